This is an optimization exercise on Yosys and OpenROAD, whose aim is small area, a short achievable clock period and few clock cycles per item, not a production implementation. RTL that was checked went through simulation tests only; none was proved equivalent to the original. Runs are listed by start time; runs that overlapped did not see each other's results, and the first one shown may already differ from the original design. Some runs may be left out. An edit can pass the tests and still lose a function that they never use. Function not checked in runs 2 and 3: the RTL went through the layout flow alone. No driver is modelled on the clock port, so clocking that relies on it looks cheaper here than on a real chip. Power and IR drop assume default switching activity.

==> flow/design.v <==
package imem_pkg;
  localparam int INSTR_W = 32;
  localparam logic [INSTR_W-1:0] IMEM_NOP_WORD = 32'h0000_0013;
  typedef enum logic {
    IMEM_INIT = 1'b0,
    IMEM_RUN  = 1'b1
  } imem_state_e;
  typedef enum logic [1:0] {
    FAULT_NONE       = 2'd0,
    FAULT_MISALIGNED = 2'd1,
    FAULT_RANGE      = 2'd2
  } fault_reason_e;
  function automatic logic [1:0] fetch_fault_reason(input logic [31:0] pc,
                                                     input int          aw);
    if (pc[1:0] != 2'b00) begin
      fetch_fault_reason = imem_pkg::FAULT_MISALIGNED;
    end else if ((pc >> (aw + 2)) != 32'd0) begin
      fetch_fault_reason = imem_pkg::FAULT_RANGE;
    end else begin
      fetch_fault_reason = imem_pkg::FAULT_NONE;
    end
  endfunction
endpackage
module imem_ram
#(
  parameter  int DEPTH = 64,
  localparam int AW    = $clog2(DEPTH),
  localparam int NB    = imem_pkg::INSTR_W / 8
) (
  input  logic               clk,
  input  logic               we,
  input  logic [AW-1:0]      waddr,
  input  logic [imem_pkg::INSTR_W-1:0] wdata,
  input  logic [NB-1:0]      be,
  input  logic               re,
  input  logic [AW-1:0]      raddr,
  output logic [imem_pkg::INSTR_W-1:0] rdata
);
  logic [imem_pkg::INSTR_W-1:0] mem [DEPTH];
  always_ff @(posedge clk) begin
    if (re) begin
      rdata <= mem[raddr];
    end
  end
  always_ff @(posedge clk) begin
    if (we) begin
      for (int b = 0; b < NB; b++) begin
        if (be[b]) begin
          mem[waddr][8*b +: 8] <= wdata[8*b +: 8];
        end
      end
    end
  end
endmodule
module instr_mem_fetch
#(
  parameter  int                 DEPTH    = 64,
  parameter  logic [imem_pkg::INSTR_W-1:0] NOP_WORD = imem_pkg::IMEM_NOP_WORD,
  localparam int                 AW       = $clog2(DEPTH)
) (
  input  logic               clk,
  input  logic               reset,
  output logic               init_done,
  input  logic               load_en,
  input  logic [AW-1:0]      load_addr,
  input  logic [imem_pkg::INSTR_W-1:0] load_data,
  input  logic               fetch_req_valid,
  output logic               fetch_req_ready,
  input  logic [31:0]        fetch_pc,
  output logic               fetch_rsp_valid,
  input  logic               fetch_rsp_ready,
  output logic [imem_pkg::INSTR_W-1:0] fetch_instr,
  output logic               fetch_fault
);
  imem_pkg::imem_state_e        state;
  logic [AW-1:0]      fill_cnt;
  logic               rsp_valid_q;
  logic               fault_q;
  logic               use_ram_q;
  logic               req_fault;
  logic               accept;
  logic [3:0]         load_be_eff;
  logic               ram_we;
  logic [AW-1:0]      ram_waddr;
  logic [imem_pkg::INSTR_W-1:0] ram_wdata;
  logic [3:0]         ram_be;
  logic               ram_re;
  logic [AW-1:0]      ram_raddr;
  logic [imem_pkg::INSTR_W-1:0] ram_rdata;
  assign load_be_eff = 4'hF;
  assign req_fault = (imem_pkg::fetch_fault_reason(fetch_pc, AW) != imem_pkg::FAULT_NONE);
  assign fetch_req_ready = init_done && (!rsp_valid_q || fetch_rsp_ready);
  assign accept                = fetch_req_valid && fetch_req_ready;
  always_comb begin
    ram_we    = 1'b0;
    ram_waddr = '0;
    ram_wdata = '0;
    ram_be    = 4'h0;
    if (state == imem_pkg::IMEM_INIT) begin
      ram_we    = 1'b1;
      ram_waddr = fill_cnt;
      ram_wdata = NOP_WORD;
      ram_be    = 4'hF;
    end else begin
      ram_we    = load_en;
      ram_waddr = load_addr;
      ram_wdata = load_data;
      ram_be    = load_be_eff;
    end
  end
  assign ram_re    = accept && !req_fault;
  assign ram_raddr = fetch_pc[AW+1:2];
  imem_ram #(
    .DEPTH (DEPTH)
  ) u_ram (
    .clk   (clk),
    .we    (ram_we),
    .waddr (ram_waddr),
    .wdata (ram_wdata),
    .be    (ram_be),
    .re    (ram_re),
    .raddr (ram_raddr),
    .rdata (ram_rdata)
  );
  always_ff @(posedge clk) begin
    if (reset) begin
      state       <= imem_pkg::IMEM_INIT;
      fill_cnt    <= '0;
      init_done   <= 1'b0;
      rsp_valid_q <= 1'b0;
      fault_q     <= 1'b0;
      use_ram_q   <= 1'b0;
    end else begin
      case (state)
        imem_pkg::IMEM_INIT: begin
          fill_cnt <= fill_cnt + 1'b1;
          if (fill_cnt == AW'(DEPTH - 1)) begin
            state     <= imem_pkg::IMEM_RUN;
            init_done <= 1'b1;
          end
        end
        imem_pkg::IMEM_RUN: begin
          if (accept) begin
            rsp_valid_q <= 1'b1;
            fault_q     <= req_fault;
            use_ram_q   <= !req_fault;
          end else if (fetch_rsp_ready) begin
            rsp_valid_q <= 1'b0;
          end
        end
        default: begin
          state <= imem_pkg::IMEM_INIT;
        end
      endcase
    end
  end
  assign fetch_rsp_valid = rsp_valid_q;
  assign fetch_fault     = fault_q;
  assign fetch_instr     = use_ram_q ? ram_rdata : NOP_WORD;
endmodule
==> flow/run.sh <==
#!/bin/bash
# synth_recipe.tcl (not shown) runs the flow's synth.tcl, then flattens the netlist and writes it again
# the make line also repeats each setting of config.mk as NAME=value (left out here)
make -C /OpenROAD-flow-scripts/flow DESIGN_CONFIG=/design/flow/config.mk WORK_HOME=/design/flow/orfs CLKGATE_MAP_FILE= SYNTH_SCRIPT=/design/flow/synth_recipe.tcl finish
==> flow/config.mk <==
export PLATFORM = sky130hd
export DESIGN_NAME = instr_mem_fetch
export DESIGN_NICKNAME = instr_mem_fetch
export VERILOG_FILES = /design/flow/design.v
export SDC_FILE = /design/flow/constraint.sdc
export NUM_CORES = 4
export LEC_CHECK = 0
export CAP_MARGIN = 20
export CORE_MARGIN = 2
export CORE_UTILIZATION = 50
export SLEW_MARGIN = 20
==> flow/constraint.sdc <==
create_clock -name core_clock -period 3.2 [get_ports {clk}]
set_input_delay 0.6400 -clock core_clock [delete_from_list [all_inputs] [get_ports {clk}]]
set_output_delay 0.6400 -clock core_clock [all_outputs]
set_load 0.01 [all_outputs]
==> results of run 1 <==
==> power by group through the flow <==
stage | registers (mW) | logic (mW) | clock network (mW)
2_1_floorplan | 30.4 | 1.44 | 0
3_3_place_gp | 30.4 | 2.67 | 0
3_5_place_dp | 30.4 | 2.70 | 0
4_1_cts | 29.9 | 2.70 | 24.1
5_1_grt | 29.9 | 2.81 | 25.1
6_report | 29.9 | 2.70 | 23.7
==> flip-flops by register name, indices dropped and copies added, names as in the netlist <==
name and cells:
u_ram.mem 2048, u_ram.rdata 32, fill_cnt 6, fault_q 1, init_done 1, rsp_valid_q 1
state 1, use_ram_q 1
==> layout make-up <==
class / instances / area, sq um
inverters: 5 / 18.8
repair buffers: 498 / 5590
clock buffers: 255 / 5360
fillers: 11000 / 64300
clock inverters: 127 / 1280
well taps: 2072 / 2590
multi-input cells: 1239 / 16500
flip-flops and latches: 2091 / 62700
==> worst register-to-register path: cells and delay by family, from the launching register on <==
kind,cells,cell delay (ns)
flops,1,0.71
compound gates,1,0.35
buf+inv,1,0.29
simple gates,3,1.03
==> per-stage QoR <==
step	cell area, sq um	utilization, %	hold slack [ns]
after floorplan	79700	-	0.482
after global placement	87300	55.2	0.458
after detailed placement	87400	55.2	0.482
after CTS	94000	59.4	0.493
after global routing	94100	59.4	0.506
final	94100	59.4	0.489
==> kinds of logic after synthesis <==
| family | share of synthesized area, % |
|---|---|
| flops | 78.6 |
| buf+inv | 1.39 |
| compound gates | 2.88 |
| mux | 15.0 |
| simple gates | 2.00 |
| xor+xnor | 0.0440 |
| fa+ha+maj | 0.0157 |
==> routing by layer <==
| metal | GRT usage [%] | part of all wire, % | vias up |
|---|---|---|---|
| met1 | 37.3 | 39 | 21600 |
| met4 | 9.78 | 3.7 | 2 |
| met2 | 42.6 | 48 | 2088 |
| met5 | 0 | 0.0050 | - |
| li1 | - | - | 16200 |
| met3 | 6.74 | 9.6 | 320 |
==> worst max-delay path by stage <==
| stage | end | startpoint | cells after the start | slack, ns |
|---|---|---|---|---|
| after floorplan | u_ram.mem[19][0] | state | 6 | 0.04 |
| after global placement | u_ram.rdata[0] | fetch_pc[2] | 8 | -0.36 |
| after detailed placement | u_ram.rdata[3] | fetch_pc[2] | 7 | -0.33 |
| after CTS | fetch_instr[14] | use_ram_q | 3 | 0.08 |
| after global routing | fetch_instr[14] | use_ram_q | 3 | 0.04 |
| final | fetch_instr[14] | use_ram_q | 3 | 0.14 |
==> cell usage in the layout, fill, tap and decap left out, drive strengths merged, types with 28 or more instances in the layout <==
cell,count
and2,59
nor4,28
mux2i,40
o22ai,161
a21oi,39
o221ai,42
edfxtp,2080
nor2,110
clkinv,89
clkdlybuf4s50,104
mux2,61
nand2,37
buf,394
clkbuf,255
mux4,484
==> impl_metrics.tcl, run 1 <==
set metrics [dict create \
    ys_async_sr_fraction_pct 0 \
    yosysTopAreaCellShare_pct 78.4 \
    gp_congestion 0.849 \
    sequentialPowerShare_pct 53.1 \
    cp-start-kind "flip-flop" \
    num_antenna_cells 0 \
    dp_cells 5904 \
    yosysSeqAreaShare_pct 78.6 \
    vias_per_cell 6.38 \
    crit_required_ns 2.56 \
    syn-num-nets 3609 \
    overflow 0 \
    die_w_um 403 \
    synthCells 3533 \
    fin_cells 6287 \
    post_cts_buffers 0 \
    yosysUniqueCellTypes 52 \
    fin_ws_ns 0.140 \
    tightestPinTransition_ns 1.24 \
    clk_pin_slew_ns 0.06 \
    critPathKind "flip-flop to output port" \
    min_to "fault_q" \
    grt_pass1_vias 40400 \
    route.vias.total 40100 \
    row_count 146 \
    total_power_mw 56.3 \
    cp_top_family "buffers and inverters" \
    htreeDepth 4 \
    finalHoldViolations 0 \
    min_path_type "flip-flop to flip-flop" \
    avgSynthCellArea_sq_um 22.6 \
    crit_slowest_cell "dfxtp_4" \
    cts_made_buffers 207 \
    post-synth-top-area-cell "edfxtp_1" \
    cp_max_fo 19 \
    min_from "fault_q" \
    drt_iter0_drc 5325 \
    grt.total_usage_pct 27.2 \
    crit_arrival_ns 2.42 \
    setup_viol 0 \
    relSlewSlack_pct 16.5 \
    yosys_warnings 2 \
    core_area_sq_um 158000 \
    finalCritPeriodShare_pct 95.6 \
    timing.rr.start "state" \
    finalMaxSlewViolations 0 \
    cts_resized 1 \
    cp_cell_sequence "buf_4, and2_1, clkdlybuf4s50_1" \
    critPathMaxStageDelay_ns 0.57 \
    first_pass_iters 5 \
    irDropWorstVdd_v 0.000559 \
    fin_nets 4118 \
    end_kind "output port" \
    finClkSkew_ns 0.0437 \
    die_area_sq_um 163000 \
    ant_nets 0 \
    drt_drc_violations_left 0 \
    switching_share_pct 21.0 \
    cts_num_sinks 2091 \
    cp_num_buf_inv 2 \
    rr_worst_depth 5 \
    ios 111 \
    power_leakage_nw 31.0 \
    antenna_found_initial 12 \
    power_switching_mw 11.8 \
    start_util_pct 50.3 \
    hold_depth 2 \
    hold_buffers 0 \
    min_period_ns 3.06 \
    synth_seq_cells 2091 \
    maxCapViolations 0 \
    clkPwrFrac_pct 42.1 \
    post-dp-hpwl_mm 135 \
    r2r-end "u_ram.mem[41][6]" \
    synth_most_common_cell "edfxtp_1" \
    clk-insertion-delay-late_ns 0.85 \
    status "complete, no violations" \
    area_growth_pct 18.0 \
    root_buffer "clkbuf_16" \
    synth-edff-count 2080 \
    tns_ns 0 \
    grt_max_degree 96 \
    synth_top_cells_by_count "2080 x edfxtp_1, 484 x mux4_2, 161 x o22ai_1" \
    place_ws_ns -0.334 \
    rsz0062_at_grt "no" \
    p_per_area_nw_per_um2 599 \
    netlist_top_cells_area "edfxtp_1 78%, mux4_2 14%, o22ai_1 1.3%" \
    io_buffers 110 \
    drive_gt1_share_pct 32.0 \
    cts_tree "built" \
    routed_wirelength_mm 220 \
    p_int_mw 44.5 \
    r2r_setup_slack_ns 0.48 \
    max_freq_mhz 327 \
    wl_per_cell_um 35.0 \
    p_comb_share_pct 4.8 \
    synth_area_sq_um 79700 \
    grt_pass1_wl_mm 306 \
    synthFlopType "edfxtp_1" \
    dieHeight_um 403 \
    clockBufferDepth 3 \
]
Testbench counts, summed over its fixed seeds: cycles 18,291, fetches 16,000.
==> run 2, diff against run 1 <==
==> flow/design.v (replaced) <==
package imem_pkg;
  localparam int INSTR_W = 32;
  localparam logic [INSTR_W-1:0] IMEM_NOP_WORD = 32'h0000_0013;
  typedef enum logic {
    IMEM_INIT = 1'b0,
    IMEM_RUN  = 1'b1
  } imem_state_e;
  typedef enum logic [1:0] {
    FAULT_NONE       = 2'd0,
    FAULT_MISALIGNED = 2'd1,
    FAULT_RANGE      = 2'd2
  } fault_reason_e;
  function automatic logic [1:0] fetch_fault_reason(input logic [31:0] pc,
                                                     input int          aw);
    if (pc[1:0] != 2'b00) begin
      fetch_fault_reason = imem_pkg::FAULT_MISALIGNED;
    end else if ((pc >> (aw + 2)) != 32'd0) begin
      fetch_fault_reason = imem_pkg::FAULT_RANGE;
    end else begin
      fetch_fault_reason = imem_pkg::FAULT_NONE;
    end
  endfunction
endpackage
module imem_ram
#(
  parameter  int DEPTH = 64,
  parameter  logic [imem_pkg::INSTR_W-1:0] FILL_WORD = imem_pkg::IMEM_NOP_WORD,
  localparam int AW    = $clog2(DEPTH)
) (
  input  logic               clk,
  input  logic               fill,
  input  logic               we,
  input  logic [AW-1:0]      waddr,
  input  logic [imem_pkg::INSTR_W-1:0] wdata,
  input  logic [AW-1:0]      raddr,
  output logic [imem_pkg::INSTR_W-1:0] rdata
);
  logic [imem_pkg::INSTR_W-1:0] mem [DEPTH];
  assign rdata = mem[raddr];
  logic [imem_pkg::INSTR_W-1:0] wdata_eff;
  logic [DEPTH-1:0]             wen;
  assign wdata_eff = fill ? FILL_WORD : wdata;
  always_comb begin
    for (int w = 0; w < DEPTH; w++) begin
      wen[w] = fill || (we && waddr == AW'(w));
    end
  end
  always_ff @(posedge clk) begin
    for (int w = 0; w < DEPTH; w++) begin
      if (wen[w]) begin
        mem[w] <= wdata_eff;
      end
    end
  end
endmodule
module instr_mem_fetch
#(
  parameter  int                 DEPTH    = 64,
  parameter  logic [imem_pkg::INSTR_W-1:0] NOP_WORD = imem_pkg::IMEM_NOP_WORD,
  localparam int                 AW       = $clog2(DEPTH)
) (
  input  logic               clk,
  input  logic               reset,
  output logic               init_done,
  input  logic               load_en,
  input  logic [AW-1:0]      load_addr,
  input  logic [imem_pkg::INSTR_W-1:0] load_data,
  input  logic               fetch_req_valid,
  output logic               fetch_req_ready,
  input  logic [31:0]        fetch_pc,
  output logic               fetch_rsp_valid,
  input  logic               fetch_rsp_ready,
  output logic [imem_pkg::INSTR_W-1:0] fetch_instr,
  output logic               fetch_fault
);
  logic                         out_v, skid_v, ready_q;
  logic [imem_pkg::INSTR_W:0]   out_d, skid_d;
  logic [imem_pkg::INSTR_W-1:0] ram_rdata;
  logic                         req_fault;
  logic [imem_pkg::INSTR_W:0]   new_rsp;
  logic                         accept, pop;
  logic                         out_free;
  logic                         init_next;
  logic [1:0]                   count_next;
  assign req_fault = (imem_pkg::fetch_fault_reason(fetch_pc, AW) != imem_pkg::FAULT_NONE);
  imem_ram #(
    .DEPTH     (DEPTH),
    .FILL_WORD (NOP_WORD)
  ) u_ram (
    .clk   (clk),
    .fill  (!init_done),
    .we    (load_en),
    .waddr (load_addr),
    .wdata (load_data),
    .raddr (fetch_pc[AW+1:2]),
    .rdata (ram_rdata)
  );
  assign new_rsp  = {req_fault, req_fault ? NOP_WORD : ram_rdata};
  assign accept   = fetch_req_valid && ready_q;
  assign pop      = out_v && fetch_rsp_ready;
  assign out_free = !out_v || pop;
  assign init_next  = !reset;
  assign count_next = 2'(out_v) + 2'(skid_v) + 2'(accept) - 2'(pop);
  always_ff @(posedge clk) begin
    if (reset) begin
      init_done <= 1'b0;
      out_v     <= 1'b0;
      skid_v    <= 1'b0;
      ready_q   <= 1'b0;
    end else begin
      init_done <= 1'b1;
      ready_q   <= init_done && (count_next <= 2'd1);
      if (out_free) begin
        out_v  <= skid_v || accept;
        skid_v <= skid_v && accept;
      end else begin
        skid_v <= skid_v || accept;
      end
    end
  end
  always_ff @(posedge clk) begin
    if (out_free) begin
      if (skid_v) begin
        out_d <= skid_d;
      end else if (accept) begin
        out_d <= new_rsp;
      end
    end
    if (accept && (skid_v || !out_free)) begin
      skid_d <= new_rsp;
    end
  end
  assign fetch_req_ready = ready_q;
  assign fetch_rsp_valid = out_v;
  assign fetch_fault     = out_d[imem_pkg::INSTR_W];
  assign fetch_instr     = out_d[imem_pkg::INSTR_W-1:0];
endmodule
--- a/flow/config.mk
+++ b/flow/config.mk
@@ -10,2 +10,3 @@
 export CORE_UTILIZATION = 50
+export SETUP_SLACK_MARGIN = 1.2
 export SLEW_MARGIN = 20
==> impl_metrics.tcl, run 2 <==
set metrics [dict create \
    rsz0062_at_grt "yes" \
    first_pass_iters 7 \
    yosysSeqAreaShare_pct 76.3 \
    drt_drc_violations_left 0 \
    final-seq-area_sq_um 63600 \
    cts_tree "built" \
    clkPwrFrac_pct 38.9 \
    syn-num-nets 5400 \
    relSlewSlack_pct 21.1 \
    cp_max_fo 3 \
    final_common_cell "edfxtp_1" \
    post-synth-top-area-cell "edfxtp_1" \
    start_util_pct 50.4 \
    post-dp-hpwl_mm 241 \
    finalCritPeriodShare_pct 81.5 \
    end_kind "output port" \
    fin_nets 6600 \
    synth_seq_cells 2118 \
    maxCapViolations 0 \
    fin_ws_ns 0.592 \
    switching_share_pct 24.6 \
    critPathKind "flip-flop to output port" \
    sequentialPowerShare_pct 50.9 \
    core_area_sq_um 165000 \
    place_ws_ns -0.584 \
    io_buffers 110 \
    route.vias.total 66200 \
    gp_congestion 1.01 \
    dieHeight_um 412 \
    cts_made_buffers 211 \
    regMostFlops "u_ram.mem" \
    yosysTopAreaCellShare_pct 76.2 \
    finClkSkew_ns 0.0692 \
    cp-start-kind "flip-flop" \
    clk-insertion-delay-late_ns 0.92 \
    synth_area_sq_um 83300 \
    hold_buffers 0 \
    yosys_warnings 3 \
    biggestRegsByFlops "u_ram.mem (2048), out_d (33), skid_d (33)" \
    synthFlopType "edfxtp_1" \
    clockBufferDepth 3 \
    p_int_mw 49.6 \
    status "complete, no violations" \
    cp_top_family "flip-flops" \
    clk_pin_slew_ns 0.06 \
    max_freq_mhz 383 \
    grt_pass1_wl_mm 524 \
    p_comb_share_pct 10.1 \
    utilization_pct 67.8 \
    netlist_top_cells_area "edfxtp_1 76%, nand3_1 5.6%, and3_1 2.9%" \
    avgSynthCellArea_sq_um 15.6 \
    finalMaxSlewViolations 0 \
    hold_slack_ns 0.351 \
    power_switching_mw 16.2 \
    synth_most_common_cell "edfxtp_1" \
    row_count 149 \
    tightestPinTransition_ns 1.18 \
    ant_nets 0 \
    antenna_found_initial 39 \
    synthCells 5323 \
    synth-edff-count 2114 \
    final_cell_mix "2114 x edfxtp_1, 870 x nand3_1, 718 x buf_4" \
    crit_arrival_ns 1.97 \
    cp_cell_sequence "buf_2" \
    vias_per_cell 7.43 \
    min_period_ns 2.61 \
    grt_max_degree 65 \
    power_leakage_nw 40.4 \
    finalHoldViolations 0 \
    yosysUniqueCellTypes 86 \
    critPathMaxStageDelay_ns 0.79 \
    min_path_type "input pin to flip-flop" \
    multi_input_area_sq_um 21500 \
    p_per_area_nw_per_um2 587 \
    largest_reg_flops 2048 \
    die_area_sq_um 170000 \
    irDropWorstVdd_v 0.000623 \
    crit_required_ns 2.56 \
    setup_viol 0 \
    ios 111 \
    routed_wirelength_mm 402 \
    crit_slowest_cell "edfxtp_1" \
    area_growth_pct 34.4 \
    ys_async_sr_fraction_pct 0 \
    die_w_um 412 \
    overflow 0 \
    grt.total_usage_pct 46.2 \
    cts_num_sinks 2118 \
    drt_iter0_drc 14900 \
    grt_pass1_vias 60300 \
    synth_top_cells_by_count "2114 x edfxtp_1, 926 x nand3_1, 388 x and3_1" \
    htreeDepth 4 \
    root_buffer "clkbuf_16" \
    fillers 10900 \
    drive_gt1_share_pct 33.3 \
    wl_per_cell_um 45.1 \
    cp_num_buf_inv 1 \
]
## run 2: cell count changes after synthesis, sizes merged, moves of 54 or more
cell	previous run	this run
nand3	8	926
mux4	484	0
and3	5	390
nand4	1	305
o22ai	161	10
clkbuf	64	211
a2111oi	3	119
o21ai	16	110
buf	134	207
nand3b	1	55
## run 2: worst paths after layout
kind / startpoint / end / slack (ns) / depth (start not counted)
setup reg to reg: u_ram.mem[1][11] / skid_d[11] / 0.66 / 8
hold reg to reg: skid_d[11] / out_d[11] / 0.50 / 2
hold / removal: reset / init_done / 0.35 / 2
setup / recovery: out_d[24] / fetch_instr[24] / 0.59 / 1
## run 2: layout make-up
class,count,area share [%]
Timing Repair Buffer,1400,15.2
Antenna cell,23,0.0514
Clock inverter,127,1.37
Tap cell,2189,2.45
Multi-Input combinational cell,2784,19.2
Inverter,8,0.0268
Clock buffer,265,4.92
Sequential cell,2118,56.8
## run 2: metrics by stage
stage	TNS [ns]	cell area, sq um	cells	total power, mW
after floorplan	0	83800	5323	35.6
after global placement	-21.35	96900	8174	39.1
after global routing	0	112000	8894	66.5
after CTS	0	110000	8811	64.9
after detailed placement	-20.08	96900	8174	39.2
final	0	112000	8914	65.7
## run 2: repair_timing
action | CTS | global route
resized for setup | 839 | 227
setup buffers | 207 | 72
cloned | 38 | 8
setup endpoints to repair | 1341 | 814
pin swaps | 260 | 163
## run 2: metal layers
| layer | vias up | part of all wire (%) | global-route usage, % |
|---|---|---|---|
| met2 | 7650 | 40 | 63.8 |
| met5 | - | 0.029 | 0.565 |
| met1 | 32500 | 32 | 58.8 |
| met3 | 1983 | 18 | 18.8 |
| li1 | 24100 | - | - |
| met4 | 18 | 9.5 | 33.3 |
## run 2: power by group through the flow
stage / combinational (mW) / clock, mW / sequential (mW)
finish: 6.66 / 25.6 / 33.5
global route: 6.49 / 26.4 / 33.6
CTS: 6.05 / 25.4 / 33.4
detailed placement: 5.30 / 0 / 33.9
global placement: 5.26 / 0 / 33.9
floorplan: 1.83 / 0 / 33.8
## run 2: cells by family (layout without fill, tap and decap cells)
logic type,count (synthesis),after routing,synth area share (%)
buffers and inverters,426,1800,2.45
AO/OA/AOI/OAI,525,525,4.75
AND/OR/NAND/NOR,2133,2138,14.9
other,0,23,0
flip-flops,2118,2118,76.3
XOR/XNOR,1,1,0.0105
adder cells (fa/ha/maj),2,2,0.0300
multiplexers,118,118,1.53
==> run 3, diff against run 2 <==
--- a/flow/design.v
+++ b/flow/design.v
@@ -23,2 +23,47 @@
 endpackage
+module imem_aoi222 (
+  input  logic [2:0] d,
+  input  logic [2:0] s,
+  output logic       y
+);
+  assign y = !((d[0] && s[0]) || (d[1] && s[1]) || (d[2] && s[2]));
+endmodule
+module imem_nand4 (
+  input  logic [3:0] a,
+  output logic       y
+);
+  assign y = !(&a);
+endmodule
+module imem_nand2 (
+  input  logic [1:0] a,
+  output logic       y
+);
+  assign y = !(&a);
+endmodule
+module imem_nor3 (
+  input  logic [2:0] a,
+  output logic       y
+);
+  assign y = !(|a);
+endmodule
+module imem_rd_bit (
+  input  logic [63:0] d,
+  input  logic [63:0] sel,
+  output logic        y
+);
+  logic [21:0] t;    
+  logic [5:0]  u;    
+  logic [1:0]  v;    
+  for (genvar i = 0; i < 21; i++) begin : g_aoi
+    imem_aoi222 u_g (.d(d[3*i +: 3]), .s(sel[3*i +: 3]), .y(t[i]));
+  end
+  imem_nand2 u_g21 (.a({d[63], sel[63]}), .y(t[21]));
+  for (genvar i = 0; i < 5; i++) begin : g_n4
+    imem_nand4 u_g (.a(t[4*i +: 4]), .y(u[i]));
+  end
+  imem_nand2 u_n2 (.a(t[21:20]), .y(u[5]));
+  imem_nor3 u_o0 (.a(u[2:0]), .y(v[0]));
+  imem_nor3 u_o1 (.a(u[5:3]), .y(v[1]));
+  imem_nand2 u_y (.a(v), .y(y));
+endmodule
 module imem_ram
@@ -34,3 +79,3 @@
   input  logic [imem_pkg::INSTR_W-1:0] wdata,
-  input  logic [AW-1:0]      raddr,
+  input  logic [DEPTH-1:0]   rsel,
   output logic [imem_pkg::INSTR_W-1:0] rdata
@@ -38,3 +83,2 @@
   logic [imem_pkg::INSTR_W-1:0] mem [DEPTH];
-  assign rdata = mem[raddr];
   logic [imem_pkg::INSTR_W-1:0] wdata_eff;
@@ -53,2 +97,9 @@
     end
+  end
+  for (genvar b = 0; b < imem_pkg::INSTR_W; b++) begin : g_rd
+    logic [DEPTH-1:0] col;
+    for (genvar w = 0; w < DEPTH; w++) begin : g_col
+      assign col[w] = mem[w][b];
+    end
+    imem_rd_bit u_bit (.d(col), .sel(rsel), .y(rdata[b]));
   end
@@ -78,2 +129,3 @@
   logic [imem_pkg::INSTR_W-1:0] ram_rdata;
+  logic [DEPTH-1:0]             rsel;
   logic                         req_fault;
@@ -94,6 +146,11 @@
     .wdata (load_data),
-    .raddr (fetch_pc[AW+1:2]),
+    .rsel  (rsel),
     .rdata (ram_rdata)
   );
-  assign new_rsp  = {req_fault, req_fault ? NOP_WORD : ram_rdata};
+  always_comb begin
+    for (int w = 0; w < DEPTH; w++) begin
+      rsel[w] = !req_fault && (fetch_pc[AW+1:2] == AW'(w));
+    end
+  end
+  assign new_rsp  = {req_fault, ram_rdata | (req_fault ? NOP_WORD : '0)};
   assign accept   = fetch_req_valid && ready_q;
--- a/flow/config.mk
+++ b/flow/config.mk
@@ -9,4 +9,6 @@
 export CORE_MARGIN = 2
-export CORE_UTILIZATION = 50
-export SETUP_SLACK_MARGIN = 1.2
+export CORE_UTILIZATION = 60
+export SETUP_SLACK_MARGIN = 1.0
 export SLEW_MARGIN = 20
+export SYNTH_HIERARCHICAL = 1
+export TNS_END_PERCENT = 0
==> impl_metrics.tcl, run 3 <==
set metrics [dict create \
    status "complete, no violations" \
    fillers 6814 \
    grt_pass1_wl_mm 319 \
    yosysSeqAreaShare_pct 85.2 \
    ios 111 \
    routed_wirelength_mm 229 \
    area_growth_pct 26.6 \
    hold_buffers 0 \
    synth_seq_cells 2118 \
    grt_pass1_vias 43800 \
    cp_max_fo 14 \
    cp-endpoint "out_d[0]" \
    regMostFlops "u_ram.mem" \
    drt_iter0_drc 10200 \
    die_area_sq_um 127000 \
    cts_num_sinks 2118 \
    finalCritPeriodShare_pct 96.7 \
    synth_comb_area_leader "compound AO/OA/AOI/OAI gates" \
    multi_input_area_sq_um 12300 \
    final_cell_mix "2114 x edfxtp_1, 672 x a222oi_1, 569 x buf_4" \
    grt_max_degree 65 \
    synthFlopType "edfxtp_1" \
    hold_depth 2 \
    min_path_type "input pin to flip-flop" \
    ant_nets 0 \
    synthCells 3440 \
    place_ws_ns -1.40 \
    dieHeight_um 357 \
    core_area_sq_um 123000 \
    crit_arrival_ns 3.64 \
    route.vias.total 45400 \
    post-dp-hpwl_mm 137 \
    fin_area_sq_um 94400 \
    synth-edff-count 2114 \
    synth_compound_area_share_pct 9.75 \
    crit_slowest_cell "a222oi_1" \
    wl_per_cell_um 36.1 \
    rsz0062_at_grt "yes" \
    syn-num-nets 3517 \
    largest_reg_flops 2048 \
    first_pass_iters 14 \
    cpMostUsedCell "buf_12" \
    cts_tree "built" \
    vias_per_cell 7.15 \
    finClkSkew_ns 0.0282 \
    fin_nets 4617 \
    relSlewSlack_pct 35.6 \
    finalHoldViolations 0 \
    utilization_pct 76.5 \
    synth_top_cells_by_count "2114 x edfxtp_1, 672 x a222oi_1, 164 x nand4_1" \
    setup_viol 0 \
    antenna_found_initial 11 \
    irDropWorstVdd_v 0.000577 \
    synth_area_sq_um 74600 \
    drive_gt1_share_pct 30.0 \
    power_leakage_nw 34.7 \
    clk_pin_slew_ns 0.06 \
    finalMaxSlewViolations 0 \
    synth_fa_ha_area_share_pct 0.0335 \
    yosysTopAreaCellShare_pct 85.1 \
    critPathMaxStageDelay_ns 0.46 \
    synth_mux_area_share_pct 0.438 \
    min_period_ns 3.09 \
    maxCapViolations 0 \
    post-synth-top-area-cell "edfxtp_1" \
    grt.total_usage_pct 36.0 \
    root_buffer "clkbuf_16" \
    row_count 129 \
    die_w_um 357 \
    max_freq_mhz 323 \
    post_dp_cell_area_sq_um 86300 \
    p_per_area_nw_per_um2 610 \
    rr_worst_depth 8 \
    final-seq-area_sq_um 63600 \
    start_util_pct 60.4 \
    fin_ws_ns 0.106 \
    drt_drc_violations_left 0 \
    synthSimpleGateAreaFrac_pct 4.30 \
    avgSynthCellArea_sq_um 21.7 \
    htreeDepth 4 \
    final_common_cell "edfxtp_1" \
    gp_congestion 0.872 \
    cp-start-kind "input pin" \
    overflow 0 \
    end_kind "flip-flop" \
    timing.rr.start "u_ram.mem[30][10]" \
    yosysUniqueCellTypes 43 \
    ys_async_sr_fraction_pct 0 \
    cp_cell_sequence "buf_8, nor4_4, buf_4, nand4_4, buf_12, buf_12, buf_6, buf_4, nor3_4, buf_12, buf_12, a222oi_1, nand4_1, nor3_2, buf_4, nand2_1, o41a_1" \
    r2r_setup_slack_ns 0.71 \
    synth_xor_area_share_pct 0.0117 \
    yosys_warnings 9 \
    io_buffers 110 \
    cts_made_buffers 199 \
    netlist_top_cells_area "edfxtp_1 85%, a222oi_1 9.0%, nand4_1 1.4%" \
    clockBufferDepth 3 \
    crit_required_ns 3.74 \
    tightestPinTransition_ns 0.963 \
    setup.worst_path.start "fetch_pc[10]" \
    biggestRegsByFlops "u_ram.mem (2048), out_d (33), skid_d (33)" \
    synth_most_common_cell "edfxtp_1" \
    critPathKind "input pin to flip-flop" \
    r2r-end "out_d[10]" \
    total_power_mw 57.6 \
    clk-insertion-delay-late_ns 0.83 \
]
==> run 3: kinds of logic after synthesis <==
kind of cell    count (synthesis)
flops                        2118
compound gates                745
simple gates                  502
buf+inv                        43
mux                            29
fa+ha+maj                       2
xor+xnor                        1
==> run 3: layout make-up <==
cell class	count	share of cell area, %
Antenna cell	4	0.0106
Sequential cell	2118	67.3
Multi-Input combinational cell	1279	13.0
Clock inverter	110	1.06
Tap cell	1637	2.17
Inverter	5	0.0225
Timing Repair Buffer	937	10.8
Clock buffer	250	5.61
==> run 3: what timing repair did <==
item | 4_1_cts | 5_1_grt
resized for setup | 168 | 59
endpoints found under the setup margin | 404 | 709
setup buffers | 95 | 42
gates cloned | 1 | 2
pin swaps | 64 | 49
hold endpoints to repair | 0 | 0
==> run 3: routing by layer <==
| metal | up-vias | global-route usage [%] | wire (um) |
|---|---|---|---|
| li1 | 18300 | - | - |
| met4 | 8 | 13.7 | 8860 |
| met2 | 3580 | 53.3 | 103000 |
| met3 | 429 | 8.78 | 31100 |
| met1 | 23100 | 52.9 | 85600 |
| met5 | - | 0 | 49 |
==> run 3: worst min-delay path by stage <==
stage | startpoint | end | slack, ns
2_1_floorplan | skid_d[32] | out_d[32] | 0.52
3_3_place_gp | skid_d[20] | out_d[20] | 0.53
3_5_place_dp | skid_d[15] | out_d[15] | 0.53
4_1_cts | reset | init_done | 0.38
5_1_grt | reset | init_done | 0.43
6_report | reset | init_done | 0.43
==> run 3: critical path, delay by kind of cell <==
kind | cells | cell delay, ns
AO/OA/AOI/OAI | 2 | 0.92
buffers and inverters | 9 | 1.15
AND/OR/NAND/NOR | 6 | 0.89
==> run 3: power breakdown <==
| group | internal [mW] | total [mW] | switching [mW] | leakage [nW] |
|---|---|---|---|---|
| clock | 13.0 | 22.8 | 9.87 | 3.09 |
| combinational | 0.492 | 2.01 | 1.52 | 10.1 |
| sequential | 32.3 | 32.7 | 0.443 | 21.5 |
==> run 3: Yosys stat by module, one instance, submodules excluded, a selection <==
module           cells  flops+latches
imem_nor3            1              0
imem_aoi222          1              0
imem_nand4           1              0
instr_mem_fetch    262             70
imem_nand2           1              0
==> run 3: per-stage QoR <==
step           hold slack [ns]  cells  TNS (ns)
2_1_floorplan            0.518   3440    -0.659
3_3_place_gp             0.533   5826    -72.92
3_5_place_dp             0.533   5836    -65.61
4_1_cts                  0.375   6292         0
5_1_grt                  0.431   6337         0
6_report                 0.433   6340         0
==> run 4, diff against run 3 <==
--- a/flow/design.v
+++ b/flow/design.v
@@ -23,8 +23,14 @@
 endpackage
-module imem_aoi222 (
-  input  logic [2:0] d,
-  input  logic [2:0] s,
+module imem_rd8 (
+  input  logic [7:0] d,
+  input  logic [7:0] sel,
   output logic       y
 );
-  assign y = !((d[0] && s[0]) || (d[1] && s[1]) || (d[2] && s[2]));
+  assign y = |(d & sel);
+endmodule
+module imem_nor2 (
+  input  logic [1:0] a,
+  output logic       y
+);
+  assign y = !(|a);
 endmodule
@@ -35,14 +41,2 @@
   assign y = !(&a);
-endmodule
-module imem_nand2 (
-  input  logic [1:0] a,
-  output logic       y
-);
-  assign y = !(&a);
-endmodule
-module imem_nor3 (
-  input  logic [2:0] a,
-  output logic       y
-);
-  assign y = !(|a);
 endmodule
@@ -53,16 +47,11 @@
 );
-  logic [21:0] t;    
-  logic [5:0]  u;    
-  logic [1:0]  v;    
-  for (genvar i = 0; i < 21; i++) begin : g_aoi
-    imem_aoi222 u_g (.d(d[3*i +: 3]), .s(sel[3*i +: 3]), .y(t[i]));
-  end
-  imem_nand2 u_g21 (.a({d[63], sel[63]}), .y(t[21]));
-  for (genvar i = 0; i < 5; i++) begin : g_n4
-    imem_nand4 u_g (.a(t[4*i +: 4]), .y(u[i]));
-  end
-  imem_nand2 u_n2 (.a(t[21:20]), .y(u[5]));
-  imem_nor3 u_o0 (.a(u[2:0]), .y(v[0]));
-  imem_nor3 u_o1 (.a(u[5:3]), .y(v[1]));
-  imem_nand2 u_y (.a(v), .y(y));
+  logic [7:0] u;    
+  logic [3:0] v;    
+  for (genvar i = 0; i < 8; i++) begin : g_grp
+    imem_rd8 u_g (.d(d[8*i +: 8]), .sel(sel[8*i +: 8]), .y(u[i]));
+  end
+  for (genvar i = 0; i < 4; i++) begin : g_or
+    imem_nor2 u_g (.a(u[2*i +: 2]), .y(v[i]));
+  end
+  imem_nand4 u_y (.a(v), .y(y));
 endmodule
@@ -104,2 +93,14 @@
     imem_rd_bit u_bit (.d(col), .sel(rsel), .y(rdata[b]));
+  end
+endmodule
+module imem_oreg
+#(
+  parameter int W = 33
+) (
+  input  logic         clk,
+  input  logic [W-1:0] d,
+  output logic [W-1:0] q
+);
+  always_ff @(posedge clk) begin
+    q <= d;
   end
@@ -126,4 +127,7 @@
 );
-  logic                         out_v, skid_v, ready_q;
-  logic [imem_pkg::INSTR_W:0]   out_d, skid_d;
+  logic                         fill_q, ready_q;
+  logic                         rd_v, rd_f;
+  logic [imem_pkg::INSTR_W-1:0] rd_d;
+  logic                         out_v, skid_v;
+  logic [imem_pkg::INSTR_W:0]   out_d, out_q, skid_d;
   logic [imem_pkg::INSTR_W-1:0] ram_rdata;
@@ -131,8 +135,20 @@
   logic                         req_fault;
-  logic [imem_pkg::INSTR_W:0]   new_rsp;
-  logic                         accept, pop;
-  logic                         out_free;
-  logic                         init_next;
+  logic [imem_pkg::INSTR_W:0]   rd_rsp;
+  logic                         accept, pop, out_free;
+  logic                         rd_to_out, rd_to_skid, rd_move;
+  logic                         out_load;
+  logic [imem_pkg::INSTR_W:0]   out_in;
+  logic                         out_v_next, skid_v_next, rd_v_next;
   logic [1:0]                   count_next;
   assign req_fault = (imem_pkg::fetch_fault_reason(fetch_pc, AW) != imem_pkg::FAULT_NONE);
+  logic [7:0] sel_hi, sel_lo;
+  always_comb begin
+    for (int i = 0; i < 8; i++) begin
+      sel_hi[i] = (fetch_pc[7:5] == 3'(i));
+      sel_lo[i] = (fetch_pc[4:2] == 3'(i));
+    end
+    for (int w = 0; w < DEPTH; w++) begin
+      rsel[w] = sel_hi[w / 8] && sel_lo[w % 8];
+    end
+  end
   imem_ram #(
@@ -142,3 +158,3 @@
     .clk   (clk),
-    .fill  (!init_done),
+    .fill  (fill_q),
     .we    (load_en),
@@ -149,8 +165,2 @@
   );
-  always_comb begin
-    for (int w = 0; w < DEPTH; w++) begin
-      rsel[w] = !req_fault && (fetch_pc[AW+1:2] == AW'(w));
-    end
-  end
-  assign new_rsp  = {req_fault, ram_rdata | (req_fault ? NOP_WORD : '0)};
   assign accept   = fetch_req_valid && ready_q;
@@ -158,4 +168,12 @@
   assign out_free = !out_v || pop;
-  assign init_next  = !reset;
-  assign count_next = 2'(out_v) + 2'(skid_v) + 2'(accept) - 2'(pop);
+  assign rd_rsp = {rd_f, rd_f ? NOP_WORD : rd_d};
+  assign rd_to_out  = rd_v && out_free && !skid_v;
+  assign rd_to_skid = rd_v && (skid_v ? out_free : !out_free);
+  assign rd_move    = rd_to_out || rd_to_skid;
+  assign out_load    = out_free && (skid_v || rd_v);
+  assign out_in      = skid_v ? skid_d : rd_rsp;
+  assign out_v_next  = out_free ? (skid_v || rd_v) : 1'b1;
+  assign skid_v_next = rd_to_skid || (skid_v && !out_free);
+  assign rd_v_next   = accept || (rd_v && !rd_move);
+  assign count_next  = 2'(out_v_next) + 2'(skid_v_next) + 2'(rd_v_next);
   always_ff @(posedge clk) begin
@@ -163,32 +181,37 @@
       init_done <= 1'b0;
+      fill_q    <= 1'b1;
+      ready_q   <= 1'b0;
+      rd_v      <= 1'b0;
       out_v     <= 1'b0;
       skid_v    <= 1'b0;
-      ready_q   <= 1'b0;
     end else begin
       init_done <= 1'b1;
-      ready_q   <= init_done && (count_next <= 2'd1);
-      if (out_free) begin
-        out_v  <= skid_v || accept;
-        skid_v <= skid_v && accept;
-      end else begin
-        skid_v <= skid_v || accept;
-      end
-    end
-  end
-  always_ff @(posedge clk) begin
-    if (out_free) begin
-      if (skid_v) begin
-        out_d <= skid_d;
-      end else if (accept) begin
-        out_d <= new_rsp;
-      end
-    end
-    if (accept && (skid_v || !out_free)) begin
-      skid_d <= new_rsp;
-    end
-  end
+      fill_q    <= 1'b0;
+      ready_q   <= init_done && (count_next != 2'd3);
+      rd_v      <= rd_v_next;
+      out_v     <= out_v_next;
+      skid_v    <= skid_v_next;
+    end
+  end
+  always_ff @(posedge clk) begin
+    if (accept) begin
+      rd_d <= ram_rdata;
+      rd_f <= req_fault;
+    end
+    if (out_load) begin
+      out_d <= out_in;
+    end
+    if (rd_to_skid) begin
+      skid_d <= rd_rsp;
+    end
+  end
+  imem_oreg #(.W(imem_pkg::INSTR_W + 1)) u_oreg (
+    .clk (clk),
+    .d   (out_load ? out_in : out_d),
+    .q   (out_q)
+  );
   assign fetch_req_ready = ready_q;
   assign fetch_rsp_valid = out_v;
-  assign fetch_fault     = out_d[imem_pkg::INSTR_W];
-  assign fetch_instr     = out_d[imem_pkg::INSTR_W-1:0];
-endmodule
+  assign fetch_fault     = out_q[imem_pkg::INSTR_W];
+  assign fetch_instr     = out_q[imem_pkg::INSTR_W-1:0];
+endmodule
--- a/flow/config.mk
+++ b/flow/config.mk
@@ -9,3 +9,5 @@
 export CORE_MARGIN = 2
-export CORE_UTILIZATION = 60
+export CORE_UTILIZATION = 50
+export CTS_CLUSTER_DIAMETER = 80
+export CTS_CLUSTER_SIZE = 30
 export SETUP_SLACK_MARGIN = 1.0
==> impl_metrics.tcl, run 4 <==
set metrics [dict create \
    finalCritPeriodShare_pct 73.9 \
    final_common_cell "edfxtp_1" \
    dieHeight_um 398 \
    ios 111 \
    avgSynthCellArea_sq_um 19.2 \
    grt.total_usage_pct 29.2 \
    total_power_mw 52.0 \
    final_cell_mix "2114 x edfxtp_1, 1019 x a22oi_1, 342 x buf_4" \
    max_freq_mhz 423 \
    tightestPinTransition_ns 0.916 \
    regMostFlops "u_ram.mem" \
    netlist_top_cells_area "edfxtp_1 82%, a22oi_1 9.9%, nand4_1 2.3%" \
    ys_async_sr_fraction_pct 0 \
    cts_num_sinks 2186 \
    cp-start-kind "input pin" \
    htreeDepth 3 \
    irDropWorstVdd_v 0.000452 \
    clk_pin_slew_ns 0.11 \
    yosys_warnings 10 \
    place_ws_ns -0.992 \
    end_kind "flip-flop" \
    clk-insertion-delay-late_ns 0.76 \
    cts_made_buffers 92 \
    setup_viol 0 \
    hold_buffers 0 \
    critPathMaxStageDelay_ns 0.31 \
    antenna_found_initial 27 \
    synth_seq_cells 2186 \
    synth_top_cells_by_count "2114 x edfxtp_1, 1024 x a22oi_1, 290 x nand4_1" \
    tns_ns 0 \
    status "complete, no violations" \
    synthFlopType "edfxtp_1" \
    cts_tree "built" \
    cp_cell_sequence "dlygate4sd2_1, buf_12, nand3_4, buf_4, buf_4, nor2_2, buf_12, buf_4, a22oi_1, nand4_1, nor2_4, nand4_1" \
    yosysSeqAreaShare_pct 83.8 \
    start_util_pct 50.3 \
    maxCapViolations 0 \
    grt_pass1_vias 41900 \
    hold_slack_ns 0.358 \
    finalHoldViolations 0 \
    row_count 144 \
    syn-num-nets 4105 \
    overflow 0 \
    yosysUniqueCellTypes 45 \
    min_period_ns 2.36 \
    p_per_area_nw_per_um2 570 \
    cp_max_fo 20 \
    die_w_um 398 \
    finalMaxSlewViolations 0 \
    yosysTopAreaCellShare_pct 81.9 \
    crit_arrival_ns 2.81 \
    ant_nets 0 \
    relSlewSlack_pct 38.8 \
    min_path_type "input pin to flip-flop" \
    area_growth_pct 17.8 \
    first_pass_iters 6 \
    post-dp-hpwl_mm 133 \
    wl_per_cell_um 34.1 \
    root_buffer "clkbuf_16" \
    fin_ws_ns 0.836 \
    cp_top_family "buffers and inverters" \
    io_buffers 110 \
    routed_wirelength_mm 233 \
    rsz0062_at_grt "yes" \
    grt_max_degree 65 \
    clockBufferDepth 3 \
    post-synth-top-area-cell "edfxtp_1" \
    utilization_pct 59.2 \
    vias_per_cell 6.55 \
    drt_iter0_drc 6685 \
    synth_area_sq_um 77500 \
    synthCells 4029 \
    finClkSkew_ns 0.0486 \
    cp_num_buf_inv 6 \
    fin_nets 4804 \
    drive_gt1_share_pct 17.9 \
    largest_reg_flops 2048 \
    crit_required_ns 3.65 \
    die_area_sq_um 158000 \
    core_area_sq_um 154000 \
    cpMostUsedCell "buf_4" \
    drt_drc_violations_left 0 \
    synth_most_common_cell "edfxtp_1" \
    crit_slowest_cell "nor2_4" \
    power_leakage_nw 30.8 \
    grt_pass1_wl_mm 324 \
    route.vias.total 44700 \
    critPathKind "input pin to flip-flop" \
    gp_congestion 0.875 \
    synth-edff-count 2114 \
]
[run 4: changes by cell type after synthesis, moves of 29 or more]
cell and delta:
dfxtp_1 +68, mux2i_1 +30, nor3_1 -51, a22oi_1 +1024, nand2_1 -108, nor2_1 +188, o21ai_0 +29, a222oi_1 -672
o21ai_1 +29, nand4_1 +126, nor3_2 -64
[run 4: final timing paths]
path                                  start           endpoint  depth (start not counted)  slack [ns]
worst min register to register     out_d[6]           out_d[6]                          2        0.48
worst min-delay path                  reset             fill_q                          1        0.36
worst max-delay path            fetch_pc[5]           rd_d[19]                         12        0.84
worst max register to register       fill_q  u_ram.mem[54][20]                          3        1.03
[run 4: final cells by class]
| class | count | area, sq um |
|---|---|---|
| Fill cell | 11200 | 62800 |
| Clock inverter | 37 | 533 |
| Clock buffer | 110 | 2480 |
| Sequential cell | 2186 | 64900 |
| Inverter | 1 | 3.75 |
| Tap cell | 2044 | 2560 |
| Multi-Input combinational cell | 1800 | 13300 |
| Antenna cell | 4 | 10.0 |
| Timing Repair Buffer | 647 | 7510 |
[run 4: kinds of logic (layout without fill, tap and decap cells)]
| family | count (synthesis) | in the layout | share of synthesized area [%] |
|---|---|---|---|
| flip-flops | 2186 | 2186 | 83.8 |
| AO/OA/AOI/OAI | 1149 | 1149 | 10.9 |
| AND/OR/NAND/NOR | 606 | 612 | 4.41 |
| buffers and inverters | 49 | 795 | 0.320 |
| multiplexers | 36 | 36 | 0.489 |
| adder cells (fa/ha/maj) | 2 | 2 | 0.0388 |
| XOR/XNOR | 1 | 1 | 0.0113 |
| other | 0 | 4 | 0 |
[run 4: power by group]
| group | switching, mW | internal (mW) | total, mW |
|---|---|---|---|
| combinational | 2.31 | 1.03 | 3.34 |
| sequential | 0.466 | 33.3 | 33.8 |
| clock | 8.78 | 6.11 | 14.9 |
| total | 11.6 | 40.4 | 52.0 |
[run 4: worst reg2reg max path: cells and delay by family (launching register included)]
kind	cells	cell delay (ns)
and+or+nand+nor	1	0.74
buffers and inverters	2	0.68
DFF	1	0.59
[run 4: Yosys stat by module (local to each module, per instance), excerpt]
module	cell area, sq um	cells	flops+latches	copies in the design
imem_rd8	36.3	5	0	256
instr_mem_fetch	4350	370	105	1
imem_nand4	6.26	1	0	32
imem_nor2	3.75	1	0	128
[run 4: metrics by stage]
stage	instances	area, sq um
final	6829	91300
after floorplan	4029	77700
after global placement	6606	87100
after global routing	6825	91300
after detailed placement	6606	87100
after CTS	6817	91100
[run 4: per-layer routing]
metal  GRT usage (%)  vias to the layer above  routed length [um]  part of all wire (%)
met5               0                        -                 207                 0.089
met4            9.69                       32                7880                   3.4
met3            5.99                      314               23600                    10
met2            44.8                     2460              107000                    46
met1            42.0                    23300               94200                    40
li1                -                    18600                   -                     -
[run 4: what timing repair did]
action,CTS,global route
setup buffers,54,7
gates resized for setup,70,16
endpoints found under the setup margin,68,137
pin swaps,28,13
hold endpoints to repair,0,0
gates cloned,10,1
Testbench counts for the RTL of run 4, summed over its fixed seeds: cycles 18,356, fetches 16,000.
==> run 5, diff against run 4 <==
--- a/flow/design.v
+++ b/flow/design.v
@@ -23,3 +23,3 @@
 endpackage
-module imem_rd8 (
+module imem_ao8 (
   input  logic [7:0] d,
@@ -30,17 +30,6 @@
 endmodule
-module imem_nor2 (
-  input  logic [1:0] a,
-  output logic       y
-);
-  assign y = !(|a);
-endmodule
-module imem_nand4 (
-  input  logic [3:0] a,
-  output logic       y
-);
-  assign y = !(&a);
-endmodule
 module imem_rd_bit (
   input  logic [63:0] d,
-  input  logic [63:0] sel,
+  input  logic [7:0]  sel_lo,
+  input  logic [7:0]  sel_hi,
   output logic        y
@@ -48,10 +37,6 @@
   logic [7:0] u;    
-  logic [3:0] v;    
-  for (genvar i = 0; i < 8; i++) begin : g_grp
-    imem_rd8 u_g (.d(d[8*i +: 8]), .sel(sel[8*i +: 8]), .y(u[i]));
-  end
-  for (genvar i = 0; i < 4; i++) begin : g_or
-    imem_nor2 u_g (.a(u[2*i +: 2]), .y(v[i]));
-  end
-  imem_nand4 u_y (.a(v), .y(y));
+  for (genvar g = 0; g < 8; g++) begin : g_grp
+    imem_ao8 u_g (.d(d[8*g +: 8]), .sel(sel_lo), .y(u[g]));
+  end
+  imem_ao8 u_y (.d(u), .sel(sel_hi), .y(y));
 endmodule
@@ -68,3 +53,4 @@
   input  logic [imem_pkg::INSTR_W-1:0] wdata,
-  input  logic [DEPTH-1:0]   rsel,
+  input  logic [7:0]         sel_lo,
+  input  logic [7:0]         sel_hi,
   output logic [imem_pkg::INSTR_W-1:0] rdata
@@ -92,3 +78,3 @@
     end
-    imem_rd_bit u_bit (.d(col), .sel(rsel), .y(rdata[b]));
+    imem_rd_bit u_bit (.d(col), .sel_lo(sel_lo), .sel_hi(sel_hi), .y(rdata[b]));
   end
@@ -133,3 +119,2 @@
   logic [imem_pkg::INSTR_W-1:0] ram_rdata;
-  logic [DEPTH-1:0]             rsel;
   logic                         req_fault;
@@ -149,5 +134,2 @@
     end
-    for (int w = 0; w < DEPTH; w++) begin
-      rsel[w] = sel_hi[w / 8] && sel_lo[w % 8];
-    end
   end
@@ -162,3 +144,4 @@
     .wdata (load_data),
-    .rsel  (rsel),
+    .sel_lo (sel_lo),
+    .sel_hi (sel_hi),
     .rdata (ram_rdata)
==> flow/flow/run.sh (new file) <==
#!/bin/bash
# Layout flow: the standard flow (standard.sh: the standard synthesis and
# the ORFS steps) with two changes to how the layout is made:
#   - the input and output ports get buf_4 buffers rather than the delay-cell
#     buffers ORFS picks by default;
#   - the resizer may swap a cell for one of another footprint at every step
#     (MATCH_CELL_FOOTPRINT=0), so it can replace a slow buffer.
# Everything else (synthesis, floorplan, power grid, taps, CTS, routing) is
# the standard flow's. Each step's full output goes to its own log file in
# orfs/logs; the make output goes to flow_make.log here.
set -euo pipefail
bash standard.sh \
  MATCH_CELL_FOOTPRINT=0 \
  "BUFFER_PORTS_ARGS=-buffer_cell sky130_fd_sc_hd__buf_4" \
  finish > flow_make.log 2>&1
==> flow/standard.sh (new file) <==
#!/bin/bash
# synth_recipe.tcl (not shown) runs the flow's synth.tcl, then flattens the netlist and writes it again
# the make line also repeats each setting of config.mk as NAME=value (left out here)
make -C /OpenROAD-flow-scripts/flow DESIGN_CONFIG=/design/flow/config.mk WORK_HOME=/design/flow/orfs CLKGATE_MAP_FILE= SYNTH_SCRIPT=/design/flow/synth_recipe.tcl "${@:-finish}"
removed: flow/run.sh
==> impl_metrics.tcl, run 5 <==
set metrics [dict create \
    status "complete, no violations" \
    total_power_mw 53.5 \
    yosysSeqAreaShare_pct 83.6 \
    yosys_warnings 10 \
    tightestPinTransition_ns 1.17 \
    hold_slack_ns 0.177 \
    finalMaxSlewViolations 0 \
    die_w_um 398 \
    finClkSkew_ns 0.0524 \
    fin_nets 4542 \
    synth-edff-count 2114 \
    yosysTopAreaCellShare_pct 81.7 \
    cts_tree "built" \
    antenna_found_initial 25 \
    io_buffers 110 \
    cp_num_buf_inv 3 \
    yosysUniqueCellTypes 43 \
    tns_ns 0 \
    cts_made_buffers 98 \
    min_path_type "input pin to flip-flop" \
    final_cell_mix "2114 x edfxtp_1, 1146 x a22oi_1, 322 x buf_4" \
    synth_fa_ha_area_share_pct 0.0387 \
    post-synth-top-area-cell "edfxtp_1" \
    rsz0062_at_grt "yes" \
    synth_mux_area_share_pct 0.488 \
    cts_num_sinks 2186 \
    cp-start-kind "input pin" \
    ios 111 \
    synth_area_sq_um 77700 \
    gp_congestion 0.829 \
    timing.rr.start "fill_q" \
    dp_cells 6408 \
    drt_drc_violations_left 0 \
    min_period_ns 2.36 \
    avgSynthCellArea_sq_um 19.6 \
    core_area_sq_um 154000 \
    route.vias.total 44700 \
    critPathMaxStageDelay_ns 0.61 \
    netlist_top_cells_area "edfxtp_1 82%, a22oi_1 11%, nand4_1 2.3%" \
    synth_most_common_cell "edfxtp_1" \
    final_common_cell "edfxtp_1" \
    syn-num-nets 4029 \
    synthFlopType "edfxtp_1" \
    synth_xor_area_share_pct 0.0113 \
    rr_worst_depth 3 \
    setup_viol 0 \
    end_kind "flip-flop" \
    dieHeight_um 398 \
    p_per_area_nw_per_um2 602 \
    synthCells 3953 \
    cp_max_fo 36 \
    drt_iter0_drc 6601 \
    synth_compound_area_share_pct 12.2 \
    power_leakage_nw 29.7 \
    synthSimpleGateAreaFrac_pct 3.47 \
    relSlewSlack_pct 21.8 \
    drive_gt1_share_pct 16.5 \
    area_growth_pct 14.4 \
    synth_seq_cells 2186 \
    root_buffer "clkbuf_16" \
    maxCapViolations 0 \
    start_util_pct 50.4 \
    grt_max_degree 83 \
    critPathKind "input pin to flip-flop" \
    post-dp-hpwl_mm 134 \
    ys_async_sr_fraction_pct 0 \
    routed_wirelength_mm 236 \
    grt.total_usage_pct 29.4 \
    clk-insertion-delay-late_ns 0.77 \
    ant_nets 0 \
    overflow 0 \
    die_area_sq_um 158000 \
    crit_slowest_cell "a22oi_1" \
    fin_cells 6581 \
    r2r-end "u_ram.mem[12][11]" \
    crit_required_ns 3.67 \
    row_count 144 \
    hold_depth 3 \
    htreeDepth 3 \
    grt_pass1_vias 42100 \
    first_pass_iters 5 \
    min_to "rd_f" \
    r2r_setup_slack_ns 0.91 \
    crit_arrival_ns 2.83 \
    clockBufferDepth 3 \
    cp_cell_sequence "buf_4, and3b_4, buf_12, buf_12, a22oi_1, nand4_1, a22oi_1, nand4_1" \
    clk_pin_slew_ns 0.11 \
    synth_top_cells_by_count "2114 x edfxtp_1, 1152 x a22oi_1, 290 x nand4_1" \
    regMostFlops "u_ram.mem" \
    finalCritPeriodShare_pct 73.8 \
    max_freq_mhz 424 \
    irDropWorstVdd_v 0.000477 \
    wl_per_cell_um 35.8 \
    synth_comb_area_leader "compound AO/OA/AOI/OAI gates" \
    min_from "fetch_pc[13]" \
    finalHoldViolations 0 \
    cp_top_family "compound AO/OA/AOI/OAI gates" \
    grt_pass1_wl_mm 328 \
    largest_reg_flops 2048 \
    vias_per_cell 6.79 \
]
[run 5: worst reg2reg max path: stages, from the launching register on]
cell     delay [ns]
dfxtp_4        0.56
buf_12         0.30
nor2b_4        0.86
buf_12         0.38
[run 5: repair_timing]
action	in CTS	in global routing
setup buffers	0	0
endpoints found under the hold margin	1	0
hold buffers	1	0
endpoints found under the setup margin	103	258
resized for setup	6	0
pin swaps	1	0
[run 5: stage by stage]
stage	setup WS (ns)	area [sq um]	util (%)
finish	0.840	88900	57.6
global route	0.857	88900	57.6
global placement	-0.496	85500	55.5
CTS	0.908	88800	57.6
detailed placement	-0.239	85500	55.5
floorplan	-3.11	77700	-
[run 5: routing by layer]
| metal | global-route usage [%] | share of wire [%] |
|---|---|---|
| met5 | 0 | 0.078 |
| met4 | 8.85 | 3.2 |
| met3 | 5.52 | 10 |
| met2 | 46.0 | 47 |
| met1 | 42.2 | 40 |
[run 5: worst max path at each step]
stage                           start                 to  slack, ns  cells past startpoint
final                     fetch_pc[3]           rd_d[16]       0.84                      8
after global routing           fill_q  u_ram.mem[12][11]       0.86                      3
after CTS                 fetch_pc[4]           rd_d[27]       0.91                      8
after detailed placement  fetch_pc[4]            rd_d[2]      -0.24                      8
after global placement    fetch_pc[3]            rd_d[3]      -0.50                      8
after floorplan           fetch_pc[3]            rd_d[0]      -3.11                      5
[run 5: cell type report]
type,instances,area [sq um]
fillers,11500,65400
flip-flops and latches,2186,64900
repair buffers,449,4940
clock inverters,57,699
well taps,2044,2560
multi-input cells,1730,13200
clock buffers,107,2550
diodes,7,17.5
inverters,1,3.75
[run 5: cell families (layout without fill, tap and decap cells)]
kind of cell,count (synthesis),count (layout)
buffers and inverters,37,614
other,0,7
and+or+nand+nor,414,414
DFF,2186,2186
adders and majority gates,2,2
AOI/OAI and AO/OA,1277,1277
xor gates and xnor gates,1,1
muxes,36,36
[run 5: per-module statistics from Yosys, one instance, submodules excluded, a selection]
| module | cell area [sq um] | cells inside |
|---|---|---|
| imem_ao8 | 36.3 | 5 |
| instr_mem_fetch | 4050 | 294 |
[run 5: power by group]
part           switching, mW  total, mW  internal (mW)
logic                   2.92       4.14           1.22
clock network           9.33       15.6           6.25
registers              0.495       33.8           33.3
Testbench counts for the RTL of run 5, summed over its fixed seeds: cycles 18,356, fetches 16,000.
==> run 6, diff against run 5 <==
--- a/flow/design.v
+++ b/flow/design.v
@@ -46,2 +46,3 @@
   parameter  logic [imem_pkg::INSTR_W-1:0] FILL_WORD = imem_pkg::IMEM_NOP_WORD,
+  parameter  int NLO   = 4,
   localparam int AW    = $clog2(DEPTH)
@@ -53,3 +54,3 @@
   input  logic [imem_pkg::INSTR_W-1:0] wdata,
-  input  logic [7:0]         sel_lo,
+  input  logic [8*NLO-1:0]   sel_lo,
   input  logic [7:0]         sel_hi,
@@ -78,3 +79,8 @@
     end
-    imem_rd_bit u_bit (.d(col), .sel_lo(sel_lo), .sel_hi(sel_hi), .y(rdata[b]));
+    imem_rd_bit u_bit (
+      .d      (col),
+      .sel_lo (sel_lo[8*(b/(imem_pkg::INSTR_W/NLO)) +: 8]),
+      .sel_hi (sel_hi),
+      .y      (rdata[b])
+    );
   end
@@ -93,2 +99,12 @@
 endmodule
+module imem_dec3 (
+  input  logic [2:0] a,
+  output logic [7:0] y
+);
+  always_comb begin
+    for (int i = 0; i < 8; i++) begin
+      y[i] = (a == 3'(i));
+    end
+  end
+endmodule
 module instr_mem_fetch
@@ -97,3 +113,4 @@
   parameter  logic [imem_pkg::INSTR_W-1:0] NOP_WORD = imem_pkg::IMEM_NOP_WORD,
-  localparam int                 AW       = $clog2(DEPTH)
+  localparam int                 AW       = $clog2(DEPTH),
+  localparam int                 NLO      = 4
 ) (
@@ -113,50 +130,55 @@
 );
-  logic                         fill_q, ready_q;
+  localparam int RW = imem_pkg::INSTR_W + 1;    
+  logic                         ready_q;
   logic                         rd_v, rd_f;
   logic [imem_pkg::INSTR_W-1:0] rd_d;
-  logic                         out_v, skid_v;
-  logic [imem_pkg::INSTR_W:0]   out_d, out_q, skid_d;
+  logic [2:0]                   q_v;
+  logic [RW-1:0]                q_d [3];
+  logic [RW-1:0]                out_q;
+  logic [1:0]                   flags_q;
   logic [imem_pkg::INSTR_W-1:0] ram_rdata;
   logic                         req_fault;
-  logic [imem_pkg::INSTR_W:0]   rd_rsp;
-  logic                         accept, pop, out_free;
-  logic                         rd_to_out, rd_to_skid, rd_move;
-  logic                         out_load;
-  logic [imem_pkg::INSTR_W:0]   out_in;
-  logic                         out_v_next, skid_v_next, rd_v_next;
-  logic [1:0]                   count_next;
+  logic [RW-1:0]                rd_rsp;
+  logic                         accept, pop;
+  logic [2:0]                   q_v_next;
+  logic [RW-1:0]                q_d_next [3];
+  logic                         ready_next;
   assign req_fault = (imem_pkg::fetch_fault_reason(fetch_pc, AW) != imem_pkg::FAULT_NONE);
-  logic [7:0] sel_hi, sel_lo;
-  always_comb begin
-    for (int i = 0; i < 8; i++) begin
-      sel_hi[i] = (fetch_pc[7:5] == 3'(i));
-      sel_lo[i] = (fetch_pc[4:2] == 3'(i));
-    end
-  end
+  logic [8*NLO-1:0] sel_lo;
+  logic [7:0]       sel_hi;
+  for (genvar c = 0; c < NLO; c++) begin : g_dec_lo
+    imem_dec3 u_dec (.a(fetch_pc[4:2]), .y(sel_lo[8*c +: 8]));
+  end
+  imem_dec3 u_dec_hi (.a(fetch_pc[7:5]), .y(sel_hi));
   imem_ram #(
     .DEPTH     (DEPTH),
-    .FILL_WORD (NOP_WORD)
+    .FILL_WORD (NOP_WORD),
+    .NLO       (NLO)
   ) u_ram (
-    .clk   (clk),
-    .fill  (fill_q),
-    .we    (load_en),
-    .waddr (load_addr),
-    .wdata (load_data),
+    .clk    (clk),
+    .fill   (reset),
+    .we     (load_en),
+    .waddr  (load_addr),
+    .wdata  (load_data),
     .sel_lo (sel_lo),
     .sel_hi (sel_hi),
-    .rdata (ram_rdata)
+    .rdata  (ram_rdata)
   );
-  assign accept   = fetch_req_valid && ready_q;
-  assign pop      = out_v && fetch_rsp_ready;
-  assign out_free = !out_v || pop;
+  assign accept = fetch_req_valid && ready_q;
+  assign pop    = q_v[0] && fetch_rsp_ready;
   assign rd_rsp = {rd_f, rd_f ? NOP_WORD : rd_d};
-  assign rd_to_out  = rd_v && out_free && !skid_v;
-  assign rd_to_skid = rd_v && (skid_v ? out_free : !out_free);
-  assign rd_move    = rd_to_out || rd_to_skid;
-  assign out_load    = out_free && (skid_v || rd_v);
-  assign out_in      = skid_v ? skid_d : rd_rsp;
-  assign out_v_next  = out_free ? (skid_v || rd_v) : 1'b1;
-  assign skid_v_next = rd_to_skid || (skid_v && !out_free);
-  assign rd_v_next   = accept || (rd_v && !rd_move);
-  assign count_next  = 2'(out_v_next) + 2'(skid_v_next) + 2'(rd_v_next);
+  always_comb begin
+    logic [2:0] v;
+    v = pop ? {1'b0, q_v[2:1]} : q_v;
+    for (int i = 0; i < 3; i++) begin
+      q_d_next[i] = (pop && i < 2) ? q_d[i+1] : q_d[i];
+    end
+    for (int i = 0; i < 3; i++) begin
+      if (rd_v && !v[i] && (i == 0 || v[i-1])) begin
+        q_d_next[i] = rd_rsp;
+      end
+    end
+    q_v_next = {v[2] || (rd_v && v[1]), v[1] || (rd_v && v[0]), v[0] || rd_v};
+  end
+  assign ready_next = init_done && !q_v_next[2] && !(q_v_next[1] && accept);
   always_ff @(posedge clk) begin
@@ -164,35 +186,31 @@
       init_done <= 1'b0;
-      fill_q    <= 1'b1;
       ready_q   <= 1'b0;
       rd_v      <= 1'b0;
-      out_v     <= 1'b0;
-      skid_v    <= 1'b0;
+      q_v       <= '0;
     end else begin
       init_done <= 1'b1;
-      fill_q    <= 1'b0;
-      ready_q   <= init_done && (count_next != 2'd3);
-      rd_v      <= rd_v_next;
-      out_v     <= out_v_next;
-      skid_v    <= skid_v_next;
-    end
-  end
-  always_ff @(posedge clk) begin
-    if (accept) begin
-      rd_d <= ram_rdata;
-      rd_f <= req_fault;
-    end
-    if (out_load) begin
-      out_d <= out_in;
-    end
-    if (rd_to_skid) begin
-      skid_d <= rd_rsp;
-    end
-  end
-  imem_oreg #(.W(imem_pkg::INSTR_W + 1)) u_oreg (
+      ready_q   <= ready_next;
+      rd_v      <= accept;
+      q_v       <= q_v_next;
+    end
+  end
+  always_ff @(posedge clk) begin
+    rd_d <= ram_rdata;
+    rd_f <= req_fault;
+    for (int i = 0; i < 3; i++) begin
+      q_d[i] <= q_d_next[i];
+    end
+  end
+  imem_oreg #(.W(RW)) u_oreg (
     .clk (clk),
-    .d   (out_load ? out_in : out_d),
+    .d   (q_d_next[0]),
     .q   (out_q)
   );
-  assign fetch_req_ready = ready_q;
-  assign fetch_rsp_valid = out_v;
+  imem_oreg #(.W(2)) u_oflags (
+    .clk (clk),
+    .d   (reset ? 2'b00 : {q_v_next[0], ready_next}),
+    .q   (flags_q)
+  );
+  assign fetch_req_ready = flags_q[0];
+  assign fetch_rsp_valid = flags_q[1];
   assign fetch_fault     = out_q[imem_pkg::INSTR_W];
--- a/flow/config.mk
+++ b/flow/config.mk
@@ -9,3 +9,3 @@
 export CORE_MARGIN = 2
-export CORE_UTILIZATION = 50
+export CORE_UTILIZATION = 62
 export CTS_CLUSTER_DIAMETER = 80
==> impl_metrics.tcl, run 6 <==
set metrics [dict create \
    status "complete, no violations" \
    avgSynthCellArea_sq_um 19.7 \
    yosysSeqAreaShare_pct 82.8 \
    root_buffer "clkbuf_16" \
    grt_pass1_wl_mm 322 \
    yosysUniqueCellTypes 44 \
    clkPwrFrac_pct 26.9 \
    synth_top_cells_by_count "2114 x edfxtp_1, 1153 x a22oi_1, 290 x nand4_1" \
    max_freq_mhz 440 \
    post-synth-top-area-cell "edfxtp_1" \
    cts_num_sinks 2221 \
    maxCapViolations 0 \
    row_count 131 \
    crit_slowest_cell "a22oi_1" \
    ys_async_sr_fraction_pct 0 \
    fillers 8051 \
    synth_most_common_cell "edfxtp_1" \
    finClkSkew_ns 0.0346 \
    cp_top_family "buffers and inverters" \
    clockBufferDepth 3 \
    power_leakage_nw 28.9 \
    final-seq-area_sq_um 65600 \
    utilization_pct 69.9 \
    area_growth_pct 12.2 \
    cp-start-kind "input pin" \
    finalHoldViolations 0 \
    vias_per_cell 7.31 \
    final_common_cell "edfxtp_1" \
    syn-num-nets 4098 \
    gp_congestion 0.805 \
    hold_buffers 0 \
    synth_seq_cells 2221 \
    cp_max_fo 64 \
    tns_ns 0 \
    yosysTopAreaCellShare_pct 80.1 \
    cp_cell_sequence "buf_4, buf_12, and3b_2, buf_12, a22oi_1, nand4_1, a22oi_1, nand4_1" \
    critPathKind "input pin to flip-flop" \
    finalMaxSlewViolations 0 \
    crit_required_ns 3.76 \
    irDropWorstVdd_v 0.000594 \
    setup_viol 0 \
    io_buffers 110 \
    antenna_found_initial 11 \
    grt_max_degree 66 \
    synthCells 4023 \
    htreeDepth 3 \
    regMostFlops "u_ram.mem" \
    drt_iter0_drc 6988 \
    cts_made_buffers 91 \
    largest_reg_flops 2048 \
    routed_wirelength_mm 230 \
    crit_arrival_ns 2.83 \
    netlist_top_cells_area "edfxtp_1 80%, a22oi_1 11%, dfxtp_1 2.7%" \
    tightestPinTransition_ns 0.879 \
    p_int_mw 41.4 \
    post-dp-hpwl_mm 121 \
    power_switching_mw 12.4 \
    synth_area_sq_um 79200 \
    critPathMaxStageDelay_ns 0.37 \
    route.vias.total 45200 \
    synthFlopType "edfxtp_1" \
    dieHeight_um 361 \
    core_area_sq_um 127000 \
    die_area_sq_um 131000 \
    clk-insertion-delay-late_ns 0.74 \
    relSlewSlack_pct 41.4 \
    p_per_area_nw_per_um2 606 \
    synth-edff-count 2114 \
    yosys_warnings 18 \
    biggestRegsByFlops "u_ram.mem (2048), q_d (99), u_oreg.q (33)" \
    ios 111 \
    post_cts_buffers 0 \
    rsz0062_at_grt "yes" \
    hold_slack_ns 0.106 \
    switching_share_pct 23.1 \
    fin_nets 4518 \
    final_cell_mix "2114 x edfxtp_1, 1153 x a22oi_1, 290 x nand4_1" \
    grt.total_usage_pct 35.0 \
    sequentialPowerShare_pct 65.4 \
    multi_input_area_sq_um 14100 \
    min_path_type "input pin to flip-flop" \
    drt_drc_violations_left 0 \
    clk_pin_slew_ns 0.12 \
    overflow 0 \
    finalCritPeriodShare_pct 71.0 \
    p_comb_share_pct 7.7 \
    cp_num_buf_inv 3 \
    start_util_pct 62.3 \
    first_pass_iters 7 \
    end_kind "flip-flop" \
    die_w_um 361 \
    grt_pass1_vias 43000 \
    drive_gt1_share_pct 16.4 \
    ant_nets 0 \
    min_period_ns 2.27 \
    cts_tree "built" \
    wl_per_cell_um 37.3 \
]
-- run 6: stage by stage --
stage,total power [mW],setup slack (ns),instance area (sq um),std cells
global route,55.2,0.951,88800,6177
CTS,53.8,1.08,88800,6177
detailed placement,39.9,0.308,86000,6012
floorplan,37.4,0.245,79500,4023
global placement,39.8,0.322,86000,6012
finish,53.8,0.928,88800,6183
-- run 6: per-module statistics from Yosys, one instance, submodules excluded, a selection --
module,copies in the design,cells inside,area (sq um),flops+latches
instr_mem_fetch,1,322,5250,138
imem_dec3,5,8,65.1,0
imem_ao8,288,5,36.3,0
-- run 6: cells by family after synthesis --
logic type	count (synthesis)	share of synthesized area, %
AO/OA/AOI/OAI	1227	11.6
buffers and inverters	34	0.280
flip-flops	2221	82.8
multiplexers	99	1.54
AND/OR/NAND/NOR	442	3.69
-- run 6: metal layers --
metal  GRT usage [%]  wire length, um
met1            50.5            87900
met5               0               13
met2            54.4           107000
met3            6.80            26400
met4            12.3             9380
-- run 6: path summary, 6_finish.rpt --
| path | start | end | slack, ns | cells past startpoint |
|---|---|---|---|---|
| max | fetch_pc[3] | rd_d[28] | 0.93 | 8 |
| min | fetch_pc[12] | rd_f | 0.11 | 3 |
| max reg2reg | rd_v | q_d[1][1] | 1.22 | 4 |
| min reg2reg | ready_q | rd_v | 0.50 | 2 |
-- run 6: worst reg2reg max path: stages (launching register included) --
cell and delay (ns):
dfxtp_1 0.53, nand2_1 0.14, a21oi_4 0.14, buf_4 0.52
mux2_2 0.42
-- run 6: what timing repair did --
item | CTS | global route
endpoints found under the setup margin | 0 | 8
hold endpoints to repair | 0 | 0
resized for setup | 0 | 1
-- run 6: final cells by class --
type	count	share of cell area, %
flip-flops and latches	2221	73.9
multi-input cells	1768	15.9
repair buffers	359	4.70
clock buffers	138	2.87
well taps	1662	2.34
clock inverters	27	0.338
diodes	6	0.0169
inverters	2	0.00845
-- run 6: power by group through the flow --
stage               clock, mW  combinational [mW]  sequential, mW
floorplan                   0                1.84            35.5
global placement            0                4.02            35.7
detailed placement          0                4.06            35.8
CTS                      14.6                4.06            35.2
global route             15.5                4.29            35.4
finish                   14.5                4.13            35.2
Testbench counts for the RTL of run 6, summed over its fixed seeds: cycles 18,356, fetches 16,000.
==> run 7, diff against run 6 <==
--- a/flow/design.v
+++ b/flow/design.v
@@ -46,3 +46,3 @@
   parameter  logic [imem_pkg::INSTR_W-1:0] FILL_WORD = imem_pkg::IMEM_NOP_WORD,
-  parameter  int NLO   = 4,
+  parameter  int NLO   = 8,
   localparam int AW    = $clog2(DEPTH)
@@ -99,2 +99,8 @@
 endmodule
+module imem_and3 (
+  input  logic [2:0] a,
+  output logic       y
+);
+  assign y = &a;
+endmodule
 module imem_dec3 (
@@ -103,6 +109,7 @@
 );
-  always_comb begin
-    for (int i = 0; i < 8; i++) begin
-      y[i] = (a == 3'(i));
-    end
+  for (genvar i = 0; i < 8; i++) begin : g_out
+    imem_and3 u_and (
+      .a ({i[2] ? a[2] : !a[2], i[1] ? a[1] : !a[1], i[0] ? a[0] : !a[0]}),
+      .y (y[i])
+    );
   end
@@ -114,3 +121,3 @@
   localparam int                 AW       = $clog2(DEPTH),
-  localparam int                 NLO      = 4
+  localparam int                 NLO      = 8
 ) (
==> flow/flow/run.sh (replaced) <==
#!/bin/bash
# Layout flow: the standard flow (standard.sh: the standard synthesis and
# the ORFS steps) with these changes to how the layout is made:
#   - the input and output ports get buf_4 buffers rather than the delay-cell
#     buffers ORFS picks by default;
#   - the resizer may swap a cell for one of another footprint at every step
#     (MATCH_CELL_FOOTPRINT=0);
#   - after CTS, post_cts.tcl upsizes the cells on the worst setup paths one
#     drive strength at a time (gsize.tcl) and legalizes the placement.
# Everything else (synthesis, floorplan, power grid, taps, CTS, routing) is
# the standard flow's. Each step's full output goes to its own log file in
# orfs/logs; the make output goes to flow_make.log here.
set -euo pipefail
here="$(cd "$(dirname "$0")" && pwd)"
bash standard.sh \
  MATCH_CELL_FOOTPRINT=0 \
  "BUFFER_PORTS_ARGS=-buffer_cell sky130_fd_sc_hd__buf_4" \
  "POST_CTS_TCL=$here/post_cts.tcl" \
  finish > flow_make.log 2>&1
==> flow/flow/gsize.tcl (new file) <==
# Greedy upsizing of the cells on the worst setup paths. Sourced as an ORFS
# step hook: each round takes the worst path and, for every cell driving a net
# on it, tries the next larger drive strength of the same cell, keeping a swap
# only if that path's endpoint slack improves. Flip-flops keep their cell type
# (only the drive strength changes); clock buffers are left alone. The
# placement is legalized again at the end.
proc gs_bigger {master} {
  if {![regexp {^(sky130_fd_sc_hd__[a-z0-9]+)_(\d+)$} $master -> base n]} { return {} }
  set res {}
  foreach c [get_lib_cells ${base}_*] {
    set nm [get_name $c]
    if {[regexp "^${base}_(\\d+)\$" $nm -> m] && $m > $n} { lappend res [list $m $nm] }
  }
  set out {}
  foreach r [lsort -integer -index 0 $res] { lappend out [lindex $r 1] }
  return $out
}

proc gs_ep_slack {ep} {
  set pe [lindex [find_timing_paths -path_delay max -to $ep -group_path_count 1] 0]
  return [get_property $pe slack]
}

proc gs_run {max_rounds} {
  estimate_parasitics -placement
  set swaps 0
  set start [sta::worst_slack -max]
  for {set r 0} {$r < $max_rounds} {incr r} {
    set pe [lindex [find_timing_paths -path_delay max -group_path_count 1 -sort_by_slack] 0]
    set ep [get_property $pe endpoint]
    set best [get_property $pe slack]
    set improved 0
    foreach p [get_property $pe points] {
      set pin [get_property $p pin]
      if {[get_property $pin direction] ne "output"} continue
      if {[catch {set inst [get_cells -of_objects $pin]}] || $inst eq ""} continue
      set master [get_property $inst ref_name]
      if {[string match *clkbuf* $master] || [string match *clkinv* $master]} continue
      foreach cand [gs_bigger $master] {
        replace_cell $inst $cand
        set s [gs_ep_slack $ep]
        if {$s > $best + 0.001} {
          set best $s
          set master $cand
          set improved 1
          incr swaps
        } else {
          replace_cell $inst $master
          break
        }
      }
    }
    if {!$improved} { break }
  }
  puts "gsize: $swaps swaps in $r rounds, worst slack [format %.3f $start] -> [format %.3f [sta::worst_slack -max]]"
}
==> flow/flow/post_cts.tcl (new file) <==
# POST_CTS hook: greedy upsizing along the worst setup paths (gsize.tcl), then
# legalize the placement again; three rounds, since legalizing moves cells.
source [file join [file dirname [info script]] gsize.tcl]
set_propagated_clock [all_clocks]
for {set i 0} {$i < 3} {incr i} {
  gs_run 400
  detailed_placement
  estimate_parasitics -placement
  puts "post_cts round $i: worst setup slack [format %.3f [sta::worst_slack -max]]"
}
check_placement -verbose
puts "post_cts: worst setup slack [format %.3f [sta::worst_slack -max]], worst hold slack [format %.3f [sta::worst_slack -min]]"
==> impl_metrics.tcl, run 7 <==
set metrics [dict create \
    finalHoldViolations 0 \
    switching_share_pct 23.2 \
    cp_cell_sequence "buf_6, inv_1, and3_1, buf_4, a22oi_1, nand4_1, a22oi_1, nand4_1" \
    avgSynthCellArea_sq_um 19.5 \
    yosys_warnings 17 \
    final-seq-area_sq_um 65700 \
    cp-start-kind "input pin" \
    cp_num_buf_inv 3 \
    regMostFlops "u_ram.mem" \
    crit_required_ns 3.78 \
    p_per_area_nw_per_um2 611 \
    row_count 131 \
    tightestPinTransition_ns 1.08 \
    grt.total_usage_pct 34.1 \
    synth_fa_ha_area_share_pct 0 \
    maxCapViolations 0 \
    antenna_found_initial 12 \
    crit_slowest_cell "a22oi_1" \
    die_area_sq_um 131000 \
    total_power_mw 54.3 \
    first_pass_iters 6 \
    biggestRegsByFlops "u_ram.mem (2048), q_d (99), u_oreg.q (33)" \
    cp_top_family "buffers and inverters" \
    die_w_um 362 \
    drive_gt1_share_pct 16.7 \
    clk_pin_slew_ns 0.11 \
    netlist_top_cells_area "edfxtp_1 80%, a22oi_1 11%, dfxtp_1 2.7%" \
    min_period_ns 2.04 \
    synthCells 4082 \
    synth_area_sq_um 79400 \
    critPathMaxStageDelay_ns 0.41 \
    min_from "fetch_pc[13]" \
    cp-endpoint "rd_d[14]" \
    status "complete, no violations" \
    utilization_pct 69.8 \
    wl_per_cell_um 36.1 \
    power_leakage_nw 29.2 \
    finClkSkew_ns 0.0227 \
    grt_pass1_vias 42700 \
    setup_viol 0 \
    rsz0062_at_grt "no" \
    post-synth-top-area-cell "edfxtp_1" \
    synth_most_common_cell "edfxtp_1" \
    fin_nets 4587 \
    synth_compound_area_share_pct 11.6 \
    p_comb_share_pct 7.5 \
    tns_ns 0 \
    cts_tree "built" \
    relSlewSlack_pct 27.8 \
    synthFlopType "edfxtp_1" \
    cp_max_fo 40 \
    drt_drc_violations_left 0 \
    overflow 0 \
    routed_wirelength_mm 226 \
    clkPwrFrac_pct 27.7 \
    grt_pass1_wl_mm 314 \
    num_antenna_cells 0 \
    yosysSeqAreaShare_pct 82.6 \
    area_growth_pct 11.9 \
    p_int_mw 41.7 \
    final_common_cell "edfxtp_1" \
    timing.rr.start "q_v[0]" \
    io_buffers 110 \
    synth_comb_area_leader "compound AO/OA/AOI/OAI gates" \
    r2r_setup_slack_ns 1.44 \
    crit_arrival_ns 2.62 \
    setup.worst_path.start "fetch_pc[3]" \
    core_area_sq_um 127000 \
    fillers 8131 \
    cp.depth 8 \
    post_dp_cell_area_sq_um 85600 \
    fin_area_sq_um 88900 \
    dieHeight_um 362 \
    yosysUniqueCellTypes 42 \
    critPathKind "input pin to flip-flop" \
    vias_per_cell 7.25 \
    yosysTopAreaCellShare_pct 79.9 \
    start_util_pct 62.4 \
    multi_input_area_sq_um 14100 \
    gp_congestion 0.826 \
    synth_top_cells_by_count "2114 x edfxtp_1, 1153 x a22oi_1, 290 x nand4_1" \
    final_cell_mix "2114 x edfxtp_1, 1146 x a22oi_1, 284 x nand4_1" \
    min_path_type "input pin to flip-flop" \
    cts_num_sinks 2221 \
    power_switching_mw 12.6 \
    synth_xor_area_share_pct 0 \
    ant_nets 0 \
    drt_iter0_drc 7703 \
    post-dp-hpwl_mm 123 \
    synth_seq_cells 2221 \
    synth_mux_area_share_pct 1.54 \
    ios 111 \
    clk-insertion-delay-late_ns 0.76 \
    route.vias.total 45300 \
    rr_worst_depth 4 \
    synth-edff-count 2114 \
    finalMaxSlewViolations 0 \
    finalCritPeriodShare_pct 63.9 \
    largest_reg_flops 2048 \
    sequentialPowerShare_pct 64.8 \
    ys_async_sr_fraction_pct 0 \
    syn-num-nets 4157 \
    synthSimpleGateAreaFrac_pct 3.84 \
    irDropWorstVdd_v 0.000533 \
    hold_slack_ns 0.111 \
    max_freq_mhz 489 \
    r2r-end "u_oreg.q[10]" \
    end_kind "flip-flop" \
    grt_max_degree 65 \
]
==> run 7: power by group through the flow <==
stage                     sequential, mW  clock (mW)  combinational [mW]
after floorplan                     35.5           0                1.84
after global placement              35.7           0                3.90
after detailed placement            35.8           0                3.94
after global routing                35.4        16.1                4.24
final                               35.2        15.1                4.07
==> run 7: layout make-up <==
type / count / area share (%)
inverters: 29 / 0.122
flip-flops and latches: 2221 / 73.9
clock inverters: 41 / 0.498
well taps: 1662 / 2.34
multi-input cells: 1800 / 15.9
repair buffers: 367 / 4.34
clock buffers: 135 / 2.94
==> run 7: kinds of logic after synthesis <==
family / Yosys count
mux: 99
compound gates: 1227
buf+inv: 61
flops: 2221
simple gates: 474
==> run 7: worst min-delay path, cell delays in order <==
cell     delay (ns)
buf_4          0.07
nor3_1         0.04
nand4_1        0.07
==> run 7: worst min path at each step <==
stage,to,slack (ns),cells past startpoint
after floorplan,rd_v,0.44,2
after global placement,rd_v,0.46,2
after detailed placement,rd_v,0.46,2
after global routing,rd_f,0.11,3
final,rd_f,0.11,3
==> run 7: per-module statistics from Yosys, one instance, submodules excluded, a selection <==
module / cells / cell area [sq um] / times used
imem_dec3: 3 / 11.3 / 9
imem_ao8: 5 / 36.3 / 288
instr_mem_fetch: 322 / 5250 / 1
imem_and3: 1 / 6.26 / 72
==> run 7: per-stage QoR <==
stage / instances / worst slack (ns)
2_1_floorplan: 4082 / 0.245
3_3_place_gp: 6079 / 0.303
3_5_place_dp: 6079 / 0.180
5_1_grt: 6255 / 1.15
6_report: 6255 / 1.16
==> run 7: layer usage <==
metal  GRT usage, %  routed length, um
met5              0                 47
met4           9.58               6190
met3           7.00              27600
met2           52.5             105000
met1           50.4              87000
Testbench counts for the RTL of run 7, summed over its fixed seeds: cycles 18,356, fetches 16,000.
==> run 8, diff against run 7 <==
--- a/flow/flow/run.sh
+++ b/flow/flow/run.sh
@@ -8,3 +8,5 @@
 #   - after CTS, post_cts.tcl upsizes the cells on the worst setup paths one
-#     drive strength at a time (gsize.tcl) and legalizes the placement.
+#     drive strength at a time (gsize.tcl) and legalizes the placement;
+#   - after global routing, post_grt.tcl does the same with global-route
+#     parasitics and re-routes the changed nets incrementally.
 # Everything else (synthesis, floorplan, power grid, taps, CTS, routing) is
@@ -18,2 +20,3 @@
   "POST_CTS_TCL=$here/post_cts.tcl" \
+  "POST_GLOBAL_ROUTE_TCL=$here/post_grt.tcl" \
   finish > flow_make.log 2>&1
--- a/flow/flow/gsize.tcl
+++ b/flow/flow/gsize.tcl
@@ -23,4 +23,4 @@
 
-proc gs_run {max_rounds} {
-  estimate_parasitics -placement
+proc gs_run {max_rounds {parasitics placement}} {
+  estimate_parasitics -$parasitics
   set swaps 0
==> flow/flow/post_grt.tcl (new file) <==
# POST_GLOBAL_ROUTE hook: greedy upsizing along the worst setup paths with
# global-route parasitics (gsize.tcl), legalizing and re-routing the changed
# nets incrementally; three rounds, since legalizing moves cells. Then the
# route guides are written again.
source [file join [file dirname [info script]] gsize.tcl]
set_propagated_clock [all_clocks]
for {set i 0} {$i < 3} {incr i} {
  global_route -start_incremental
  gs_run 400 global_routing
  detailed_placement
  global_route -end_incremental
  estimate_parasitics -global_routing
  puts "post_grt round $i: worst setup slack [format %.3f [sta::worst_slack -max]]"
}
check_placement -verbose
write_guides $::env(RESULTS_DIR)/route.guide
puts "post_grt: worst setup slack [format %.3f [sta::worst_slack -max]], worst hold slack [format %.3f [sta::worst_slack -min]]"
--- a/flow/config.mk
+++ b/flow/config.mk
@@ -9,3 +9,3 @@
 export CORE_MARGIN = 2
-export CORE_UTILIZATION = 62
+export CORE_UTILIZATION = 70
 export CTS_CLUSTER_DIAMETER = 80
==> impl_metrics.tcl, run 8 <==
set metrics [dict create \
    status "complete, no violations" \
    fillers 5896 \
    critPathKind "input pin to flip-flop" \
    drt_iter0_drc 7668 \
    synth_area_sq_um 79400 \
    clk_pin_slew_ns 0.11 \
    grt_pass1_vias 42700 \
    clkPwrFrac_pct 25.5 \
    p_per_area_nw_per_um2 595 \
    post-dp-hpwl_mm 125 \
    yosysUniqueCellTypes 42 \
    die_area_sq_um 116000 \
    cts_tree "built" \
    synth_top_cells_by_count "2114 x edfxtp_1, 1153 x a22oi_1, 290 x nand4_1" \
    avgSynthCellArea_sq_um 19.5 \
    max_freq_mhz 508 \
    finClkSkew_ns 0.0190 \
    drive_gt1_share_pct 17.8 \
    p_comb_share_pct 8.0 \
    area_growth_pct 12.0 \
    netlist_top_cells_area "edfxtp_1 80%, a22oi_1 11%, dfxtp_1 2.7%" \
    post-synth-top-area-cell "edfxtp_1" \
    finalMaxSlewViolations 0 \
    yosysTopAreaCellShare_pct 79.9 \
    grt_max_degree 71 \
    gp_congestion 0.873 \
    power_switching_mw 11.9 \
    wl_per_cell_um 35.8 \
    synthFlopType "edfxtp_1" \
    synth_most_common_cell "edfxtp_1" \
    syn-num-nets 4157 \
    setup_viol 0 \
    crit_arrival_ns 2.55 \
    final_common_cell "edfxtp_1" \
    overflow 0 \
    regMostFlops "u_ram.mem" \
    power_leakage_nw 29.2 \
    grt.total_usage_pct 37.4 \
    tns_ns 0 \
    cts_num_sinks 2221 \
    ys_async_sr_fraction_pct 0 \
    yosysSeqAreaShare_pct 82.6 \
    maxCapViolations 0 \
    finalHoldViolations 0 \
    start_util_pct 70.6 \
    io_buffers 110 \
    dieHeight_um 341 \
    irDropWorstVdd_v 0.000758 \
    finalCritPeriodShare_pct 61.5 \
    p_int_mw 41.1 \
    largest_reg_flops 2048 \
    ios 111 \
    grt_pass1_wl_mm 306 \
    synthCells 4082 \
    drt_drc_violations_left 0 \
    utilization_pct 79.1 \
    biggestRegsByFlops "u_ram.mem (2048), q_d (99), u_oreg.q (33)" \
    cp-start-kind "input pin" \
    vias_per_cell 7.49 \
    route.vias.total 45500 \
    core_area_sq_um 112000 \
    relSlewSlack_pct 30.0 \
    cp_max_fo 27 \
    final-seq-area_sq_um 65700 \
    min_path_type "input pin to flip-flop" \
    antenna_found_initial 10 \
    min_period_ns 1.97 \
    first_pass_iters 6 \
    synth-edff-count 2114 \
    tightestPinTransition_ns 1.05 \
    r2r_setup_slack_ns 1.36 \
    switching_share_pct 22.4 \
    routed_wirelength_mm 218 \
    clk-insertion-delay-late_ns 0.72 \
    ant_nets 0 \
    multi_input_area_sq_um 14700 \
    final_cell_mix "2114 x edfxtp_1, 1115 x a22oi_1, 257 x nand4_1" \
    crit_required_ns 3.78 \
    fin_nets 4575 \
    yosys_warnings 17 \
    die_w_um 341 \
    synth_seq_cells 2221 \
    sequentialPowerShare_pct 66.4 \
    row_count 123 \
    end_kind "flip-flop" \
]
[run 8: changes by cell type in the layout (fill, tap and decap cells not counted), moves of 20 or more]
cell / before / now
buf_4: 260 / 240
clkbuf_1: 35 / 62
a22oi_1: 1146 / 1115
nand4_1: 284 / 257
a22oi_2: 6 / 32
and3_1: 58 / 36
[run 8: final timing paths]
kind,startpoint,to,cells after the start
min,fetch_pc[12],rd_f,3
max reg2reg,u_ram.mem[21][2],rd_d[2],5
max,fetch_pc[4],rd_d[12],9
min reg2reg,ready_q,rd_v,2
[run 8: cells by family (layout without fill, tap and decap cells)]
| logic type | Yosys count | count (layout) | share of synthesized area, % |
|---|---|---|---|
| compound gates | 1227 | 1227 | 11.6 |
| buf+inv | 61 | 548 | 0.406 |
| flops | 2221 | 2221 | 82.6 |
| mux | 99 | 99 | 1.54 |
| other cells | 0 | 5 | 0 |
| simple gates | 474 | 474 | 3.84 |
[run 8: layout make-up]
| cell class | count | area share [%] |
|---|---|---|
| Timing Repair Buffer | 364 | 4.60 |
| Multi-Input combinational cell | 1800 | 16.5 |
| Clock inverter | 3 | 0.0380 |
| Tap cell | 1500 | 2.11 |
| Antenna cell | 5 | 0.0141 |
| Clock buffer | 152 | 2.79 |
| Inverter | 29 | 0.167 |
| Sequential cell | 2221 | 73.8 |
[run 8: critical path, cell delays in order]
cell     delay, ns
buf_16        0.19
buf_16        0.19
inv_1         0.09
and3_2        0.29
buf_12        0.20
a22oi_1       0.21
nand4_1       0.17
a22oi_2       0.39
nand4_4       0.13
[run 8: per-layer routing]
layer	GRT usage [%]	part of all wire, %	up-vias
met2	56.7	46	3671
met1	53.0	36	22900
met4	12.5	3.4	9
li1	-	-	18500
met3	11.3	15	443
met5	1.02	0.10	-
[run 8: power groups by stage]
stage	sequential (mW)	clock (mW)	combinational, mW
final	35.2	13.5	4.25
after detailed placement	35.8	0	3.92
after global placement	35.7	0	3.84
after floorplan	35.5	0	1.84
[run 8: per-module statistics from Yosys, one instance, submodules excluded, excerpt]
module | times used | cells inside | cell area [sq um] | flops+latches
instr_mem_fetch | 1 | 322 | 5250 | 138
imem_dec3 | 9 | 3 | 11.3 | 0
imem_and3 | 72 | 1 | 6.26 | 0
imem_ao8 | 288 | 5 | 36.3 | 0
[run 8: stage by stage]
stage	instances	setup WS [ns]	hold slack, ns	instance area (sq um)	power, mW
after global placement	5914	0.157	0.473	85300	39.5
final	6074	1.23	0.125	89000	53.0
after floorplan	4082	0.245	0.438	79500	37.4
after detailed placement	5914	0.0997	0.478	85300	39.7
==> run 9, diff against run 8 <==
--- a/flow/config.mk
+++ b/flow/config.mk
@@ -9,3 +9,3 @@
 export CORE_MARGIN = 2
-export CORE_UTILIZATION = 70
+export CORE_UTILIZATION = 78
 export CTS_CLUSTER_DIAMETER = 80
==> impl_metrics.tcl, run 9 <==
set metrics [dict create \
    status "complete, no violations" \
    rr_worst_depth 4 \
    synth_seq_cells 2221 \
    ant_nets 0 \
    final_cell_mix "2114 x edfxtp_1, 1135 x a22oi_1, 270 x nand4_1" \
    crit_arrival_ns 2.54 \
    start_util_pct 78.3 \
    syn-num-nets 4157 \
    drive_gt1_share_pct 16.5 \
    core_area_sq_um 101000 \
    synth-edff-count 2114 \
    power_leakage_nw 28.9 \
    routed_wirelength_mm 222 \
    cp-start-kind "input pin" \
    cp_max_fo 34 \
    post-dp-hpwl_mm 123 \
    first_pass_iters 6 \
    grt_pass1_vias 45100 \
    row_count 117 \
    final-seq-area_sq_um 65700 \
    finalMaxSlewViolations 0 \
    place_ws_ns 0.230 \
    synth_most_common_cell "edfxtp_1" \
    min_period_ns 1.97 \
    post-synth-top-area-cell "edfxtp_1" \
    multi_input_area_sq_um 14400 \
    io_buffers 110 \
    setup_viol 0 \
    netlist_top_cells_area "edfxtp_1 80%, a22oi_1 11%, dfxtp_1 2.7%" \
    max_freq_mhz 508 \
    cts_num_sinks 2221 \
    largest_reg_flops 2048 \
    ios 111 \
    yosysTopAreaCellShare_pct 79.9 \
    irDropWorstVdd_v 0.000694 \
    finClkSkew_ns 0.0235 \
    regMostFlops "u_ram.mem" \
    final_common_cell "edfxtp_1" \
    dieHeight_um 323 \
    clk-insertion-delay-late_ns 0.72 \
    yosys_warnings 17 \
    biggestRegsByFlops "u_ram.mem (2048), q_d (99), u_oreg.q (33)" \
    end_kind "flip-flop" \
    hold_depth 3 \
    fillers 4089 \
    antenna_found_initial 5 \
    cts_tree "built" \
    vias_per_cell 7.96 \
    avgSynthCellArea_sq_um 19.5 \
    critPathKind "input pin to flip-flop" \
    synth_top_cells_by_count "2114 x edfxtp_1, 1153 x a22oi_1, 290 x nand4_1" \
    drt_iter0_drc 8752 \
    die_w_um 323 \
    die_area_sq_um 104000 \
    clk_pin_slew_ns 0.11 \
    tightestPinTransition_ns 1.14 \
    synthCells 4082 \
    ys_async_sr_fraction_pct 0 \
    fin_nets 4554 \
    grt_pass1_wl_mm 310 \
    synth_area_sq_um 79400 \
    wl_per_cell_um 37.6 \
    yosysUniqueCellTypes 42 \
    min_path_type "input pin to flip-flop" \
    maxCapViolations 0 \
    yosysSeqAreaShare_pct 82.6 \
    p_per_area_nw_per_um2 600 \
    relSlewSlack_pct 23.8 \
    grt.total_usage_pct 42.5 \
    overflow 0 \
    crit_required_ns 3.77 \
    drt_drc_violations_left 0 \
    finalCritPeriodShare_pct 61.6 \
    route.vias.total 47100 \
    grt_max_degree 80 \
    area_growth_pct 10.8 \
    gp_congestion 0.906 \
    synthFlopType "edfxtp_1" \
    finalHoldViolations 0 \
    tns_ns 0 \
    fin_ws_ns 1.23 \
]
run 9: critical path, stage by stage:
cell and delay (ns):
buf_16 0.23, inv_6 0.05, and3_1 0.35, buf_12 0.26, a22oi_1 0.26, nand4_1 0.17
a22oi_1 0.36, nand4_1 0.16
run 9: cell families after synthesis:
family | synth area share (%)
buffers and inverters | 0.406
muxes | 1.54
and+or+nand+nor | 3.84
AOI/OAI and AO/OA | 11.6
DFF | 82.6
run 9: path summary, 6_finish.rpt:
check,start,slack (ns),end
max,fetch_pc[4],1.23,rd_d[3]
min,fetch_pc[12],0.12,rd_f
max reg2reg,q_v[1],1.45,q_d[1][32]
min reg2reg,ready_q,0.47,rd_v
run 9: per-stage QoR:
step | utilization [%] | cell area [sq um] | hold WS, ns | total power [mW] | std cells
2_1_floorplan | - | 79500 | 0.438 | 37.4 | 4082
3_3_place_gp | 83.5 | 84800 | 0.454 | 39.4 | 5761
3_5_place_dp | 83.5 | 84800 | 0.471 | 39.7 | 5761
6_report | 86.8 | 88100 | 0.124 | 52.8 | 5915
run 9: power breakdown:
group | switching (mW) | total [mW] | internal, mW | leakage [nW]
sequential | 0.920 | 35.3 | 34.4 | 21.4
combinational | 2.89 | 4.12 | 1.23 | 6.35
clock | 8.15 | 13.4 | 5.25 | 1.17
run 9: per-layer routing:
| layer | global-route usage (%) | share of wire [%] | up-vias |
|---|---|---|---|
| li1 | - | - | 18400 |
| met1 | 57.1 | 32 | 23100 |
| met3 | 12.7 | 16 | 736 |
| met5 | 0 | 0.026 | - |
| met2 | 64.9 | 46 | 4773 |
| met4 | 21.3 | 5.4 | 10 |
run 9: cell type report:
class / instances / share of cell area (%)
inverters: 29 / 0.163
clock inverters: 4 / 0.0440
flip-flops and latches: 2221 / 74.6
multi-input cells: 1800 / 16.4
well taps: 1368 / 1.94
diodes: 2 / 0.00568
clock buffers: 148 / 2.74
repair buffers: 343 / 4.14
run 9: per-module statistics from Yosys, one instance, submodules excluded, a selection:
module,copies in the design,cells,flip-flops and latches
imem_dec3,9,3,0
imem_and3,72,1,0
instr_mem_fetch,1,322,138
imem_ao8,288,5,0
==> run 10, diff against run 9 <==
--- a/flow/flow/gsize.tcl
+++ b/flow/flow/gsize.tcl
@@ -2,4 +2,4 @@
 # step hook: each round takes the worst path and, for every cell driving a net
-# on it, tries the next larger drive strength of the same cell, keeping a swap
-# only if that path's endpoint slack improves. Flip-flops keep their cell type
+# on it, tries each larger drive strength of the same cell and keeps the one
+# that most improves that path's endpoint slack, if any does. Flip-flops keep their cell type
 # (only the drive strength changes); clock buffers are left alone. The
@@ -38,2 +38,3 @@
       if {[string match *clkbuf* $master] || [string match *clkinv* $master]} continue
+      set keep $master
       foreach cand [gs_bigger $master] {
@@ -43,9 +44,11 @@
           set best $s
-          set master $cand
-          set improved 1
-          incr swaps
-        } else {
-          replace_cell $inst $master
-          break
+          set keep $cand
         }
+      }
+      if {$keep ne [get_property $inst ref_name]} {
+        replace_cell $inst $keep
+      }
+      if {$keep ne $master} {
+        set improved 1
+        incr swaps
       }
--- a/flow/flow/post_cts.tcl
+++ b/flow/flow/post_cts.tcl
@@ -1,3 +1,5 @@
-# POST_CTS hook: greedy upsizing along the worst setup paths (gsize.tcl), then
-# legalize the placement again; three rounds, since legalizing moves cells.
+# POST_CTS hook: greedy upsizing along the worst setup paths (gsize.tcl) and
+# another pass of the resizer's repair_timing aimed past the current worst
+# slack, then legalize the placement again; three rounds, since legalizing
+# moves cells.
 source [file join [file dirname [info script]] gsize.tcl]
@@ -6,2 +8,4 @@
   gs_run 400
+  estimate_parasitics -placement
+  repair_timing -setup -setup_margin 1.6 -repair_tns 0 -max_passes 200
   detailed_placement
--- a/flow/config.mk
+++ b/flow/config.mk
@@ -9,3 +9,3 @@
 export CORE_MARGIN = 2
-export CORE_UTILIZATION = 78
+export CORE_UTILIZATION = 70
 export CTS_CLUSTER_DIAMETER = 80
==> impl_metrics.tcl, run 10 <==
set metrics [dict create \
    rr_worst_depth 5 \
    max_freq_mhz 523 \
    finalCritPeriodShare_pct 59.7 \
    maxCapViolations 0 \
    status "complete, no violations" \
    finalMaxSlewViolations 0 \
    largest_reg_flops 2048 \
    start_util_pct 70.6 \
    biggestRegsByFlops "u_ram.mem (2048), q_d (99), u_oreg.q (33)" \
    crit_required_ns 3.79 \
    r2r-end "rd_d[2]" \
    min_path_type "input pin to flip-flop" \
    area_growth_pct 12.0 \
    finalHoldViolations 0 \
    critPathKind "input pin to flip-flop" \
    synth_fa_ha_area_share_pct 0 \
    end_kind "flip-flop" \
    overflow 0 \
    routed_wirelength_mm 217 \
    yosysUniqueCellTypes 42 \
    min_from "fetch_pc[12]" \
    avgSynthCellArea_sq_um 19.5 \
    post-dp-hpwl_mm 125 \
    yosysTopAreaCellShare_pct 79.9 \
    place_ws_ns 0.0997 \
    die_area_sq_um 116000 \
    post-synth-top-area-cell "edfxtp_1" \
    wl_per_cell_um 35.8 \
    yosysSeqAreaShare_pct 82.6 \
    synth_area_sq_um 79400 \
    dieHeight_um 341 \
    fin_ws_ns 1.29 \
    power_leakage_nw 29.2 \
    cp-start-kind "input pin" \
    route.vias.total 45500 \
    syn-num-nets 4157 \
    gp_congestion 0.873 \
    drive_gt1_share_pct 17.8 \
    synth_most_common_cell "edfxtp_1" \
    synth_seq_cells 2221 \
    drt_iter0_drc 7681 \
    p_per_area_nw_per_um2 595 \
    cts_num_sinks 2221 \
    synth-edff-count 2114 \
    core_area_sq_um 112000 \
    ios 111 \
    tightestPinTransition_ns 1.07 \
    finClkSkew_ns 0.0196 \
    final_cell_mix "2114 x edfxtp_1, 1115 x a22oi_1, 261 x nand4_1" \
    die_w_um 341 \
    irDropWorstVdd_v 0.000765 \
    drt_drc_violations_left 0 \
    synth_compound_area_share_pct 11.6 \
    final_common_cell "edfxtp_1" \
    grt_max_degree 71 \
    synthCells 4082 \
    cp_max_fo 26 \
    synth_mux_area_share_pct 1.54 \
    grt.total_usage_pct 37.4 \
    fin_area_sq_um 88900 \
    post_dp_cell_area_sq_um 85300 \
    io_buffers 110 \
    regMostFlops "u_ram.mem" \
    yosys_warnings 17 \
    synthSimpleGateAreaFrac_pct 3.84 \
    synth_xor_area_share_pct 0 \
    ant_nets 0 \
    crit_arrival_ns 2.50 \
    ys_async_sr_fraction_pct 0 \
    synth_top_cells_by_count "2114 x edfxtp_1, 1153 x a22oi_1, 290 x nand4_1" \
    first_pass_iters 8 \
    synth_comb_area_leader "compound AO/OA/AOI/OAI gates" \
    hold_depth 3 \
    grt_pass1_wl_mm 307 \
    tns_ns 0 \
    setup_viol 0 \
    r2r_setup_slack_ns 1.39 \
    grt_pass1_vias 42700 \
    fin_nets 4578 \
    netlist_top_cells_area "edfxtp_1 80%, a22oi_1 11%, dfxtp_1 2.7%" \
    timing.rr.start "u_ram.mem[21][2]" \
    relSlewSlack_pct 28.4 \
    antenna_found_initial 10 \
    vias_per_cell 7.48 \
    synthFlopType "edfxtp_1" \
    min_to "rd_f" \
    min_period_ns 1.91 \
    row_count 123 \
    clk_pin_slew_ns 0.11 \
    cts_tree "built" \
    clk-insertion-delay-late_ns 0.72 \
]
run 10: through the flow:
stage | utilization, % | hold slack [ns] | instances | power [mW]
floorplan | - | 0.438 | 4082 | 37.4
global placement | 75.8 | 0.473 | 5914 | 39.5
detailed placement | 75.8 | 0.478 | 5914 | 39.7
finish | 79.1 | 0.121 | 6078 | 53.0
run 10: cell type report:
cell class	count	area, sq um
flip-flops and latches	2221	65700
diodes	6	15.0
inverters	29	134
clock buffers	152	2480
multi-input cells	1800	14700
clock inverters	3	33.8
well taps	1500	1880
repair buffers	367	4070
fillers	5887	23600
run 10: worst max-delay path, stage by stage:
cell and delay (ns):
buf_16 0.19, buf_16 0.18, inv_2 0.06, and3_1 0.18, buf_4 0.22, a22oi_1 0.31
nand4_1 0.24, a22oi_4 0.31, nand4_4 0.12
run 10: power by group:
| group | internal (mW) | total [mW] | switching [mW] |
|---|---|---|---|
| Clock | 5.37 | 13.5 | 8.17 |
| Combinational | 1.32 | 4.24 | 2.92 |
| Sequential | 34.4 | 35.2 | 0.795 |
run 10: cells by family (layout without fill, tap and decap cells):
logic type / after synthesis / after routing
simple gates: 474 / 474
buf+inv: 61 / 551
compound gates: 1227 / 1227
flops: 2221 / 2221
mux: 99 / 99
other cells: 0 / 6
run 10: routing by layer:
layer	track usage (%)	vias up	wire length, um	share of wire (%)
met4	12.6	7	7820	3.6
met1	53.1	22800	76900	35
met5	1.02	-	208	0.096
met2	56.6	3666	101000	46
li1	-	18500	-	-
met3	11.3	463	32000	15
run 10: worst max path at each step:
stage	startpoint	to	cells past startpoint
after floorplan	reset	u_ram.mem[0][10]	2
after detailed placement	fetch_pc[4]	rd_d[9]	8
after global placement	fetch_pc[2]	rd_d[9]	9
final	fetch_pc[4]	rd_d[13]	9
run 10: per-module statistics from Yosys, one instance, submodules excluded, excerpt:
| module | flip-flops and latches | cells | cell area, sq um |
|---|---|---|---|
| imem_and3 | 0 | 1 | 6.26 |
| imem_ao8 | 0 | 5 | 36.3 |
| imem_dec3 | 0 | 3 | 11.3 |
| instr_mem_fetch | 138 | 322 | 5250 |
==> run 11, diff against run 10 <==
--- a/flow/config.mk
+++ b/flow/config.mk
@@ -9,3 +9,3 @@
 export CORE_MARGIN = 2
-export CORE_UTILIZATION = 70
+export CORE_UTILIZATION = 78
 export CTS_CLUSTER_DIAMETER = 80
==> impl_metrics.tcl, run 11 <==
set metrics [dict create \
    post-dp-hpwl_mm 123 \
    crit_arrival_ns 2.55 \
    row_count 117 \
    use_met2_pct 64.9 \
    cp-start-kind "input pin" \
    place_ws_ns 0.230 \
    overflow 0 \
    multi_input_area_sq_um 14400 \
    synthFlopType "edfxtp_1" \
    grt_max_degree 80 \
    clkPwrFrac_pct 25.4 \
    synth_area_sq_um 79400 \
    route.vias.total 47300 \
    setup_viol 0 \
    irDropWorstVdd_v 0.000717 \
    yosys_warnings 17 \
    biggestRegsByFlops "u_ram.mem (2048), q_d (99), u_oreg.q (33)" \
    synth_mux_area_share_pct 1.54 \
    fillers 4117 \
    critPathKind "input pin to flip-flop" \
    setup.worst_path.start "fetch_pc[4]" \
    netlist_top_cells_area "edfxtp_1 80%, a22oi_1 11%, dfxtp_1 2.7%" \
    synth_seq_cells 2221 \
    first_pass_iters 6 \
    gp_congestion 0.906 \
    min_period_ns 1.97 \
    final_common_cell "edfxtp_1" \
    io_buffers 110 \
    timing.rr.start "q_v[1]" \
    use_met1_pct 57.2 \
    relSlewSlack_pct 22.6 \
    avgSynthCellArea_sq_um 19.5 \
    largest_reg_flops 2048 \
    synthSimpleGateAreaFrac_pct 3.84 \
    antenna_found_initial 7 \
    synth_fa_ha_area_share_pct 0 \
    finalHoldViolations 0 \
    cp_max_fo 34 \
    grt_pass1_wl_mm 310 \
    grt_pass1_vias 45100 \
    ant_nets 0 \
    switching_share_pct 22.7 \
    crit_required_ns 3.78 \
    dieHeight_um 323 \
    finalMaxSlewViolations 0 \
    min_path_type "input pin to flip-flop" \
    finClkSkew_ns 0.0290 \
    finalCritPeriodShare_pct 61.6 \
    grt.total_usage_pct 42.5 \
    busiest_layer "met2" \
    yosysTopAreaCellShare_pct 79.9 \
    power_switching_mw 12.0 \
    post-synth-top-area-cell "edfxtp_1" \
    tightestPinTransition_ns 1.16 \
    cp-endpoint "rd_d[3]" \
    status "complete, no violations" \
    fin_nets 4554 \
    synth-edff-count 2114 \
    core_area_sq_um 101000 \
    max_freq_mhz 507 \
    drt_iter0_drc 9240 \
    vias_per_cell 7.99 \
    use_met3_pct 12.5 \
    area_growth_pct 10.7 \
    die_w_um 323 \
    wl_per_cell_um 37.6 \
    final_cell_mix "2114 x edfxtp_1, 1139 x a22oi_1, 279 x nand4_1" \
    synth_comb_area_leader "compound AO/OA/AOI/OAI gates" \
    p_comb_share_pct 7.7 \
    final-seq-area_sq_um 65700 \
    clk-insertion-delay-late_ns 0.72 \
    p_per_area_nw_per_um2 601 \
    synthCells 4082 \
    fin_ws_ns 1.23 \
    synth_most_common_cell "edfxtp_1" \
    r2r_setup_slack_ns 1.39 \
    ios 111 \
    start_util_pct 78.3 \
    yosysSeqAreaShare_pct 82.6 \
    tns_ns 0 \
    synth_compound_area_share_pct 11.6 \
    die_area_sq_um 104000 \
    clk_pin_slew_ns 0.11 \
    yosysUniqueCellTypes 42 \
    syn-num-nets 4157 \
    end_kind "flip-flop" \
    regMostFlops "u_ram.mem" \
    synth_xor_area_share_pct 0 \
    synth_top_cells_by_count "2114 x edfxtp_1, 1153 x a22oi_1, 290 x nand4_1" \
    cts_num_sinks 2221 \
    power_leakage_nw 28.9 \
    r2r-end "q_d[1][11]" \
    rr_worst_depth 4 \
    p_int_mw 40.9 \
    post_dp_cell_area_sq_um 84800 \
    ys_async_sr_fraction_pct 0 \
    maxCapViolations 0 \
    sequentialPowerShare_pct 66.8 \
    routed_wirelength_mm 223 \
    fin_area_sq_um 87900 \
    drt_drc_violations_left 0 \
    drive_gt1_share_pct 16.0 \
    cts_tree "built" \
]
-- run 11: how the worst min path moves through the flow --
stage	slack [ns]	end	cells after the start	start
finish	0.12	rd_f	3	fetch_pc[12]
detailed placement	0.47	rd_v	2	ready_q
global placement	0.45	rd_v	2	ready_q
floorplan	0.44	rd_v	2	ready_q
-- run 11: critical path, cell delays in order --
cell and delay, ns:
buf_16 0.18, inv_1 0.12, and3_1 0.37, buf_12 0.26
a22oi_1 0.24, nand4_1 0.16, a22oi_1 0.34, nand4_1 0.16
-- run 11: final cells by class --
type                            instances  area share (%)
Antenna cell                            8          0.0228
Clock buffer                          148            2.75
Clock inverter                          4          0.0441
Inverter                               29           0.124
Multi-Input combinational cell       1800            16.3
Sequential cell                      2221            74.7
Tap cell                             1368            1.95
Timing Repair Buffer                  343            4.12
-- run 11: stage by stage --
step / utilization (%) / std cells / hold slack (ns) / total power [mW]
2_1_floorplan: - / 4082 / 0.438 / 37.4
3_3_place_gp: 83.5 / 5761 / 0.454 / 39.4
3_5_place_dp: 83.5 / 5761 / 0.471 / 39.7
6_report: 86.7 / 5921 / 0.120 / 52.9
-- run 11: logic make-up after synthesis --
| family | Yosys count |
|---|---|
| AOI/OAI and AO/OA | 1227 |
| and+or+nand+nor | 474 |
| DFF | 2221 |
| muxes | 99 |
| buffers and inverters | 61 |
-- run 11: layer usage --
| metal | vias up | share of wire, % |
|---|---|---|
| li1 | 18500 | - |
| met1 | 23300 | 32 |
| met2 | 4816 | 47 |
| met3 | 756 | 16 |
| met4 | 8 | 5.4 |
| met5 | - | 0.019 |
-- run 11: per-module statistics from Yosys, one instance, submodules excluded, a selection --
module	cells	cell area, sq um
instr_mem_fetch	322	5250
imem_ao8	5	36.3
imem_dec3	3	11.3
imem_and3	1	6.26
-- run 11: power groups by stage --
| stage | registers, mW | logic (mW) | clock network, mW |
|---|---|---|---|
| after floorplan | 35.5 | 1.84 | 0 |
| after global placement | 35.7 | 3.68 | 0 |
| after detailed placement | 35.9 | 3.80 | 0 |
| final | 35.3 | 4.10 | 13.4 |
==> run 12, diff against run 11 <==
--- a/flow/flow/run.sh
+++ b/flow/flow/run.sh
@@ -7,6 +7,7 @@
 #     (MATCH_CELL_FOOTPRINT=0);
-#   - after CTS, post_cts.tcl upsizes the cells on the worst setup paths one
-#     drive strength at a time (gsize.tcl) and legalizes the placement;
-#   - after global routing, post_grt.tcl does the same with global-route
-#     parasitics and re-routes the changed nets incrementally.
+#   - after CTS, post_cts.tcl upsizes the cells on the worst setup paths to
+#     registers (gsize_reg.tcl), runs repair_timing once more and legalizes
+#     the placement;
+#   - after global routing, post_grt.tcl upsizes again (gsize.tcl) with
+#     global-route parasitics and re-routes the changed nets incrementally.
 # Everything else (synthesis, floorplan, power grid, taps, CTS, routing) is
==> flow/flow/gsize_reg.tcl (new file) <==
# Greedy upsizing of the cells on the worst setup paths. Sourced as an ORFS
# step hook: each round takes the worst path and, for every cell driving a net
# on it, tries each larger drive strength of the same cell and keeps the one
# that most improves that path's endpoint slack, if any does; when no single
# cell helps, it tries neighbouring pairs of cells together. Flip-flops keep their cell type
# (only the drive strength changes); clock buffers are left alone. The
# placement is legalized again at the end.
proc gs_bigger {master} {
  if {![regexp {^(sky130_fd_sc_hd__[a-z0-9]+)_(\d+)$} $master -> base n]} { return {} }
  set res {}
  foreach c [get_lib_cells ${base}_*] {
    set nm [get_name $c]
    if {[regexp "^${base}_(\\d+)\$" $nm -> m] && $m > $n} { lappend res [list $m $nm] }
  }
  set out {}
  foreach r [lsort -integer -index 0 $res] { lappend out [lindex $r 1] }
  return $out
}

proc gs_ep_slack {ep} {
  set pe [lindex [find_timing_paths -path_delay max -to $ep -group_path_count 1] 0]
  return [get_property $pe slack]
}

proc gs_path_cells {pe} {
  set cells {}
  foreach p [get_property $pe points] {
    set pin [get_property $p pin]
    if {[get_property $pin direction] ne "output"} continue
    if {[catch {set inst [get_cells -of_objects $pin]}] || $inst eq ""} continue
    set master [get_property $inst ref_name]
    if {[string match *clkbuf* $master] || [string match *clkinv* $master]} continue
    lappend cells $inst
  }
  return $cells
}

# One cell at a time: the largest gain among its larger sizes.
proc gs_single {cells ep best_var} {
  upvar $best_var best
  set improved 0
  foreach inst $cells {
    set master [get_property $inst ref_name]
    set keep $master
    foreach cand [gs_bigger $master] {
      replace_cell $inst $cand
      set s [gs_ep_slack $ep]
      if {$s > $best + 0.001} {
        set best $s
        set keep $cand
      }
    }
    if {$keep ne [get_property $inst ref_name]} {
      replace_cell $inst $keep
    }
    if {$keep ne $master} { set improved 1 }
  }
  return $improved
}

# Two neighbouring cells together (a driver and the cell it drives), for when
# upsizing the second only helps once the first can drive its larger input.
proc gs_pairs {cells ep best_var} {
  upvar $best_var best
  set improved 0
  for {set i 0} {$i + 1 < [llength $cells]} {incr i} {
    set a [lindex $cells $i]
    set b [lindex $cells [expr {$i + 1}]]
    set ma [get_property $a ref_name]
    set mb [get_property $b ref_name]
    set keep [list $ma $mb]
    foreach ca [lrange [gs_bigger $ma] 0 1] {
      foreach cb [lrange [gs_bigger $mb] 0 1] {
        replace_cell $a $ca
        replace_cell $b $cb
        set s [gs_ep_slack $ep]
        if {$s > $best + 0.001} {
          set best $s
          set keep [list $ca $cb]
        }
      }
    }
    replace_cell $a [lindex $keep 0]
    replace_cell $b [lindex $keep 1]
    if {[lindex $keep 0] ne $ma || [lindex $keep 1] ne $mb} { set improved 1 }
  }
  return $improved
}

# Paths to register data pins only: the paths to the output ports end in a
# flip-flop and a port buffer that are already as fast as they get, so the
# worst of them bounds the slack and would stop the search early.
proc gs_run {max_rounds {parasitics placement}} {
  estimate_parasitics -$parasitics
  set start [sta::worst_slack -max]
  set regs [all_registers -data_pins]
  for {set r 0} {$r < $max_rounds} {incr r} {
    set pe [lindex [find_timing_paths -path_delay max -to $regs -group_path_count 1 -sort_by_slack] 0]
    set ep [get_property $pe endpoint]
    set best [get_property $pe slack]
    set cells [gs_path_cells $pe]
    if {[gs_single $cells $ep best]} { continue }
    if {![gs_pairs $cells $ep best]} { break }
  }
  set pe [lindex [find_timing_paths -path_delay max -to $regs -group_path_count 1 -sort_by_slack] 0]
  puts "gsize: $r rounds, worst slack [format %.3f $start] -> [format %.3f [sta::worst_slack -max]], to registers [format %.3f [get_property $pe slack]]"
}
--- a/flow/flow/post_cts.tcl
+++ b/flow/flow/post_cts.tcl
@@ -1,2 +1,3 @@
-# POST_CTS hook: greedy upsizing along the worst setup paths (gsize.tcl) and
+# POST_CTS hook: greedy upsizing along the worst setup paths to registers
+# (gsize_reg.tcl) and
 # another pass of the resizer's repair_timing aimed past the current worst
@@ -4,3 +5,3 @@
 # moves cells.
-source [file join [file dirname [info script]] gsize.tcl]
+source [file join [file dirname [info script]] gsize_reg.tcl]
 set_propagated_clock [all_clocks]
--- a/flow/config.mk
+++ b/flow/config.mk
@@ -9,3 +9,3 @@
 export CORE_MARGIN = 2
-export CORE_UTILIZATION = 78
+export CORE_UTILIZATION = 70
 export CTS_CLUSTER_DIAMETER = 80
==> impl_metrics.tcl, run 12 <==
set metrics [dict create \
    row_count 123 \
    max_freq_mhz 528 \
    finalMaxSlewViolations 0 \
    wl_met1_mm 77.1 \
    yosysUniqueCellTypes 42 \
    ant_nets 0 \
    finalCritPeriodShare_pct 59.2 \
    wl_per_cell_um 36.0 \
    biggestRegsByFlops "u_ram.mem (2048), q_d (99), u_oreg.q (33)" \
    relSlewSlack_pct 24.9 \
    power_leakage_nw 29.5 \
    final_cell_mix "2114 x edfxtp_1, 1080 x a22oi_1, 231 x nand4_1" \
    switching_share_pct 22.5 \
    drt_drc_violations_left 0 \
    fin_ws_ns 1.30 \
    p_int_mw 41.2 \
    route.vias.total 45800 \
    setup_viol 0 \
    sequentialPowerShare_pct 66.2 \
    synth_top_cells_by_count "2114 x edfxtp_1, 1153 x a22oi_1, 290 x nand4_1" \
    maxCapViolations 0 \
    fin_nets 4575 \
    total_power_mw 53.1 \
    synthFlopType "edfxtp_1" \
    synthCells 4082 \
    critPathMaxStageDelay_ns 0.31 \
    min_period_ns 1.90 \
    p_comb_share_pct 8.3 \
    grt.total_usage_pct 37.7 \
    crit_required_ns 3.79 \
    syn-num-nets 4157 \
    finalHoldViolations 0 \
    wl_met2_mm 101 \
    min_path_type "input pin to flip-flop" \
    drt_iter0_drc 7693 \
    first_pass_iters 8 \
    critPathKind "input pin to flip-flop" \
    p_per_area_nw_per_um2 591 \
    core_area_sq_um 112000 \
    yosysSeqAreaShare_pct 82.6 \
    top_layer "met5" \
    cp_cell_sequence "buf_16, buf_16, inv_8, and3_2, buf_4, a22oi_1, nand4_2, a22oi_4, nand4_4" \
    final_common_cell "edfxtp_1" \
    crit_slowest_cell "a22oi_4" \
    clkPwrFrac_pct 25.5 \
    cp_max_fo 26 \
    vias_per_cell 7.55 \
    cts_num_sinks 2221 \
    clk-insertion-delay-late_ns 0.73 \
    grt_pass1_vias 43000 \
    largest_reg_flops 2048 \
    start_util_pct 70.6 \
    crit_arrival_ns 2.49 \
    netlist_top_cells_area "edfxtp_1 80%, a22oi_1 11%, dfxtp_1 2.7%" \
    gp_congestion 0.873 \
    overflow 0 \
    grt_pass1_wl_mm 309 \
    place_ws_ns 0.0997 \
    post-dp-hpwl_mm 125 \
    yosys_warnings 17 \
    yosysTopAreaCellShare_pct 79.9 \
    status "complete, no violations" \
    clk_pin_slew_ns 0.11 \
    synth_most_common_cell "edfxtp_1" \
    irDropWorstVdd_v 0.000758 \
    dieHeight_um 341 \
    drive_gt1_share_pct 19.9 \
    antenna_found_initial 9 \
    avgSynthCellArea_sq_um 19.5 \
    post-synth-top-area-cell "edfxtp_1" \
    cts_tree "built" \
    grt_max_degree 71 \
    routed_wirelength_mm 219 \
    ys_async_sr_fraction_pct 0 \
    tightestPinTransition_ns 1.13 \
    finClkSkew_ns 0.0208 \
    synth_seq_cells 2221 \
    regMostFlops "u_ram.mem" \
    met3_length_mm 32.6 \
    ios 111 \
    area_growth_pct 13.3 \
    end_kind "flip-flop" \
    power_switching_mw 12.0 \
    die_area_sq_um 116000 \
    cp-start-kind "input pin" \
    die_w_um 341 \
    synth-edff-count 2114 \
    cpMostUsedCell "buf_16" \
    synth_area_sq_um 79400 \
    tns_ns 0 \
    io_buffers 110 \
]
[run 12: cell counts after synthesis]
No cell type changed its count.
[run 12: layout make-up]
class / count / area (sq um)
multi-input combinational: 1800 / 15400
inverter: 29 / 176
sequential: 2221 / 65700
antenna: 7 / 17.5
clock buffer: 152 / 2480
timing repair buffer: 364 / 4310
tap: 1500 / 1880
fill: 5709 / 22500
clock inverter: 3 / 33.8
[run 12: cells by family (layout without fill, tap and decap cells)]
logic type	after synthesis	count (layout)	synth area share (%)
AOI/OAI and AO/OA	1227	1227	11.6
buffers and inverters	61	548	0.406
DFF	2221	2221	82.6
muxes	99	99	1.54
other	0	7	0
and+or+nand+nor	474	474	3.84
[run 12: stage by stage]
step / utilization, % / hold WS, ns / cells / cell area, sq um
finish: 80.0 / 0.118 / 6076 / 90000
global placement: 75.8 / 0.473 / 5914 / 85300
floorplan: - / 0.438 / 4082 / 79500
detailed placement: 75.8 / 0.478 / 5914 / 85300
[run 12: per-layer routing]
layer,global-route usage [%],vias up
met5,1.02,-
met3,10.8,513
met2,56.9,3744
met4,12.7,5
met1,53.9,23100
li1,-,18500
[run 12: power groups by stage]
stage,clock network [mW],registers [mW],logic [mW]
after detailed placement,0,35.8,3.92
after global placement,0,35.7,3.84
after floorplan,0,35.5,1.84
final,13.5,35.2,4.43
[run 12: path summary, 6_finish.rpt]
kind / from / endpoint / slack (ns) / cells past startpoint
worst max-delay path: fetch_pc[4] / rd_d[12] / 1.30 / 9
worst min-delay path: fetch_pc[12] / rd_f / 0.12 / 3
worst max register to register: q_v[0] / q_d[0][14] / 1.47 / 4
worst min register to register: ready_q / rd_v / 0.50 / 2
[run 12: worst max-delay path, delay by kind of cell]
| family | cells | cell delay [ns] |
|---|---|---|
| and+or+nand+nor | 3 | 0.52 |
| AOI/OAI and AO/OA | 2 | 0.56 |
| buffers and inverters | 4 | 0.69 |
[run 12: Yosys stat by module (local to each module, per instance), a selection]
module	flip-flops and latches	cells
instr_mem_fetch	138	322
imem_ao8	0	5
imem_and3	0	1
imem_dec3	0	3

[afterwards: timing with drivers on the ports]
The results above use ideal ports. As a check the final layouts listed here were re-extracted and re-timed, cells and wires unchanged.
Step 1, drivers: a clkbuf_16 drives clk and a buf_2 each remaining input, both assumed.
Step 2, shift: input delay + t, output delay - t, t = (earliest + latest rising clock arrival at the registers) / 2. This alone moves slack from input paths to output paths.
Slacks: no drivers / after step 1 / after step 2; pairs: no drivers / after step 1.
run	t (ns)	setup slack, ns	worst hold slack (ns)	latest minus earliest clock arrival (ns)	worst slew at a driven data input, ns
run 1	0.912	0.140 / 0.056 / -0.340	0.489 / 0.489 / 0.489	0.047 / 0.048	0.10
run 2	0.975	0.592 / 0.503 / -0.466	0.351 / 0.285 / 0.498	0.075 / 0.075	0.27
run 3	0.888	0.106 / 0.012 / -0.876	0.433 / 0.398 / 0.554	0.032 / 0.032	0.19
run 4	0.814	0.836 / 0.814 / 0.000	0.358 / 0.307 / 0.481	0.056 / 0.056	0.21
run 5	0.839	0.840 / 0.882 / 0.043	0.177 / 0.115 / 0.468	0.060 / 0.060	0.13
run 6	0.799	0.928 / 0.969 / 0.170	0.106 / 0.054 / 0.497	0.044 / 0.044	0.06
run 7	0.819	1.156 / 1.185 / 0.366	0.111 / 0.061 / 0.477	0.038 / 0.038	0.08
run 8	0.788	1.231 / 1.209 / 0.421	0.125 / 0.072 / 0.495	0.024 / 0.024	0.10
run 9	0.786	1.230 / 1.206 / 0.420	0.124 / 0.071 / 0.468	0.035 / 0.035	0.11
run 10	0.788	1.289 / 1.266 / 0.478	0.121 / 0.069 / 0.494	0.023 / 0.024	0.10
run 11	0.796	1.229 / 1.211 / 0.415	0.120 / 0.063 / 0.462	0.048 / 0.049	0.14
run 12	0.797	1.305 / 1.284 / 0.487	0.118 / 0.064 / 0.496	0.030 / 0.030	0.10
With both steps, setup timing fails in run 1, run 2 and run 3, where it was met with ideal ports. For run 2, which loses most, drivers alone change the setup slack by -0.089 ns; drivers and shift together by -1.058 ns.
